Background: an optimization exercise with open tools, aiming at small area. Do not read the settings as production practice.
In this exercise RTL edits were held to simulation tests only and were not proved equivalent to the original.
Runs are listed by start time; runs that overlapped did not see each other's results, and the first one shown may already differ from the original design.
The series may have gaps, and a smaller design here may also do less where the tests do not look.
Power is estimated from default activity; no workload was simulated.

`flow/design.v`:
```
`default_nettype none
package dmaBusPkg;
  localparam int ADDR_W = 32;
  localparam int DATA_W = 32;
  typedef logic [ADDR_W-1:0] addr_t;
  typedef logic [DATA_W-1:0] data_t;
  typedef logic [1:0]        busSize_t;
  localparam busSize_t SIZE_HALF = 2'b01;
  localparam busSize_t SIZE_WORD = 2'b10;
  localparam int STEP_HALF = 2;
  localparam int STEP_WORD = 4;
endpackage
`default_nettype wire
`default_nettype none
package dmaCtrlPkg;
  localparam int NUM_CHANNELS = 4;
  typedef logic [15:0] dmaCtrl_t;
  localparam int CTRL_ENABLE   = 15;
  localparam int CTRL_IRQ      = 14;
  localparam int CTRL_WORD     = 10;   
  localparam int CTRL_REPEAT   = 9;
  localparam int CTRL_SRC_STEP = 7;    
  localparam int CTRL_DST_STEP = 5;    
  typedef enum logic [1:0] {
    STEP_INC        = 2'b00,
    STEP_DEC        = 2'b01,
    STEP_FIXED      = 2'b10,
    STEP_INC_RELOAD = 2'b11
  } stepMode_t;
  typedef logic [13:0] unitCount_t;   
  typedef enum logic [2:0] {
    OFF,
    IDLE,
    QUEUED,
    READ,
    WRITE,
    PREEMPTED
  } chanState_t;
endpackage
`default_nettype wire
`timescale 1ns/1ps
`default_nettype none
module dmaController (
  input  logic         clk,
  input  logic         rst_b,
  input  logic [63:0]  ctrl,
  input  logic [127:0] srcAddr,
  input  logic [127:0] dstAddr,
  input  logic [55:0]  unitCount,
  input  logic [3:0]   startReq,
  input  logic         memWait,
  input  logic [31:0]  rdata,
  output logic [31:0]  addr,
  output logic [31:0]  wdata,
  output logic [1:0]   size,
  output logic         wen,
  output logic         busActive,
  output logic [3:0]   irq,
  output logic [3:0]   disableDma
);
  localparam int N = 4;
  localparam logic [2:0] S_OFF  = 3'b000;
  localparam logic [2:0] S_IDLE = 3'b001;
  localparam logic [2:0] S_QUE  = 3'b010;
  localparam logic [2:0] S_PRE  = 3'b011;
  localparam logic [2:0] S_RD   = 3'b100;
  localparam logic [2:0] S_WR   = 3'b101;
  logic [2:0]  state [N];
  logic [N-1:0] enPrev;
  logic [31:0] srcReg [N];
  logic [31:0] dstReg [N];
  logic [13:0] cntReg [N];
  logic [13:0] doneReg [N];
  logic [31:0] dataReg;
  logic [N-1:0] actR, actW, act, claim, pre, en, start, load, unitDone, last, passEnd;
  for (genvar i = 0; i < N; i++) begin : gDec
    assign en[i]    = ctrl[16*i + 15];
    assign start[i] = startReq[i];
    assign actR[i]  = state[i][2] & ~state[i][0];
    assign actW[i]  = state[i][2] &  state[i][0];
    assign act[i]   = state[i][2];
    assign claim[i] = state[i][2] | state[i][1] | ((state[i] == S_IDLE) & start[i]);
    assign load[i]  = (state[i] == S_OFF) & en[i] & ~enPrev[i];
  end
  assign pre[0] = 1'b0;
  for (genvar i = 1; i < N; i++) begin : gPre
    assign pre[i] = pre[i-1] | claim[i-1];
  end
  assign busActive = |act;
  assign wen       = |actW;
  logic [15:0] cSel;
  logic [13:0] doneSel, cntSel, doneNext;
  logic [31:0] stepAmt, nextAddr;
  logic [1:0]  mode;
  logic        lastSel;
  always_comb begin
    addr    = '0;
    cSel    = '0;
    doneSel = '0;
    cntSel  = '0;
    for (int i = 0; i < N; i++) begin
      addr    = addr    | ({32{actR[i]}} & srcReg[i]) | ({32{actW[i]}} & dstReg[i]);
      cSel    = cSel    | ({16{act[i]}} & ctrl[16*i +: 16]);
      doneSel = doneSel | ({14{act[i]}} & doneReg[i]);
      cntSel  = cntSel  | ({14{act[i]}} & cntReg[i]);
    end
  end
  assign size     = cSel[10] ? 2'b10 : 2'b01;
  assign mode     = wen ? cSel[6:5] : cSel[8:7];
  assign stepAmt  = cSel[10] ? 32'd4 : 32'd2;
  assign nextAddr = (mode == 2'b01) ? addr - stepAmt : (mode == 2'b10) ? addr : addr + stepAmt;
  assign doneNext = doneSel + 1'b1;
  assign lastSel  = (doneNext == cntSel);
  assign wdata = {(!cSel[10] && addr[1]) ? dataReg[15:0] : dataReg[31:16], dataReg[15:0]};
  always_ff @(posedge clk) begin
    if (|actR && !memWait) dataReg <= rdata;
  end
  for (genvar i = 0; i < N; i++) begin : gChan
    logic [15:0] c;
    logic [2:0]  nxt;
    logic        canStart;
    assign c        = ctrl[16*i +: 16];
    assign canStart = ~busActive & ~pre[i];
    assign unitDone[i] = actW[i] & ~memWait;
    assign last[i]     = lastSel;
    assign passEnd[i]  = unitDone[i] & lastSel;
    always_comb begin
      nxt = state[i];
      case (state[i])
        S_OFF:  if (en[i] && !enPrev[i]) nxt = S_IDLE;
        S_IDLE: if (!en[i]) nxt = S_OFF;
                else if (start[i]) nxt = canStart ? S_RD : S_QUE;
        S_QUE:  if (start[i] && canStart) nxt = S_RD;
        S_RD:   if (!memWait) nxt = S_WR;
        S_WR:   if (!memWait) begin
                  if (lastSel) nxt = c[9] ? S_IDLE : S_OFF;
                  else         nxt = pre[i] ? S_PRE : S_RD;
                end
        S_PRE:  if (canStart) nxt = S_RD;
        default: nxt = S_OFF;
      endcase
    end
    always_ff @(posedge clk or negedge rst_b) begin
      if (!rst_b) begin
        state[i]      <= S_OFF;
        enPrev[i]     <= 1'b0;
        irq[i]        <= 1'b0;
        disableDma[i] <= 1'b0;
      end else begin
        state[i]      <= nxt;
        enPrev[i]     <= en[i];
        irq[i]        <= passEnd[i] & c[14];
        disableDma[i] <= passEnd[i] & ~c[9];
      end
    end
    always_ff @(posedge clk) begin
      if (load[i]) begin
        srcReg[i] <= srcAddr[32*i +: 32];
        cntReg[i] <= unitCount[14*i +: 14];
      end else if (actR[i] && !memWait) begin
        srcReg[i] <= nextAddr;
      end
      if (load[i] || (passEnd[i] && c[9] && c[6:5] == 2'b11)) begin
        dstReg[i] <= dstAddr[32*i +: 32];
      end else if (unitDone[i]) begin
        dstReg[i] <= nextAddr;
      end
      if (load[i] || passEnd[i]) begin
        doneReg[i] <= '0;
      end else if (unitDone[i]) begin
        doneReg[i] <= doneNext;
      end
    end
  end
endmodule
`default_nettype wire
```
`flow/run.sh`:
```
#!/bin/bash
# synth_recipe.tcl (not shown) runs the flow's synth.tcl, then flattens the netlist and writes it again
# the make line also repeats each setting of config.mk as NAME=value (left out here)
make -C /OpenROAD-flow-scripts/flow DESIGN_CONFIG=/design/flow/config.mk WORK_HOME=/design/flow/orfs CLKGATE_MAP_FILE= SYNTH_SCRIPT=/design/flow/synth_recipe.tcl finish
```
`flow/config.mk`:
```
export PLATFORM = sky130hd
export DESIGN_NAME = dmaController
export DESIGN_NICKNAME = dmaController
export VERILOG_FILES = /design/flow/design.v
export SDC_FILE = /design/flow/constraint.sdc
export NUM_CORES = 4
export LEC_CHECK = 0
export ABC_AREA = 1
export CAP_MARGIN = 20
export CORE_MARGIN = 2
export CORE_UTILIZATION = 55
export SLEW_MARGIN = 20
```
`flow/constraint.sdc`:
```
create_clock -name core_clock -period 8.0 [get_ports {clk}]
set_input_delay 1.6000 -clock core_clock [delete_from_list [all_inputs] [get_ports {clk}]]
set_output_delay 1.6000 -clock core_clock [all_outputs]
set_load 0.01 [all_outputs]
```
==> results.cfg, run 1 <==
[global_route]
grt_util_all_layers = 0.411
antenna_found_initial = 3
first_global_vias = 21600
overflow = 0
grt_max_degree = 64
grt_pass1_wl_um = 129000

[layout]
syn2layout_area_growth_pct = 27.9
layout_common_cells = nand2_1 (1165), clkdlybuf4s50_1 (458), edfxtp_1 (344)
layout_commonest_cell = nand2_1
nets = 3580
n_fill_cell = 3194
final_cells = 3728
final_layout_size_suffix_gt1_frac = 0.0595

[outcome]
status = timing/DRC/antenna clean

[synthesis]
yosys-top-cells-area = edfxtp_1 (46%), nand2_1 (19%), nand3_1 (5.2%)
syn_area_um2 = 22600
ys_seq_area_frac = 0.533
synthArstFlopShare = 0.0566
yosys_warnings = 6
netlist-cell-type-count = 56
yosysTopAreaCell = edfxtp_1
synth_seq_cells = 424
avgSynthCellArea_um2 = 8.20
yosys_most_used_dff = edfxtp_1
synth_nets = 3178
syn_inst = 2756
synth_edf_count = 344
synth_top_area_frac = 0.457

[detailed_routing]
vias_per_cell = 6.00
first_pass_iters = 6
vias = 22400
initialDrtViolationCount = 2720
drc = 0
final_antenna_net_count = 0
wl_per_cell_um = 23.9
postRouteWirelength_um = 89100

[worst_setup_path]
startpoint_type = input pin
slowest_stage = ha_1
crit_family = adder cells
critPathKind = in2out
crit_top_cell = clkdlybuf4s50_1
cp.arrival_ps = 4870
path_max_fanout = 18
path_buf_inv = 2
crit_path_end_kind = output pin
cp_cell_sequence = clkdlybuf4s50_1 > a22o_1 > nor2_1 > ha_1 > mux2_2 > clkdlybuf4s50_1
cp_slowest_stage_delay_ps = 980
r2r-start = state[1][2]
cp.required_ps = 6400
crit_start = ctrl[42]

[pwr]
power.density_nw_per_um2 = 448
power.leakage_nw = 11.9
ir_drop_mv = 0.294

[floorplan]
initial_core_util = 0.555
rows = 74
die_width_um = 207
die_area_um2 = 42700
core_area_um2 = 40700
die_height_um = 207
ios = 491

[timing]
hold_viol = 0
tightestPinTransition_ps = 1190
maxSlewViolCount = 0
whs_ps = 465
finalCritPeriodShare = 0.809
finalCriticalPeriod_ps = 6470
finalSetupTns_ps = 0
finClkSkew_ps = 31.7
setup_viol = 0
slew_headroom = 0.206
max_freq_mhz = 154
rsz0062_at_grt = false

[clock_network]
ctsHoldBuffers = 0
cts_buffer_depth = 3
clock-sinks = 424
root_buffer = clkbuf_16
cts_max_level = 2
cts_buffers = 45
cts_tree = built
postCtsSetupRepairBufs = 0
cts_resized = 0
clock_insertion_delay_worst_skew_ps = 600
clkTransAtPathRegs_ps = 60

[placed_design]
io_buffers = 458
globalplace.congestion = 0.938
dp.final_hpwl_um = 58000
dp_cells = 3642

[worst_hold_path]
hp-start = doneReg[0][3]
hp-class = reg2reg

[run]
max_cap_viol_count = 0
-- worst min-delay path, cell delays in order (launching register included) --
cell     delay (ps)
dfxtp_1         310
nand2_1          60
a21oi_1          50
-- per-stage QoR --
step / total power [mW] / area (µm²) / setup WS, ps / utilization
final: 12.9 / 28900 / 1530 / 0.710
after global routing: 13.7 / 28900 / 1420 / 0.710
after CTS: 12.8 / 28900 / 1590 / 0.709
after detailed placement: 10.8 / 27500 / 1600 / 0.675
after global placement: 10.5 / 27500 / 1650 / 0.675
after floorplan: 8.32 / 22600 / 2860 / -
-- worst paths after layout --
check | slack (ps) | depth (start not counted) | to
max | 1530 | 6 | wdata[30]
min reg2reg | 460 | 2 | doneReg[0][3]
max reg2reg | 2330 | 17 | dstReg[2][17]
min in group asynchronous | 1380 | 2 | disableDma[3]
min | 460 | 2 | doneReg[0][3]
max in group asynchronous | 6320 | 2 | state[2][0]
-- cells by family after synthesis --
kind of cell | synth area share
simple gates | 0.311
flops | 0.533
mux | 0.00797
fa+ha+maj | 0.00454
buf+inv | 0.0602
compound gates | 0.0745
xor+xnor | 0.00830
-- sequential cells by signal, summed over array words and instances (netlist names) --
register / count
srcReg: 128
disableDma: 4
dataReg: 32
cntReg: 56
enPrev: 4
state: 12
doneReg: 56
irq: 4
dstReg: 128
-- where the power goes --
group / leakage [nW] / switching [mW] / total, mW / internal [mW]
Clock: 0.680 / 0.897 / 2.02 / 1.12
Combinational: 7.30 / 4.71 / 6.92 / 2.21
Sequential: 3.95 / 0.247 / 4.01 / 3.76
Total: 11.9 / 5.85 / 12.9 / 7.10
-- layer usage --
| metal | vias to the layer above | share of wire | global-route usage | wire (µm) |
|---|---|---|---|---|
| li1 | 9946 | - | - | - |
| met3 | 355 | 0.13 | 0.104 | 11900 |
| met5 | - | 0.00030 | 0 | 27 |
| met1 | 10300 | 0.34 | 0.495 | 30500 |
| met4 | 4 | 0.066 | 0.252 | 5870 |
| met2 | 1763 | 0.46 | 0.665 | 40800 |
-- final cells by class --
class	count	area, µm²	share of cell area
timing repair buffer	498	4900	0.169
multi-input combinational	2036	9340	0.323
tap	532	666	0.0230
clock buffer	63	1240	0.0430
clock inverter	20	144	0.00497
sequential	424	12100	0.417
inverter	153	574	0.0199
antenna	2	5.00	0.000173
-- synth_stat cells (6+ instances only) --
library cell,number
nand2_1,1169
edfxtp_1,344
nand3_1,233
nor2_1,214
o21ai_0,140
inv_1,133
clkbuf_1,59
dfxtp_1,56
a21oi_1,45
a22o_1,43
buf_2,38
buf_4,36
nand4_1,29
dfrtp_1,24
mux2_2,16
nor3_1,16
inv_2,15
o21ai_1,14
a31oi_1,10
xor2_1,10
buf_6,9
a221oi_1,7
nor2_2,7
o211ai_1,7
nand2_2,6
nand3_2,6
==> inputs of run 2 (changes only) <==
--- a/flow/config.mk
+++ b/flow/config.mk
@@ -5,8 +5,8 @@
 export SDC_FILE = /design/flow/constraint.sdc
 export NUM_CORES = 4
 export LEC_CHECK = 0
-export ABC_AREA = 1
 export CAP_MARGIN = 20
 export CORE_MARGIN = 2
 export CORE_UTILIZATION = 55
+export CTS_BUF_LIST = sky130_fd_sc_hd__clkbuf_2
 export SLEW_MARGIN = 20
==> run 2 against run 1 <==
Against the previous run:
- area after synthesis fell by 4.9%
- sequential cell count stayed put
- largest cell class unchanged
- still clean
- via count down 21%
- synthesized cell count is 36% lower
- cell count shrank 24%
- wire length down 16%
==> results.cfg, run 2 <==
[floorplan]
rows = 72
core_area_um2 = 38600
initial_core_util = 0.556
die_height_um = 202
die_area_um2 = 40700
ios = 491
die_width_um = 202

[worst_setup_path]
cp_cell_sequence = and2_1 > a22oi_1 > and4_1 > inv_1 > ha_1 > mux2_2 > clkdlybuf4s50_1
rr_endpoint = dstReg[1][19]
r2r-start = state[3][2]
cp.arrival_ps = 5050
crit_path_end_kind = output pin
cp_slowest_stage_delay_ps = 940
path_buf_inv = 2
startpoint_type = flip-flop
crit_family = simple AND/OR/NAND/NOR gates
reg2reg_slack_ps = 2060
r2r_cells = 13
path_max_fanout = 36
slowest_stage = dfrtp_2
critPathKind = reg2out
cp.required_ps = 6400

[worst_hold_path]
hold_depth = 2
hp-class = reg2reg
hp-start = doneReg[2][8]
hold_end = doneReg[2][8]

[detailed_routing]
drc = 0
vias = 17600
top_layer_used = met5
first_pass_iters = 6
wl_per_cell_um = 26.3
initialDrtViolationCount = 1685
met3WireLength_um = 7870
final_antenna_net_count = 0
vias_per_cell = 6.18
m1WireLength_um = 27100
met2_length_um = 36200
postRouteWirelength_um = 74800

[timing]
maxSlewViolCount = 0
finClkSkew_ps = 62.9
finalCritPeriodShare = 0.831
tightestPinTransition_ps = 1070
rsz0062_at_grt = false
setup_viol = 0
whs_ps = 462
slew_headroom = 0.286
hold_viol = 0
layout_setup_ws_ps = 1350
finalCriticalPeriod_ps = 6650
finalSetupTns_ps = 0
max_freq_mhz = 150

[synthesis]
synth_common_cells = edfxtp_1 (344), mux2_2 (279), nand2_1 (185)
synth_most_common_cell = edfxtp_1
synth_seq_cells = 424
ys_seq_area_frac = 0.560
yosysTopAreaCell = edfxtp_1
synth_nets = 2176
synth_edf_count = 344
synth_top_area_frac = 0.480
yosys_warnings = 6
avgSynthCellArea_um2 = 12.3
synthArstFlopShare = 0.0566
yosys-top-cells-area = edfxtp_1 (48%), mux2_2 (15%), dfxtp_1 (5.2%)
syn_area_um2 = 21500
yosys_most_used_dff = edfxtp_1
netlist-cell-type-count = 77
syn_inst = 1754

[placed_design]
io_buffers = 458
globalplace.congestion = 0.956
dp.final_hpwl_um = 48600
post-place-ws_ps = 1500

[layout]
final_layout_size_suffix_gt1_frac = 0.235
syn2layout_area_growth_pct = 28.4
layout_common_cells = clkdlybuf4s50_1 (458), edfxtp_1 (344), mux2_2 (279)
nets = 2656
largestRegisters = dstReg (128), srcReg (128)
layout_commonest_cell = clkdlybuf4s50_1

[clock_network]
cts_max_level = 3
cts_resized = 0
cts_buffers = 108
postCtsSetupRepairBufs = 0
cts_tree = built
root_buffer = clkbuf_2
clkTransAtPathRegs_ps = 100
clock_insertion_delay_worst_skew_ps = 1120
cts_buffer_depth = 3
clock-sinks = 424
ctsHoldBuffers = 0

[pwr]
power.density_nw_per_um2 = 423
power.leakage_nw = 10.1
ir_drop_mv = 0.249

[global_route]
grt_util_all_layers = 0.365
first_global_vias = 18000
grt_pass1_wl_um = 110000
grt_max_degree = 47
antenna_found_initial = 11
overflow = 0

[run]
max_cap_viol_count = 0

[outcome]
status = timing/DRC/antenna clean
run 2: cell count changes in the layout (fill, tap and decap cells not counted), moves of 31 or more:
| cell | before | now |
|---|---|---|
| inv_1 | 131 | 35 |
| clkbuf_16 | 46 | 0 |
| o21ai_0 | 136 | 14 |
| clkbuf_2 | 0 | 163 |
| mux2_2 | 16 | 279 |
| nand3_1 | 233 | 30 |
| nor2_1 | 210 | 87 |
| nand2_1 | 1165 | 178 |
| a21oi_1 | 45 | 76 |
| a22oi_1 | 0 | 96 |
run 2: power by group:
| part | internal [mW] | total [mW] | switching, mW |
|---|---|---|---|
| sequential | 3.63 | 3.91 | 0.282 |
| combinational | 2.80 | 6.29 | 3.48 |
| clock | 0.575 | 1.48 | 0.902 |
| total | 7.01 | 11.7 | 4.67 |
run 2: cells by family after synthesis:
| kind of cell | after synthesis | share of synthesized area |
|---|---|---|
| AOI/OAI and AO/OA | 323 | 0.105 |
| xor gates and xnor gates | 60 | 0.0271 |
| adders and majority gates | 7 | 0.00477 |
| buffers and inverters | 167 | 0.0348 |
| DFF | 424 | 0.560 |
| muxes | 315 | 0.164 |
| and+or+nand+nor | 458 | 0.104 |
run 2: cell type report:
type / instances / area (µm²)
Antenna cell: 7 / 17.5
Clock buffer: 163 / 816
Tap cell: 518 / 648
Clock inverter: 31 / 159
Fill cell: 2845 / 11000
Sequential cell: 424 / 12100
Multi-Input combinational cell: 1163 / 8850
Inverter: 36 / 135
Timing Repair Buffer: 501 / 4930
run 2: tightest hold or removal path: stages, from the launching register on:
cell,delay [ps]
dfxtp_1,320
nand2_1,50
a21oi_1,50
run 2: metrics by stage:
stage	cells	power, mW	instance area [µm²]	util
finish	2843	11.7	27600	0.715
global route	2843	12.3	27600	0.715
CTS	2835	11.6	27600	0.713
detailed placement	2641	10.1	26600	0.688
global placement	2640	9.93	26600	0.688
floorplan	1754	7.88	21500	-
run 2: how the worst max path moves through the flow:
stage	from	to	slack (ps)	cells past startpoint
after CTS	state[0][2]	wdata[25]	1410	9
final	state[3][2]	wdata[25]	1350	7
after floorplan	ctrl[42]	wdata[21]	2970	7
after detailed placement	ctrl[10]	srcReg[1][21]	1500	13
after global placement	ctrl[10]	srcReg[3][21]	1610	13
after global routing	state[0][2]	wdata[24]	1180	9
run 2: per-layer routing:
layer,up-vias,global-route usage
met5,-,0
met1,8539,0.444
met2,1130,0.605
li1,7683,-
met4,6,0.182
met3,219,0.0949
==> inputs of run 3 (changes only) <==
--- a/flow/config.mk
+++ b/flow/config.mk
@@ -8,5 +8,5 @@
 export CAP_MARGIN = 20
 export CORE_MARGIN = 2
 export CORE_UTILIZATION = 55
-export CTS_BUF_LIST = sky130_fd_sc_hd__clkbuf_2
+export CTS_BUF_LIST = sky130_fd_sc_hd__clkbuf_4
 export SLEW_MARGIN = 20
==> run 3 against run 2 <==
Against the previous run:
- design area grew 1.8%
- still clean on timing, DRC and antenna
- global-route usage grew 0.089 points
- total power grew 4.3%
- clock-buffer cell count grew 10
==> results.cfg, run 3 <==
[outcome]
status = timing/DRC/antenna clean

[layout]
final_cells = 2850
layout_commonest_cell = clkdlybuf4s50_1
final_layout_size_suffix_gt1_frac = 0.238
fin_util = 0.728
nets = 2661
layout_common_cells = clkdlybuf4s50_1 (458), edfxtp_1 (344), mux2_2 (279)
largestRegisters = dstReg (128), srcReg (128)
syn2layout_area_growth_pct = 30.8

[timing]
finalCriticalPeriod_ps = 6350
rsz0062_at_grt = false
max_freq_mhz = 157
slew_headroom = 0.269
finalCritPeriodShare = 0.794
tightestPinTransition_ps = 1090
finClkSkew_ps = 52.2
whs_ps = 455
hold_viol = 0
layout_setup_ws_ps = 1650
finalSetupTns_ps = 0
setup_viol = 0
maxSlewViolCount = 0

[synthesis]
synthArstFlopShare = 0.0566
ys_seq_area_frac = 0.560
synth_top_area_frac = 0.480
yosys_warnings = 6
synth_edf_count = 344
netlist-cell-type-count = 77
yosys-top-cells-area = edfxtp_1 (48%), mux2_2 (15%), dfxtp_1 (5.2%)
avgSynthCellArea_um2 = 12.3
synth_nets = 2176
syn_inst = 1754
synth_most_common_cell = edfxtp_1
synth_seq_cells = 424
synth_common_cells = edfxtp_1 (344), mux2_2 (279), nand2_1 (185)
yosysTopAreaCell = edfxtp_1
syn_area_um2 = 21500
yosys_most_used_dff = edfxtp_1

[clock_network]
clock_insertion_delay_worst_skew_ps = 850
cts_max_level = 3
root_buffer = clkbuf_4
cts_buffers = 113
ctsHoldBuffers = 0
cts_tree = built
clkTransAtPathRegs_ps = 60
cts_resized = 0
cts_buffer_depth = 3
postCtsSetupRepairBufs = 0
clock-sinks = 424

[placed_design]
dp_cells = 2641
dp.final_hpwl_um = 48600
io_buffers = 458
post-place-ws_ps = 1500
globalplace.congestion = 0.956

[worst_setup_path]
crit_family = simple AND/OR/NAND/NOR gates
cp.required_ps = 6400
reg2reg_slack_ps = 2110
cp.arrival_ps = 4750
slowest_stage = dfrtp_2
cp_cell_sequence = and2_1 > a22oi_1 > and4_1 > inv_1 > ha_1 > mux2_2 > clkdlybuf4s50_1
cp_slowest_stage_delay_ps = 920
critPathKind = reg2out
crit_path_end_kind = output pin
r2r-start = state[3][2]
path_buf_inv = 2
r2r_cells = 13
startpoint_type = flip-flop
rr_endpoint = dstReg[1][19]
path_max_fanout = 36

[detailed_routing]
initialDrtViolationCount = 1710
postRouteWirelength_um = 75000
vias = 17600
final_antenna_net_count = 0
vias_per_cell = 6.18
first_pass_iters = 6
drc = 0
wl_per_cell_um = 26.3

[worst_hold_path]
hold_end = doneReg[2][8]
hp-class = reg2reg
hp-start = doneReg[2][8]
hold_depth = 2

[floorplan]
die_area_um2 = 40700
initial_core_util = 0.556
ios = 491
die_height_um = 202
die_width_um = 202
rows = 72
core_area_um2 = 38600

[global_route]
grt_max_degree = 47
grt_pass1_wl_um = 110000
first_global_vias = 18100
overflow = 0
antenna_found_initial = 10
grt_util_all_layers = 0.366

[pwr]
ir_drop_mv = 0.251
power.leakage_nw = 10.2
power.density_nw_per_um2 = 433

[run]
max_cap_viol_count = 0
run 3: cell counts after synthesis:
No cell type changed its count.
run 3: logic make-up after synthesis:
family          share of synthesized area
fa+ha+maj                         0.00477
compound gates                      0.105
buf+inv                            0.0348
flops                               0.560
mux                                 0.164
xor+xnor                           0.0271
simple gates                        0.104
run 3: worst max path at each step:
stage | end | startpoint | cells after the start | slack (ps)
after floorplan | wdata[21] | ctrl[42] | 7 | 2970
after global placement | srcReg[3][21] | ctrl[10] | 13 | 1610
after detailed placement | srcReg[1][21] | ctrl[10] | 13 | 1500
after CTS | wdata[25] | state[3][2] | 7 | 1670
after global routing | wdata[24] | state[3][2] | 7 | 1440
final | wdata[25] | state[3][2] | 7 | 1650
run 3: final cells by class:
| class | count | area [µm²] |
|---|---|---|
| antenna | 7 | 17.5 |
| clock buffer | 173 | 1300 |
| clock inverter | 28 | 178 |
| fill | 2764 | 10500 |
| inverter | 36 | 135 |
| multi-input combinational | 1163 | 8850 |
| sequential | 424 | 12100 |
| tap | 518 | 648 |
| timing repair buffer | 501 | 4930 |
run 3: report_power, final:
group	internal, mW	switching [mW]
clock network	1.04	0.919
logic	2.80	3.49
registers	3.63	0.282
run 3: metrics by stage:
stage | total power [mW] | area, µm²
2_1_floorplan | 7.88 | 21500
3_3_place_gp | 9.93 | 26600
3_5_place_dp | 10.1 | 26600
4_1_cts | 12.1 | 28100
5_1_grt | 12.8 | 28100
6_report | 12.2 | 28100
run 3: worst min-delay path, cell delays in order, from the launching register on:
cell,delay (ps)
dfxtp_1,310
nand2_1,50
a21oi_1,50
run 3: routing by layer:
metal / global-route usage / part of all wire / wire length, µm
met1: 0.450 / 0.37 / 27500
met2: 0.603 / 0.48 / 36400
met3: 0.0849 / 0.10 / 7500
met4: 0.192 / 0.047 / 3540
met5: 0 / 0.00056 / 42
==> inputs of run 4 (changes only) <==
--- a/flow/design.v
+++ b/flow/design.v
@@ -67,8 +67,8 @@
   localparam logic [2:0] S_WR   = 3'b101;
   logic [2:0]  state [N];
   logic [N-1:0] enPrev;
-  logic [31:0] srcReg [N];
-  logic [31:0] dstReg [N];
+  logic [31:0] curRegN [N];   
+  logic [31:0] othReg [N];
   logic [13:0] cntReg [N];
   logic [13:0] doneReg [N];
   logic [31:0] dataReg;
@@ -99,7 +99,7 @@
     doneSel = '0;
     cntSel  = '0;
     for (int i = 0; i < N; i++) begin
-      addr    = addr    | ({32{actR[i]}} & srcReg[i]) | ({32{actW[i]}} & dstReg[i]);
+      addr    = addr    | ({32{act[i]}} & ~curRegN[i]);
       cSel    = cSel    | ({16{act[i]}} & ctrl[16*i +: 16]);
       doneSel = doneSel | ({14{act[i]}} & doneReg[i]);
       cntSel  = cntSel  | ({14{act[i]}} & cntReg[i]);
@@ -155,15 +155,12 @@
     end
     always_ff @(posedge clk) begin
       if (load[i]) begin
-        srcReg[i] <= srcAddr[32*i +: 32];
+        curRegN[i] <= ~srcAddr[32*i +: 32];
+        othReg[i] <= dstAddr[32*i +: 32];
         cntReg[i] <= unitCount[14*i +: 14];
-      end else if (actR[i] && !memWait) begin
-        srcReg[i] <= nextAddr;
-      end
-      if (load[i] || (passEnd[i] && c[9] && c[6:5] == 2'b11)) begin
-        dstReg[i] <= dstAddr[32*i +: 32];
-      end else if (unitDone[i]) begin
-        dstReg[i] <= nextAddr;
+      end else if (act[i] && !memWait) begin
+        curRegN[i] <= ~othReg[i];
+        othReg[i] <= (passEnd[i] && c[9] && c[6:5] == 2'b11) ? dstAddr[32*i +: 32] : nextAddr;
       end
       if (load[i] || passEnd[i]) begin
         doneReg[i] <= '0;
--- a/flow/config.mk
+++ b/flow/config.mk
@@ -8,5 +8,4 @@
 export CAP_MARGIN = 20
 export CORE_MARGIN = 2
 export CORE_UTILIZATION = 55
-export CTS_BUF_LIST = sky130_fd_sc_hd__clkbuf_4
 export SLEW_MARGIN = 20
==> run 4 against run 3 <==
Against the previous run:
- via count fell by 14%
- cell count decreased by 14%
- fmax increased by 8.0%
- setup slack better by 470 ps
- clock power is 5% higher
- register-to-register slack improved by 180 ps
- sequential power down 19%
- sequential share of layout area increased by 2.3 points
- synthesized cell count shrank 13%
- hold slack better by 11 ps
- sequential cell count did not move
- wire length is 15% lower
- critical path type is now in2out
- largest cell class unchanged
==> results.cfg, run 4 <==
[worst_setup_path]
critPathKind = in2out
cp_cell_sequence = clkdlybuf4s50_1 > a22oi_1 > and2_1 > ha_1 > mux2_2 > clkdlybuf4s50_1
slowest_stage = ha_1
cp_slowest_stage_delay_ps = 830
startpoint_type = input pin
crit_top_cell = clkdlybuf4s50_1
path_max_fanout = 18
cp.arrival_ps = 4280
cp.required_ps = 6400
crit_path_end_kind = output pin
reg2reg_slack_ps = 2290

[clock_network]
cts_max_level = 2
cts_tree = built
postCtsSetupRepairBufs = 0
cts_buffers = 45
ctsHoldBuffers = 0
cts_buffer_depth = 3
clkTransAtPathRegs_ps = 60
root_buffer = clkbuf_16
clock_insertion_delay_worst_skew_ps = 570
cts_resized = 0
clock-sinks = 424

[placed_design]
io_buffers = 458
post-place-ws_ps = 1700
globalplace.congestion = 0.903
dp.final_hpwl_um = 43500

[detailed_routing]
initialDrtViolationCount = 1522
final_antenna_net_count = 0
first_pass_iters = 7
vias = 15200
drc = 0
postRouteWirelength_um = 63900
vias_per_cell = 6.15
wl_per_cell_um = 26.0

[timing]
setup_viol = 0
finalCriticalPeriod_ps = 5880
finClkSkew_ps = 17.5
finalCritPeriodShare = 0.735
finalSetupTns_ps = 0
max_freq_mhz = 170
slew_headroom = 0.219
layout_setup_ws_ps = 2120
hold_viol = 0
maxSlewViolCount = 0
rsz0062_at_grt = false
tightestPinTransition_ps = 1170

[global_route]
antenna_found_initial = 18
grt_max_degree = 68
overflow = 0
first_global_vias = 15400
grt_util_all_layers = 0.328
grt_pass1_wl_um = 93900

[layout]
layout_commonest_cell = clkdlybuf4s50_1
layout_common_cells = clkdlybuf4s50_1 (457), edfxtp_1 (344), mux2i_1 (133)
final_layout_size_suffix_gt1_frac = 0.123
largestRegisters = curRegN (128), othReg (128)
syn2layout_area_growth_pct = 31.0
nets = 2367

[worst_hold_path]
hp-class = reg2reg

[synthesis]
synth_top_area_frac = 0.507
yosys-top-cells-area = edfxtp_1 (51%), mux2i_1 (6.5%), mux2_2 (6.2%)
yosysTopAreaCell = edfxtp_1
yosys_warnings = 6
synthAdderAreaFrac = 0.00553
syn_area_um2 = 20400
synthArstFlopShare = 0.0566
synth_most_common_cell = edfxtp_1
ys_seq_area_frac = 0.592
synth_compound_area_frac = 0.105
synth_seq_cells = 424
netlist-cell-type-count = 80
synth_comb_area_leader = multiplexers
synth_nets = 1945
synthXorXnorAreaFrac = 0.0252
synth_edf_count = 344
syn_inst = 1523
avgSynthCellArea_um2 = 13.4
yosys_most_used_dff = edfxtp_1
synth_common_cells = edfxtp_1 (344), mux2i_1 (133), mux2_2 (113)
synth.area.mux_share = 0.146
yosys.area_share.simple = 0.0937

[pwr]
ir_drop_mv = 0.188
finalPower_mw = 7.70
comb_power_share = 0.321
clock_power_share = 0.266
power_switching_mw = 2.40
power.leakage_nw = 8.99
seq_power_share = 0.413
swShare = 0.312
p_int_mw = 5.30
power.density_nw_per_um2 = 289

[floorplan]
die_height_um = 196
rows = 70
core_area_um2 = 36500
die_area_um2 = 38600
die_width_um = 196
ios = 491
initial_core_util = 0.558

[outcome]
status = timing/DRC/antenna clean

[run]
max_cap_viol_count = 0
## run 4: changes by cell type after synthesis, moves of 31 or more
| cell | before | now |
|---|---|---|
| a21oi_1 | 76 | 23 |
| a22oi_1 | 96 | 41 |
| a32o_1 | 1 | 48 |
| mux2_1 | 2 | 33 |
| mux2_2 | 279 | 113 |
| mux2i_1 | 30 | 133 |
| nand2_1 | 185 | 64 |
| nand2b_1 | 10 | 79 |
## run 4: metrics by stage
step                hold slack [ps]  utilization  instance area (µm²)  cells
floorplan                       434            -                20400   1523
global placement                446        0.690                25200   2366
detailed placement              454        0.690                25200   2366
CTS                             465        0.730                26600   2447
global route                    478        0.730                26700   2457
finish                          466        0.731                26700   2462
## run 4: power by group through the flow
stage,combinational [mW],clock (mW),sequential (mW)
floorplan,1.58,0,3.15
global placement,2.39,0,3.20
detailed placement,2.44,0,3.22
CTS,2.46,2.06,3.18
global route,2.66,2.14,3.22
finish,2.47,2.05,3.18
## run 4: area by class of cell
cell class | instances | area, µm²
Antenna cell | 15 | 37.5
Clock buffer | 65 | 1310
Clock inverter | 16 | 131
Fill cell | 2565 | 9840
Inverter | 25 | 93.8
Multi-Input combinational cell | 965 | 7700
Sequential cell | 424 | 12100
Tap cell | 468 | 586
Timing Repair Buffer | 484 | 4770
## run 4: layer usage
metal	part of all wire	up-vias	global-route usage
li1	-	6768	-
met1	0.40	7475	0.428
met2	0.47	773	0.529
met3	0.10	130	0.0880
met4	0.033	6	0.123
met5	0.00066	-	0
## run 4: worst paths after layout
path / startpoint / end / cells past startpoint
max in group asynchronous: rst_b / state[0][2] / 1
min in group asynchronous: rst_b / state[2][0] / 1
worst max register to register: state[1][2] / othReg[0][27] / 14
worst min register to register: doneReg[1][5] / doneReg[1][5] / 1
worst max-delay path: ctrl[42] / wdata[18] / 6
worst min-delay path: doneReg[1][5] / doneReg[1][5] / 1
## run 4: logic make-up after synthesis
kind of cell               Yosys count
buffers and inverters              134
muxes                              279
and+or+nand+nor                    354
DFF                                424
AOI/OAI and AO/OA                  267
xor gates and xnor gates            57
adders and majority gates            8
## run 4: worst max-delay path, delay by kind of cell
family	cells	cell delay (ps)
adders and majority gates	1	830
buffers and inverters	2	890
muxes	1	420
and+or+nand+nor	1	360
AOI/OAI and AO/OA	1	170
==> inputs of run 5 (changes only) <==
==> flow/flow/run.sh (new file) <==
#!/bin/bash
# Standard ORFS layout (standard.sh, unchanged synthesis), with two changes:
#  - port buffers use the smallest buffer cell (buf_1) instead of buffer_ports' default pick;
#  - clock tree synthesis without dummy balancing loads.
set -euo pipefail
export BUFFER_PORTS_ARGS="-buffer_cell sky130_fd_sc_hd__buf_1"
export CTS_ARGS="-sink_clustering_enable -repair_clock_nets -dont_use_dummy_load"
bash standard.sh > standard.log 2>&1
==> flow/standard.sh (new file) <==
#!/bin/bash
# synth_recipe.tcl (not shown) runs the flow's synth.tcl, then flattens the netlist and writes it again
# the make line also repeats each setting of config.mk as NAME=value (left out here)
make -C /OpenROAD-flow-scripts/flow DESIGN_CONFIG=/design/flow/config.mk WORK_HOME=/design/flow/orfs CLKGATE_MAP_FILE= SYNTH_SCRIPT=/design/flow/synth_recipe.tcl "${@:-finish}"
removed: flow/run.sh
==> run 5 against run 4 <==
Against the previous run:
- design area is 12% lower
- combinational power is 9.7% lower
- clock power is 14% lower
==> results.cfg, run 5 <==
[synthesis]
syn_inst = 1523
synth_common_cells = edfxtp_1 (344), mux2i_1 (133), mux2_2 (113)
synthArstFlopShare = 0.0566
yosys-top-cells-area = edfxtp_1 (51%), mux2i_1 (6.5%), mux2_2 (6.2%)
avgSynthCellArea_um2 = 13.4
synth_most_common_cell = edfxtp_1
yosys_most_used_dff = edfxtp_1
synth_edf_count = 344
netlist-cell-type-count = 80
yosysTopAreaCell = edfxtp_1
yosys_warnings = 6
synth_nets = 1945
syn_area_um2 = 20400
ys_seq_area_frac = 0.592
synth_seq_cells = 424
synth_top_area_frac = 0.507

[clock_network]
clock-sinks = 424
cts_tree = built
cts_resized = 0
cts_max_level = 2
clkTransAtPathRegs_ps = 60
cts_buffer_depth = 3
cts_buffers = 45
ctsHoldBuffers = 0
clock_insertion_delay_worst_skew_ps = 580
postCtsSetupRepairBufs = 0
root_buffer = clkbuf_16

[timing]
maxSlewViolCount = 0
layout_setup_ws_ps = 2310
finalCritPeriodShare = 0.712
rsz0062_at_grt = false
finClkSkew_ps = 38.2
finalSetupTns_ps = 0
finalCriticalPeriod_ps = 5690
setup_viol = 0
slew_headroom = 0.241
hold_viol = 0
tightestPinTransition_ps = 1130
max_freq_mhz = 176

[worst_hold_path]
hold_depth = 1
hold_end = doneReg[3][10]
hp-start = doneReg[3][10]
hp-class = reg2reg

[detailed_routing]
final_antenna_net_count = 0
vias_per_cell = 6.14
first_pass_iters = 5
drc = 0
postRouteWirelength_um = 62200
wl_per_cell_um = 25.7
initialDrtViolationCount = 1256
vias = 14900

[worst_setup_path]
reg2reg_slack_ps = 2310
cp.arrival_ps = 6010
path_buf_inv = 3
cp_cell_sequence = inv_1 > o22ai_1 > nor2_1 > inv_1 > ha_1 > inv_1 > fa_1 > nor2b_1 > nand4_1 > or2_2 > nor4_1 > o21ai_0 > xnor2_1 > mux2_1
cp_slowest_stage_delay_ps = 840
rr_endpoint = othReg[0][27]
crit_top_cell = inv_1
crit_path_end_kind = flip-flop
slowest_stage = dfrtp_2
cp.required_ps = 8320
crit_start = state[2][2]
r2r-start = state[2][2]
path_max_fanout = 28
r2r_cells = 14
critPathKind = reg2reg
crit_family = simple AND/OR/NAND/NOR gates
startpoint_type = flip-flop

[global_route]
grt_pass1_wl_um = 90600
first_global_vias = 14700
overflow = 0
grt_util_all_layers = 0.320
grt_max_degree = 68
antenna_found_initial = 18

[layout]
layout_common_cells = buf_1 (458), edfxtp_1 (344), mux2i_1 (133)
largestRegisters = curRegN (128), othReg (128)
nets = 2370
final_layout_size_suffix_gt1_frac = 0.117
n_fill_cell = 2933
finalInstanceArea_um2 = 23500
syn2layout_area_growth_pct = 15.5
final_cells = 2423
layout_commonest_cell = buf_1

[placed_design]
io_buffers = 458
dp_cells = 2369
post-place-ws_ps = 2000
globalplace.congestion = 0.884
dp.final_hpwl_um = 42200
placed_area_um2 = 22400

[outcome]
status = timing/DRC/antenna clean

[floorplan]
core_area_um2 = 36500
die_width_um = 196
die_area_um2 = 38600
rows = 70
die_height_um = 196
ios = 491
initial_core_util = 0.558

[pwr]
finalPower_mw = 7.19
power.density_nw_per_um2 = 306
power.leakage_nw = 7.61
ir_drop_mv = 0.214

[run]
max_cap_viol_count = 0
run 5: cell counts after synthesis:
Identical to the previous run, type by type.
run 5: per-layer routing:
metal	routed length, µm	global-route usage	share of wire
met5	103	0	0.0017
met1	25400	0.421	0.41
met2	28800	0.507	0.46
met4	1960	0.116	0.031
met3	5990	0.0910	0.096
run 5: power breakdown:
part	switching, mW	total (mW)	internal (mW)	leakage (nW)
clock	0.791	1.77	0.983	0.555
sequential	0.181	3.19	3.01	3.94
combinational	1.37	2.23	0.860	3.11
run 5: per-stage QoR:
step / hold WS [ps] / utilization
6_report: 465 / 0.644
5_1_grt: 476 / 0.644
4_1_cts: 466 / 0.643
3_5_place_dp: 454 / 0.613
3_3_place_gp: 446 / 0.613
2_1_floorplan: 434 / -
run 5: worst max-delay path by stage:
| stage | to | depth (start not counted) |
|---|---|---|
| finish | othReg[0][27] | 14 |
| global route | othReg[0][27] | 14 |
| CTS | othReg[0][27] | 14 |
| detailed placement | othReg[0][27] | 13 |
| floorplan | curRegN[0][0] | 2 |
| global placement | othReg[0][27] | 13 |
run 5: kinds of logic (layout without fill, tap and decap cells):
logic type,count (synthesis),count (layout),synth area share
adder cells (fa/ha/maj),8,8,0.00553
flip-flops,424,424,0.592
XOR/XNOR,57,57,0.0252
multiplexers,279,279,0.146
AND/OR/NAND/NOR,354,354,0.0937
buffers and inverters,134,557,0.0323
AO/OA/AOI/OAI,267,267,0.105
other,0,9,0
run 5: cell type report:
cell class / instances / area [µm²] / share of cell area
diodes: 9 / 22.5 / 0.000957
inverters: 25 / 95.1 / 0.00404
well taps: 468 / 586 / 0.0249
multi-input cells: 965 / 7700 / 0.327
clock buffers: 45 / 1130 / 0.0479
flip-flops and latches: 424 / 12100 / 0.512
repair buffers: 487 / 1940 / 0.0823
==> inputs of run 6 (changes only) <==
==> flow/flow/run.sh (replaced) <==
#!/bin/bash
# Layout flow: the standard flow (standard.sh) with three changes.
#  1. After the standard synthesis (unchanged), the combinational logic between
#     the flip-flops is re-mapped by ABC with an area script (remap.tcl). The
#     flip-flops keep their instances, names and cell types.
#  2. Port buffers use the smallest buffer cell (buf_1).
#  3. Clock tree synthesis without dummy balancing loads.
# Each tool's output goes to its own log in this folder.
set -euo pipefail
HERE=$(pwd)
R=$HERE/orfs/results/$FLOW_PLATFORM/dmaController/base
export BUFFER_PORTS_ARGS="-buffer_cell sky130_fd_sc_hd__buf_1"
export CTS_ARGS="-sink_clustering_enable -repair_clock_nets -dont_use_dummy_load"

bash standard.sh synth > synth.log 2>&1
cp $R/1_2_yosys.v $HERE/standard_synth.v
REMAP_LIB=$FLOW_HOME/platforms/sky130hd/lib/sky130_fd_sc_hd__tt_025C_1v80.lib \
REMAP_DONT_USE=$HERE/flow/dontuse.txt \
REMAP_IN=$HERE/standard_synth.v \
REMAP_TOP=$FLOW_TOP \
REMAP_SCRIPT=$HERE/flow/remap.abc \
REMAP_STAT=$HERE/remap_stat.txt \
REMAP_OUT=$HERE/remapped.v \
  yosys -c $HERE/flow/remap.tcl > remap.log 2>&1
# same flip-flops as the standard synthesis, or stop
grep -o 'sky130_fd_sc_hd__[a-z]*df[a-z0-9_]* [^ ]*' standard_synth.v | sort > regs_standard.txt
grep -o 'sky130_fd_sc_hd__[a-z]*df[a-z0-9_]* [^ ]*' remapped.v | sort > regs_remapped.txt
cmp regs_standard.txt regs_remapped.txt
cp remapped.v $R/1_2_yosys.v
rm -f $R/1_synth.odb $R/1_synth.sdc
bash standard.sh > standard.log 2>&1
==> flow/flow/dontuse.txt (new file) <==
sky130_fd_sc_hd__probe_p_8
sky130_fd_sc_hd__probec_p_8
sky130_fd_sc_hd__lpflow_bleeder_1
sky130_fd_sc_hd__lpflow_clkbufkapwr_1
sky130_fd_sc_hd__lpflow_clkbufkapwr_16
sky130_fd_sc_hd__lpflow_clkbufkapwr_2
sky130_fd_sc_hd__lpflow_clkbufkapwr_4
sky130_fd_sc_hd__lpflow_clkbufkapwr_8
sky130_fd_sc_hd__lpflow_clkinvkapwr_1
sky130_fd_sc_hd__lpflow_clkinvkapwr_16
sky130_fd_sc_hd__lpflow_clkinvkapwr_2
sky130_fd_sc_hd__lpflow_clkinvkapwr_4
sky130_fd_sc_hd__lpflow_clkinvkapwr_8
sky130_fd_sc_hd__lpflow_decapkapwr_12
sky130_fd_sc_hd__lpflow_decapkapwr_3
sky130_fd_sc_hd__lpflow_decapkapwr_4
sky130_fd_sc_hd__lpflow_decapkapwr_6
sky130_fd_sc_hd__lpflow_decapkapwr_8
sky130_fd_sc_hd__lpflow_inputiso0n_1
sky130_fd_sc_hd__lpflow_inputiso0p_1
sky130_fd_sc_hd__lpflow_inputiso1n_1
sky130_fd_sc_hd__lpflow_inputiso1p_1
sky130_fd_sc_hd__lpflow_inputisolatch_1
sky130_fd_sc_hd__lpflow_isobufsrc_1
sky130_fd_sc_hd__lpflow_isobufsrc_16
sky130_fd_sc_hd__lpflow_isobufsrc_2
sky130_fd_sc_hd__lpflow_isobufsrc_4
sky130_fd_sc_hd__lpflow_isobufsrc_8
sky130_fd_sc_hd__lpflow_isobufsrckapwr_16
sky130_fd_sc_hd__lpflow_lsbuf_lh_hl_isowell_tap_1
sky130_fd_sc_hd__lpflow_lsbuf_lh_hl_isowell_tap_2
sky130_fd_sc_hd__lpflow_lsbuf_lh_hl_isowell_tap_4
sky130_fd_sc_hd__lpflow_lsbuf_lh_isowell_4
sky130_fd_sc_hd__lpflow_lsbuf_lh_isowell_tap_1
sky130_fd_sc_hd__lpflow_lsbuf_lh_isowell_tap_2
sky130_fd_sc_hd__lpflow_lsbuf_lh_isowell_tap_4
==> flow/flow/remap.abc (new file) <==
strash
dch
amap
topo
==> flow/flow/remap.tcl (new file) <==
# Re-map the combinational logic of the standard synthesis netlist for area.
# Flip-flops are kept as they are (same instances, names and cell types); only
# the logic between them is re-mapped by ABC with an area-oriented script.
yosys -import
set lib $::env(REMAP_LIB)
set dont_use {}
foreach c [split [string trim [read [open $::env(REMAP_DONT_USE)]]] "\n"] { lappend dont_use -dont_use $c }
read_liberty -ignore_miss_func $lib
setattr -mod -set keep_hierarchy 1 sky130_fd_sc_hd__*df* sky130_fd_sc_hd__*dl*
read_verilog $::env(REMAP_IN)
hierarchy -top $::env(REMAP_TOP)
flatten
opt_clean -purge
abc -liberty $lib {*}$dont_use -script $::env(REMAP_SCRIPT)
opt_clean -purge
setundef -zero
hilomap -singleton -hicell sky130_fd_sc_hd__conb_1 HI -locell sky130_fd_sc_hd__conb_1 LO
splitnets
opt_clean -purge
insbuf -buf sky130_fd_sc_hd__buf_4 A X
select -module $::env(REMAP_TOP)
tee -o $::env(REMAP_STAT) stat -liberty $lib
select -clear
select $::env(REMAP_TOP)
write_verilog -noattr -nohex -nodec -selected $::env(REMAP_OUT)
==> run 6 against run 5 <==
Against the previous run:
- still clean on timing, DRC and antenna
- die area decreased by 11%
- sequential power about the same
- area after synthesis decreased by 11%
- global-route usage increased by 2.2 points
- fmax decreased by 9.9%
- clock-buffer cell count decreased by 1
- critical path depth increased by 7
- setup slack got worse by 630 ps
- first-iteration DRC count increased by 16%
- clock skew increased by 3.7 ps
- hold slack got worse by 7.7 ps
==> results.cfg, run 6 <==
[pwr]
ir_drop_mv = 0.198
comb_power_share = 0.305
power.density_nw_per_um2 = 325
power.leakage_nw = 7.08
p_int_mw = 4.69
seq_power_share = 0.452
swShare = 0.337
clock_power_share = 0.243
power_switching_mw = 2.39

[worst_setup_path]
path_buf_inv = 5
cp.required_ps = 8240
r2r-start = state[1][2]
crit_path_end_kind = flip-flop
crit_family = simple AND/OR/NAND/NOR gates
startpoint_type = flip-flop
cp.arrival_ps = 6550
cp.depth = 21
reg2reg_slack_ps = 1680
cp_cell_sequence = buf_4 > clkinv_1 > o22ai_1 > a221oi_1 > nor2_1 > clkinv_1 > nor2_1 > clkinv_1 > nor2_1 > nor2_1 > nor4_1 > o21ai_0 > a2111oi_0 > nand4_1 > a2111oi_0 > nand2_1 > nor3_1 > nor2_4 > buf_4 > nor2_1 > a21oi_1
r2r_cells = 21
critPathKind = reg2reg
endpoint = othReg[0][3]
crit_start = state[1][2]
cp_slowest_stage_delay_ps = 750
crit_top_cell = nor2_1
rr_endpoint = othReg[0][3]
path_max_fanout = 64
slowest_stage = nor3_1

[detailed_routing]
first_pass_iters = 5
final_antenna_net_count = 0
m1WireLength_um = 23300
initialDrtViolationCount = 1463
vias_per_cell = 6.22
drc = 0
wl_per_cell_um = 23.6
vias = 15800
met2_length_um = 28800
top_layer_used = met5
met3WireLength_um = 5710
postRouteWirelength_um = 60000

[clock_network]
postCtsSetupRepairBufs = 0
clock-sinks = 424
cts_resized = 0
cts_buffers = 44
clock_insertion_delay_worst_skew_ps = 560
cts_tree = built
cts_buffer_depth = 3
ctsHoldBuffers = 0
root_buffer = clkbuf_16
clkTransAtPathRegs_ps = 60
cts_max_level = 2

[layout]
final_cells = 2546
n_fill_cell = 2663
largestRegisters = curRegN (128), othReg (128)
regArea_um2 = 12100
syn2layout_area_growth_pct = 19.9
final_layout_size_suffix_gt1_frac = 0.0434
layout_common_cells = buf_1 (458), edfxtp_1 (344), o22ai_1 (250)
layout_commonest_cell = buf_1
nets = 2516
multi_input_area_um2 = 5630

[synthesis]
avgSynthCellArea_um2 = 11.5
yosys_warnings = 6
syn_area_um2 = 18100
syn_inst = 1584
synth_nets = 1999

[timing]
setup_viol = 0
maxSlewViolCount = 0
finalCritPeriodShare = 0.790
max_freq_mhz = 158
rsz0062_at_grt = false
finalSetupTns_ps = 0
finalCriticalPeriod_ps = 6320
slew_headroom = 0.268
tightestPinTransition_ps = 1100
finClkSkew_ps = 41.9
hold_viol = 0

[outcome]
status = timing/DRC/antenna clean

[floorplan]
rows = 66
die_area_um2 = 34500
initial_core_util = 0.558
die_height_um = 186
die_width_um = 186
core_area_um2 = 32500
ios = 491

[global_route]
antenna_found_initial = 6
grt_max_degree = 65
first_global_vias = 15200
overflow = 0
grt_pass1_wl_um = 86900
grt_util_all_layers = 0.341

[placed_design]
globalplace.congestion = 0.929
io_buffers = 458
dp_cells = 2497
dp.final_hpwl_um = 38100

[run]
max_cap_viol_count = 0

[worst_hold_path]
hp-class = reg2reg
==> run 6: stage by stage <==
| step | setup slack [ps] | instance area (µm²) | util | power (mW) | hold WS (ps) |
|---|---|---|---|---|---|
| 4_1_cts | 1790 | 21700 | 0.668 | 7.06 | 458 |
| 6_report | 1680 | 21700 | 0.668 | 7.07 | 457 |
| 3_3_place_gp | 1860 | 20600 | 0.634 | 5.30 | 442 |
| 2_1_floorplan | 558 | 18100 | - | 4.62 | 434 |
| 5_1_grt | 1190 | 21700 | 0.668 | 7.41 | 476 |
| 3_5_place_dp | 1770 | 20600 | 0.634 | 5.36 | 449 |
==> run 6: how the worst min path moves through the flow <==
stage / start / end / slack, ps / depth (start not counted)
floorplan: doneReg[3][5] / doneReg[3][5] / 430 / 2
global placement: doneReg[2][12] / doneReg[2][12] / 440 / 2
detailed placement: doneReg[3][10] / doneReg[3][10] / 450 / 2
CTS: doneReg[2][12] / doneReg[2][12] / 460 / 2
global route: doneReg[0][5] / doneReg[0][5] / 480 / 2
finish: doneReg[2][10] / doneReg[2][10] / 460 / 2
==> run 6: layout make-up <==
cell class	count	area share
flip-flops and latches	424	0.554
multi-input cells	1020	0.259
repair buffers	487	0.0891
clock buffers	44	0.0506
well taps	442	0.0254
inverters	124	0.0214
diodes	5	0.000575
==> run 6: power groups by stage <==
stage	logic, mW	clock network, mW	registers [mW]
after global routing	2.35	1.82	3.24
after CTS	2.13	1.73	3.20
after global placement	2.08	0	3.22
after floorplan	1.36	0	3.26
final	2.16	1.72	3.20
after detailed placement	2.12	0	3.24
==> run 6: per-layer routing <==
metal / track usage / vias up
met5: 0 / -
met4: 0.135 / 4
met3: 0.0657 / 143
met2: 0.569 / 905
met1: 0.443 / 7567
li1: - / 7214
==> run 6: worst min-delay path, delay by kind of cell, from the launching register on <==
family          cells  cell delay, ps
flops               1             300
compound gates      1              60
buf+inv             1              50
==> inputs of run 7 (changes only) <==
--- a/flow/flow/run.sh
+++ b/flow/flow/run.sh
@@ -4,13 +4,14 @@
 #     the flip-flops is re-mapped by ABC with an area script (remap.tcl). The
 #     flip-flops keep their instances, names and cell types.
 #  2. Port buffers use the smallest buffer cell (buf_1).
-#  3. Clock tree synthesis without dummy balancing loads.
+#  3. Clock tree synthesis without dummy balancing loads, with clusters of up
+#     to 20 flip-flops within 80 um.
 # Each tool's output goes to its own log in this folder.
 set -euo pipefail
 HERE=$(pwd)
 R=$HERE/orfs/results/$FLOW_PLATFORM/dmaController/base
 export BUFFER_PORTS_ARGS="-buffer_cell sky130_fd_sc_hd__buf_1"
-export CTS_ARGS="-sink_clustering_enable -repair_clock_nets -dont_use_dummy_load"
+export CTS_ARGS="-sink_clustering_enable -repair_clock_nets -dont_use_dummy_load -sink_clustering_size 20 -sink_clustering_max_diameter 80"
 
 bash standard.sh synth > synth.log 2>&1
 cp $R/1_2_yosys.v $HERE/standard_synth.v
--- a/flow/config.mk
+++ b/flow/config.mk
@@ -7,5 +7,5 @@
 export LEC_CHECK = 0
 export CAP_MARGIN = 20
 export CORE_MARGIN = 2
-export CORE_UTILIZATION = 55
+export CORE_UTILIZATION = 65
 export SLEW_MARGIN = 20
==> run 7 against run 6 <==
Against the previous run:
- combinational power about the same
- still clean
- cell count down 3.1%
- design area down 2.5%
- clock power down 28%
- clock skew up 4.9 ps
==> results.cfg, run 7 <==
[pwr]
swShare = 0.352
comb_power_share = 0.326
power.leakage_nw = 6.85
ir_drop_mv = 0.195
p_int_mw = 4.27
clock_power_share = 0.188
seq_power_share = 0.486
power_switching_mw = 2.32
power.density_nw_per_um2 = 311

[worst_setup_path]
cp_cell_sequence = buf_1 > a22o_1 > a221oi_1 > clkinv_1 > nor2_1 > buf_4 > nor2_1 > or4b_1 > nor4_1 > nand2_1 > or3_1 > o32ai_1 > nand2_1 > o21ai_0 > a21oi_1
crit_family = simple AND/OR/NAND/NOR gates
slowest_stage = nor4_1
startpoint_type = input pin
crit_path_end_kind = flip-flop
cp_slowest_stage_delay_ps = 920
path_max_fanout = 19
cp.arrival_ps = 6470
path_buf_inv = 3
cp.required_ps = 8280
critPathKind = in2reg

[detailed_routing]
postRouteWirelength_um = 59500
vias = 16300
vias_per_cell = 6.61
first_pass_iters = 6
wl_per_cell_um = 24.1
final_antenna_net_count = 0
initialDrtViolationCount = 2093
drc = 0

[run]
max_cap_viol_count = 0

[floorplan]
initial_core_util = 0.657
ios = 491
die_width_um = 171
die_area_um2 = 29300
core_area_um2 = 27600
die_height_um = 171
rows = 61

[layout]
final_layout_size_suffix_gt1_frac = 0.0346
layout_commonest_cell = buf_1
syn2layout_area_growth_pct = 16.8
nets = 2496
final_cells = 2468
layout_common_cells = buf_1 (458), edfxtp_1 (344), o22ai_1 (250)
n_fill_cell = 1896
largestRegisters = curRegN (128), othReg (128)

[timing]
finalCritPeriodShare = 0.774
rsz0062_at_grt = false
layout_setup_ws_ps = 1800
slew_headroom = 0.279
finalSetupTns_ps = 0
hold_viol = 0
maxSlewViolCount = 0
tightestPinTransition_ps = 1080
setup_viol = 0
max_freq_mhz = 161
finalCriticalPeriod_ps = 6200
finClkSkew_ps = 46.8

[clock_network]
cts_buffers = 25
cts_buffer_depth = 3
clock_insertion_delay_worst_skew_ps = 560
cts_resized = 0
clkTransAtPathRegs_ps = 80
cts_tree = built
ctsHoldBuffers = 0
root_buffer = clkbuf_16
clock-sinks = 424
cts_max_level = 1
postCtsSetupRepairBufs = 0

[global_route]
grt_util_all_layers = 0.399
first_global_vias = 15900
grt_pass1_wl_um = 87500
grt_max_degree = 65
overflow = 0
antenna_found_initial = 12

[placed_design]
io_buffers = 458
dp.final_hpwl_um = 38600
dp_cells = 2432
post-place-ws_ps = 1490
globalplace.congestion = 0.968

[worst_hold_path]
hp-class = reg2reg

[synthesis]
avgSynthCellArea_um2 = 11.5
yosys_warnings = 6
syn_inst = 1584
syn_area_um2 = 18100
synth_nets = 1999

[outcome]
status = timing/DRC/antenna clean
==> run 7: power by group through the flow <==
stage               combinational, mW  sequential [mW]  clock [mW]
global route                     2.33             3.24        1.30
finish                           2.15             3.20        1.24
CTS                              2.09             3.20        1.23
floorplan                        1.36             3.26           0
global placement                 2.01             3.22           0
detailed placement               2.09             3.24           0
==> run 7: routing by layer <==
metal	track usage	vias to the layer above	share of wire
met3	0.0932	202	0.13
li1	-	7182	-
met4	0.190	4	0.044
met5	0	-	0.00042
met2	0.652	1280	0.48
met1	0.506	7651	0.34
==> run 7: worst reg2reg max path, cell delays in order, from the launching register on <==
cell and delay [ps]:
dfrtp_1 320, buf_4 360, inv_2 250, buf_4 320, o21ai_0 470, nand3_1 170
nor4b_1 420, nand2_1 130, clkinv_1 110, nand2_1 100, nor2_1 240, clkinv_1 130
o22ai_1 230, clkinv_1 130, a2111oi_0 450, nand2_1 470, buf_4 340, nor2_1 180
a41oi_4 130, buf_4 340, nor2_1 340, a21oi_1 70
==> run 7: metrics by stage <==
step | instance area (µm²) | hold slack, ps | util | total power [mW]
floorplan | 18100 | 434 | - | 4.62
global placement | 20500 | 442 | 0.744 | 5.23
detailed placement | 20500 | 445 | 0.744 | 5.33
CTS | 21200 | 459 | 0.766 | 6.52
global route | 21200 | 472 | 0.767 | 6.88
finish | 21200 | 462 | 0.767 | 6.59
==> run 7: layout make-up <==
type                    instances  area [µm²]  area share
diodes                         11        27.5     0.00130
clock buffers                  25         626      0.0295
inverters                     124         465      0.0220
multi-input cells            1020        5630       0.265
flip-flops and latches        424       12100       0.568
well taps                     378         473      0.0223
repair buffers                486        1930      0.0910
==> run 7: worst paths after layout <==
check                                  to      startpoint  cells after the start  slack [ps]
min                        doneReg[2][10]  doneReg[2][10]                      2         460
max in group asynchronous       enPrev[0]           rst_b                      2        6710
max reg2reg                  othReg[3][7]     state[3][2]                     21        2030
max                         othReg[1][31]        ctrl[58]                     15        1800
min in group asynchronous     state[3][1]           rst_b                      2        1030
min reg2reg                doneReg[2][10]  doneReg[2][10]                      2         460
==> inputs of run 8 (changes only) <==
--- a/flow/config.mk
+++ b/flow/config.mk
@@ -5,7 +5,7 @@
 export SDC_FILE = /design/flow/constraint.sdc
 export NUM_CORES = 4
 export LEC_CHECK = 0
-export CAP_MARGIN = 20
+export CAP_MARGIN = 5
 export CORE_MARGIN = 2
 export CORE_UTILIZATION = 65
-export SLEW_MARGIN = 20
+export SLEW_MARGIN = 5
==> run 8 against run 7 <==
Against the previous run:
- non-clock buffer count stayed put
- sequential share of layout area stayed put
- sequential cell count stayed put
- clock power hardly changed
- fmax stayed put
- combinational power hardly changed
- area after synthesis stayed put
- sequential power hardly changed
- clock-buffer cell count stayed put
- critical path type unchanged
- largest cell class unchanged
- largest power group unchanged
==> results.cfg, run 8 <==
[clock_network]
cts_buffer_depth = 3
ctsHoldBuffers = 0
postCtsSetupRepairBufs = 0
cts_max_level = 1
clock_insertion_delay_worst_skew_ps = 560
clkTransAtPathRegs_ps = 80
cts_buffers = 25
cts_resized = 0
cts_tree = built
clock-sinks = 424
root_buffer = clkbuf_16

[layout]
syn2layout_area_growth_pct = 16.8
layout_common_cells = buf_1 (458), edfxtp_1 (344), o22ai_1 (250)
finalInstanceArea_um2 = 21200
nets = 2496
layout_commonest_cell = buf_1
final_layout_size_suffix_gt1_frac = 0.0346
largestRegisters = curRegN (128), othReg (128)

[global_route]
first_global_vias = 15900
antenna_found_initial = 12
grt_util_all_layers = 0.399
grt_max_degree = 65
grt_pass1_wl_um = 87500
overflow = 0

[floorplan]
ios = 491
die_width_um = 171
rows = 61
die_area_um2 = 29300
core_area_um2 = 27600
initial_core_util = 0.657
die_height_um = 171

[detailed_routing]
postRouteWirelength_um = 59500
final_antenna_net_count = 0
drc = 0
vias = 16300
first_pass_iters = 6
initialDrtViolationCount = 2093
wl_per_cell_um = 24.1
vias_per_cell = 6.61

[placed_design]
io_buffers = 458
post-place-ws_ps = 1490
dp.final_hpwl_um = 38600
placed_area_um2 = 20500
globalplace.congestion = 0.968

[run]
max_cap_viol_count = 0

[pwr]
power.density_nw_per_um2 = 311
ir_drop_mv = 0.195
power.leakage_nw = 6.85

[synthesis]
synth_nets = 1999
syn_inst = 1584
avgSynthCellArea_um2 = 11.5
syn_area_um2 = 18100
yosys_warnings = 6

[worst_setup_path]
path_max_fanout = 19
startpoint_type = input pin
cp.arrival_ps = 6470
cp.required_ps = 8280
critPathKind = in2reg
crit_path_end_kind = flip-flop

[timing]
slew_headroom = 0.279
max_freq_mhz = 161
maxSlewViolCount = 0
layout_setup_ws_ps = 1800
finClkSkew_ps = 46.8
finalCritPeriodShare = 0.774
rsz0062_at_grt = false
hold_viol = 0
finalSetupTns_ps = 0
finalCriticalPeriod_ps = 6200
tightestPinTransition_ps = 1080
setup_viol = 0

[worst_hold_path]
hp-class = reg2reg

[outcome]
status = timing/DRC/antenna clean
[run 8: cell counts in the layout (fill, tap and decap cells not counted)]
Identical to the previous run, type by type.
[run 8: worst paths after layout]
kind / from / end / slack [ps] / cells after the start
worst min-delay path: doneReg[2][10] / doneReg[2][10] / 460 / 2
worst min register to register: doneReg[2][10] / doneReg[2][10] / 460 / 2
worst max-delay path: ctrl[58] / othReg[1][31] / 1800 / 15
min in group asynchronous: rst_b / state[3][1] / 1030 / 2
worst max register to register: state[3][2] / othReg[3][7] / 2030 / 21
max in group asynchronous: rst_b / enPrev[0] / 6710 / 2
[run 8: worst max-delay path, cell delays in order]
cell and delay (ps):
buf_1 110, a22o_1 200, a221oi_1 570, clkinv_1 270, nor2_1 140, buf_4 260, nor2_1 100, or4b_1 660
nor4_1 920, nand2_1 310, or3_1 470, o32ai_1 410, nand2_1 90, o21ai_0 220, a21oi_1 140
[run 8: layer usage]
metal / global-route usage / vias to the layer above / wire (µm)
li1: - / 7182 / -
met1: 0.506 / 7651 / 20500
met2: 0.652 / 1280 / 28600
met3: 0.0932 / 202 / 7830
met4: 0.190 / 4 / 2610
met5: 0 / - / 25
[run 8: stage by stage]
stage	power, mW	hold slack, ps	std cells	util
final	6.59	462	2468	0.767
after global routing	6.88	472	2464	0.767
after CTS	6.52	459	2457	0.766
after detailed placement	5.33	445	2432	0.744
after global placement	5.23	442	2432	0.744
after floorplan	4.62	434	1584	-
[run 8: power breakdown]
part	internal (mW)	total [mW]	switching, mW
logic	0.680	2.15	1.47
clock network	0.554	1.24	0.684
registers	3.04	3.20	0.167
total	4.27	6.59	2.32
[run 8: cell type report]
cell class                 count  area, µm²
fill                        1896       6430
multi-input combinational   1020       5630
clock buffer                  25        626
antenna                       11       27.5
inverter                     124        465
timing repair buffer         486       1930
sequential                   424      12100
tap                          378        473
==> inputs of run 9 (changes only) <==
--- a/flow/design.v
+++ b/flow/design.v
@@ -67,7 +67,7 @@
   localparam logic [2:0] S_WR   = 3'b101;
   logic [2:0]  state [N];
   logic [N-1:0] enPrev;
-  logic [31:0] curRegN [N];   
+  logic [31:0] curReg [N];
   logic [31:0] othReg [N];
   logic [13:0] cntReg [N];
   logic [13:0] doneReg [N];
@@ -99,7 +99,7 @@
     doneSel = '0;
     cntSel  = '0;
     for (int i = 0; i < N; i++) begin
-      addr    = addr    | ({32{act[i]}} & ~curRegN[i]);
+      addr    = addr    | ({32{act[i]}} & curReg[i]);
       cSel    = cSel    | ({16{act[i]}} & ctrl[16*i +: 16]);
       doneSel = doneSel | ({14{act[i]}} & doneReg[i]);
       cntSel  = cntSel  | ({14{act[i]}} & cntReg[i]);
@@ -153,14 +153,22 @@
         disableDma[i] <= passEnd[i] & ~c[9];
       end
     end
+    logic        selLoad, selSwap, selHold, othLoad, othStep;
+    logic [31:0] curNext, othNext;
+    assign selLoad = load[i];
+    assign selSwap = act[i] & ~memWait;
+    assign selHold = ~(selLoad | selSwap);
+    assign othLoad = selLoad | (passEnd[i] & c[9] & (c[6:5] == 2'b11));
+    assign othStep = selSwap & ~othLoad;
+    assign curNext = ({32{selLoad}} & srcAddr[32*i +: 32]) | ({32{selSwap}} & othReg[i]) |
+                     ({32{selHold}} & curReg[i]);
+    assign othNext = ({32{othLoad}} & dstAddr[32*i +: 32]) | ({32{othStep}} & nextAddr) |
+                     ({32{selHold}} & othReg[i]);
     always_ff @(posedge clk) begin
+      curReg[i] <= curNext;
+      othReg[i] <= othNext;
       if (load[i]) begin
-        curRegN[i] <= ~srcAddr[32*i +: 32];
-        othReg[i] <= dstAddr[32*i +: 32];
         cntReg[i] <= unitCount[14*i +: 14];
-      end else if (act[i] && !memWait) begin
-        curRegN[i] <= ~othReg[i];
-        othReg[i] <= (passEnd[i] && c[9] && c[6:5] == 2'b11) ? dstAddr[32*i +: 32] : nextAddr;
       end
       if (load[i] || passEnd[i]) begin
         doneReg[i] <= '0;
--- a/flow/config.mk
+++ b/flow/config.mk
@@ -5,7 +5,7 @@
 export SDC_FILE = /design/flow/constraint.sdc
 export NUM_CORES = 4
 export LEC_CHECK = 0
-export CAP_MARGIN = 5
+export CAP_MARGIN = 20
 export CORE_MARGIN = 2
 export CORE_UTILIZATION = 65
-export SLEW_MARGIN = 5
+export SLEW_MARGIN = 20
==> run 9 against run 8 <==
Against the previous run:
- non-clock buffer count is 9 higher
- global-route usage is 5.4 points higher
- die area is 4.6% lower
- fmax is 15% lower
- setup slack worse by 1100 ps
- critical path depth is 13 higher
- clock-buffer cell count stayed put
- area after synthesis is 4.8% lower
- total power is 24% higher
- first-iteration DRC count is 56% higher
- sequential cell count stayed put
- largest power group is now combinational logic
==> results.cfg, run 9 <==
[synthesis]
syn_inst = 1720
synth_nets = 2135
syn_area_um2 = 17300
avgSynthCellArea_um2 = 10.0
yosys_warnings = 6

[clock_network]
cts_tree = built
cts_buffers = 25
ctsHoldBuffers = 0
cts_resized = 0
root_buffer = clkbuf_16
postCtsSetupRepairBufs = 0
clock-sinks = 424
clock_insertion_delay_worst_skew_ps = 560
cts_max_level = 1
clkTransAtPathRegs_ps = 80
cts_buffer_depth = 3

[detailed_routing]
vias_per_cell = 7.05
first_pass_iters = 7
vias = 18200
final_antenna_net_count = 0
postRouteWirelength_um = 66500
initialDrtViolationCount = 3260
drc = 0
wl_per_cell_um = 25.8

[worst_setup_path]
path_max_fanout = 21
crit_path_end_kind = flip-flop
cp.required_ps = 8420
critPathKind = reg2reg
cp_slowest_stage_delay_ps = 660
startpoint_type = flip-flop
slowest_stage = dfrtp_2
cp.arrival_ps = 7740

[timing]
maxSlewViolCount = 0
tightestPinTransition_ps = 1010
finClkSkew_ps = 42.2
whs_ps = 452
finalSetupTns_ps = 0
finalCritPeriodShare = 0.915
hold_viol = 0
slew_headroom = 0.326
setup_viol = 0
finalCriticalPeriod_ps = 7320
max_freq_mhz = 137
rsz0062_at_grt = false

[pwr]
power.density_nw_per_um2 = 399
power.leakage_nw = 7.14
ir_drop_mv = 0.307

[layout]
layout_commonest_cell = buf_1
nets = 2641
layout_common_cells = buf_1 (458), dfxtp_1 (312), clkinv_1 (216)
n_fill_cell = 1838
syn2layout_area_growth_pct = 18.3
largestRegisters = curReg (128), othReg (128)
final_layout_size_suffix_gt1_frac = 0.0396

[global_route]
grt_util_all_layers = 0.452
antenna_found_initial = 18
first_global_vias = 17400
overflow = 0
grt_max_degree = 65
grt_pass1_wl_um = 98000

[outcome]
status = timing/DRC/antenna clean

[floorplan]
rows = 59
die_height_um = 167
initial_core_util = 0.663
die_width_um = 167
die_area_um2 = 27900
core_area_um2 = 26100
ios = 491

[run]
max_cap_viol_count = 0

[worst_hold_path]
hp-class = reg2reg

[placed_design]
dp.final_hpwl_um = 44100
globalplace.congestion = 0.956
io_buffers = 458
==> run 9: final timing paths <==
kind	endpoint	start	slack [ps]	depth (start not counted)
max	othReg[3][0]	state[2][2]	680	28
min	curReg[3][9]	othReg[3][9]	450	2
max reg2reg	othReg[3][0]	state[2][2]	680	28
min reg2reg	curReg[3][9]	othReg[3][9]	450	2
max in group asynchronous	state[3][2]	rst_b	6700	2
min in group asynchronous	state[2][1]	rst_b	1030	2
==> run 9: cell type report <==
type,count,area (µm²),share of cell area
Timing Repair Buffer,495,2020,0.0987
Tap cell,335,419,0.0205
Inverter,219,822,0.0402
Multi-Input combinational cell,1061,7020,0.343
Clock buffer,25,626,0.0306
Sequential cell,424,9490,0.464
Antenna cell,18,45.0,0.00220
==> run 9: critical path: cells and delay by family (launching register included) <==
kind                   cells  cell delay, ps
DFF                        1             660
buffers and inverters     11            2350
AOI/OAI and AO/OA          6            2050
and+or+nand+nor           11            2080
==> run 9: per-layer routing <==
metal	part of all wire	up-vias	global-route usage
met2	0.45	1556	0.714
met3	0.15	312	0.155
met4	0.066	8	0.269
met5	0.00081	-	0
li1	-	7782	-
met1	0.33	8504	0.536
==> run 9: metrics by stage <==
step	cells	util	total power, mW	worst slack [ps]	instance area, µm²
after floorplan	1720	-	5.49	359	17300
after global placement	2533	0.758	6.62	1160	19700
after detailed placement	2533	0.758	6.77	1000	19700
after CTS	2558	0.782	7.98	897	20400
after global routing	2572	0.784	8.51	47.5	20400
final	2577	0.785	8.16	681	20400
==> run 9: power breakdown <==
| group | internal (mW) | switching [mW] |
|---|---|---|
| combinational | 1.21 | 2.35 |
| clock | 0.554 | 0.686 |
| sequential | 2.92 | 0.438 |
| total | 4.69 | 3.47 |
==> inputs of run 10 (changes only) <==
==> flow/flow/run.sh (replaced) <==
#!/bin/bash
# Layout flow: the standard flow (standard.sh) with three changes.
#  1. After the standard synthesis (unchanged), the combinational logic between
#     the flip-flops is re-mapped by ABC with area scripts (remap.tcl, one run
#     per remap*.abc script; the smallest result is kept). The flip-flops keep
#     their instances, names and cell types.
#  2. Port buffers use the smallest buffer cell (buf_1).
#  3. Clock tree synthesis with clkbuf_4 buffers, clusters of up to 8
#     flip-flops within 50 um, and no dummy balancing loads.
# Each tool's output goes to its own log in this folder.
set -euo pipefail
HERE=$(pwd)
R=$HERE/orfs/results/$FLOW_PLATFORM/dmaController/base
export BUFFER_PORTS_ARGS="-buffer_cell sky130_fd_sc_hd__buf_1"
export CTS_ARGS="-sink_clustering_enable -repair_clock_nets -dont_use_dummy_load -buf_list sky130_fd_sc_hd__clkbuf_4 -sink_clustering_size 8 -sink_clustering_max_diameter 50"

bash standard.sh synth > synth.log 2>&1
cp $R/1_2_yosys.v $HERE/standard_synth.v
grep -o 'sky130_fd_sc_hd__[a-z]*df[a-z0-9_]* [^ ]*' standard_synth.v | sort > regs_standard.txt
best=""
best_area=""
for s in $HERE/flow/remap*.abc; do
  n=$(basename $s .abc)
  REMAP_LIB=$FLOW_HOME/platforms/sky130hd/lib/sky130_fd_sc_hd__tt_025C_1v80.lib \
  REMAP_DONT_USE=$HERE/flow/dontuse.txt \
  REMAP_IN=$HERE/standard_synth.v \
  REMAP_TOP=$FLOW_TOP \
  REMAP_SCRIPT=$s \
  REMAP_STAT=$HERE/${n}_stat.txt \
  REMAP_OUT=$HERE/${n}.v \
    yosys -c $HERE/flow/remap.tcl > ${n}.log 2>&1 || continue
  # same flip-flops as the standard synthesis, or skip this result
  grep -o 'sky130_fd_sc_hd__[a-z]*df[a-z0-9_]* [^ ]*' ${n}.v | sort > regs_${n}.txt
  cmp -s regs_standard.txt regs_${n}.txt || continue
  a=$(grep 'Chip area' ${n}_stat.txt | awk '{print $NF}')
  echo "$n $a" >> remap_areas.txt
  if [[ -z "$best" ]] || awk -v a="$a" -v b="$best_area" 'BEGIN{exit !(a < b)}'; then
    best=$n; best_area=$a
  fi
done
echo "chosen $best $best_area" >> remap_areas.txt
if [[ -n "$best" ]]; then
  cp ${best}.v $R/1_2_yosys.v
  rm -f $R/1_synth.odb $R/1_synth.sdc
fi
bash standard.sh > standard.log 2>&1
==> flow/flow/remap1.abc (new file) <==
strash
dch
amap
topo
==> flow/flow/remap2.abc (new file) <==
strash
dc2
dch -f
amap
topo
==> flow/flow/remap3.abc (new file) <==
strash
dc2
dch
amap
topo
==> flow/flow/remap4.abc (new file) <==
strash
dch
amap
strash
dch
amap
topo
removed: flow/flow/remap.abc
==> run 10 against run 9 <==
Against the previous run:
- still clean
- design area decreased by 2.0%
- sequential power hardly changed
- fmax is 7.0% higher
- clock skew grew 45 ps
- hold slack better by 1.8 ps
- critical endpoint is now othReg[0][8]
- largest cell class unchanged
- largest power group unchanged
- highest routed layer unchanged
==> results.cfg, run 10 <==
[placed_design]
globalplace.congestion = 0.977
dp.final_hpwl_um = 41000
placed_area_um2 = 19600
io_buffers = 458
dp_cells = 2524

[pwr]
ir_drop_mv = 0.235
power.density_nw_per_um2 = 397
seq_power_share = 0.426
swShare = 0.438
finalPower_mw = 7.95
power.leakage_nw = 6.98
p_int_mw = 4.47
power_switching_mw = 3.48
clock_power_share = 0.129
comb_power_share = 0.444

[clock_network]
cts_buffers = 58
clock-sinks = 424
cts_tree = built
clock_insertion_delay_worst_skew_ps = 780
ctsHoldBuffers = 0
postCtsSetupRepairBufs = 0
cts_max_level = 2
cts_buffer_depth = 3
clkTransAtPathRegs_ps = 100
root_buffer = clkbuf_4
cts_resized = 0

[floorplan]
die_area_um2 = 27700
core_area_um2 = 26000
die_width_um = 166
initial_core_util = 0.660
die_height_um = 166
ios = 491
rows = 59

[global_route]
antenna_found_initial = 15
grt_pass1_wl_um = 94600
first_global_vias = 17100
grt_util_all_layers = 0.433
overflow = 0
grt_max_degree = 66

[worst_hold_path]
hold_end = curReg[3][16]
hp-start = othReg[3][16]
hold_depth = 2
hp-class = reg2reg

[timing]
finalCritPeriodShare = 0.855
finalCriticalPeriod_ps = 6840
finalSetupTns_ps = 0
rsz0062_at_grt = false
maxSlewViolCount = 0
slew_headroom = 0.329
hold_viol = 0
tightestPinTransition_ps = 1010
setup_viol = 0
max_freq_mhz = 146
finClkSkew_ps = 87.5

[detailed_routing]
postRouteWirelength_um = 62700
vias_per_cell = 6.82
drc = 0
final_antenna_net_count = 0
initialDrtViolationCount = 2894
vias = 17700
wl_per_cell_um = 24.1
first_pass_iters = 9

[worst_setup_path]
crit_path_end_kind = flip-flop
cp.required_ps = 8660
cp.arrival_ps = 7500
crit_family = simple AND/OR/NAND/NOR gates
slowest_stage = dfrtp_2
r2r_cells = 26
critPathKind = reg2reg
path_max_fanout = 33
r2r-start = state[0][2]
reg2reg_slack_ps = 1160
rr_endpoint = othReg[0][8]
startpoint_type = flip-flop
crit_top_cell = nor2_1
path_buf_inv = 7
cp_slowest_stage_delay_ps = 940

[synthesis]
yosys_warnings = 6
syn_area_um2 = 17200
syn_inst = 1713
avgSynthCellArea_um2 = 10.0
synth_nets = 2128

[layout]
final_cells = 2597
final_layout_size_suffix_gt1_frac = 0.0507
layout_common_cells = buf_1 (458), dfxtp_1 (312), clkinv_1 (241)
layout_commonest_cell = buf_1
n_fill_cell = 1932
syn2layout_area_growth_pct = 16.8
finalInstanceArea_um2 = 20000
largestRegisters = curReg (128), othReg (128)
nets = 2664

[outcome]
status = timing/DRC/antenna clean

[run]
max_cap_viol_count = 0
run 10: cell count changes in the layout (fill, tap and decap cells not counted), moves of 7 or more:
cell       delta
clkinv_1     +25
clkbuf_4     +58
a21oi_1       +7
nand2_1      -17
o32ai_1      +21
nand4_1       -8
nor2_1       -12
a221o_1      -45
clkbuf_16    -25
o21ai_0       +9
a22oi_1      +44
a22o_1        -7
nand3_1      -13
run 10: worst min-delay path: stages, from the launching register on:
cell	delay [ps]
dfxtp_1	340
a222oi_1	80
clkinv_1	50
run 10: per-layer routing:
| metal | share of wire | GRT usage | wire length, µm | vias up |
|---|---|---|---|---|
| li1 | - | - | - | 7784 |
| met1 | 0.35 | 0.545 | 21800 | 8255 |
| met2 | 0.46 | 0.695 | 28700 | 1386 |
| met3 | 0.14 | 0.109 | 8490 | 283 |
| met4 | 0.058 | 0.225 | 3650 | 2 |
| met5 | 0.00022 | 0 | 14 | - |
run 10: power groups by stage:
stage          Clock, mW  Sequential [mW]  Combinational [mW]
2_1_floorplan          0             3.36                2.23
3_3_place_gp           0             3.37                3.31
3_5_place_dp           0             3.41                3.42
4_1_cts             1.02             3.37                3.43
5_1_grt             1.11             3.45                3.82
6_report            1.03             3.39                3.53
run 10: layout make-up:
cell class                 instances  area [µm²]  area share
tap                              335         419      0.0209
sequential                       424        9490       0.474
inverter                         242         908      0.0453
multi-input combinational       1031        6770       0.338
clock buffer                      58         435      0.0217
timing repair buffer             492        1970      0.0985
antenna                           15        37.5     0.00187
run 10: metrics by stage:
stage,hold WS (ps),utilization,setup slack (ps)
6_report,454,0.771,1160
5_1_grt,477,0.771,507
4_1_cts,453,0.770,1360
3_5_place_dp,444,0.753,1350
3_3_place_gp,438,0.753,1470
2_1_floorplan,432,-,433
run 10: worst max-delay path by stage:
| stage | slack (ps) | endpoint | cells past startpoint | from |
|---|---|---|---|---|
| CTS | 1360 | othReg[2][31] | 23 | state[0][2] |
| global placement | 1470 | othReg[1][31] | 23 | state[0][2] |
| global route | 510 | othReg[2][31] | 23 | state[0][2] |
| floorplan | 430 | othReg[1][0] | 24 | state[3][2] |
| finish | 1160 | othReg[0][8] | 26 | state[0][2] |
| detailed placement | 1350 | othReg[2][31] | 23 | state[0][2] |
==> inputs of run 11 (changes only) <==
--- a/flow/design.v
+++ b/flow/design.v
@@ -72,7 +72,7 @@
   logic [13:0] cntReg [N];
   logic [13:0] doneReg [N];
   logic [31:0] dataReg;
-  logic [N-1:0] actR, actW, act, claim, pre, en, start, load, unitDone, last, passEnd;
+  logic [N-1:0] actR, actW, act, claim, pre, en, start, load, unitDone, passEnd;
   for (genvar i = 0; i < N; i++) begin : gDec
     assign en[i]    = ctrl[16*i + 15];
     assign start[i] = startReq[i];
@@ -110,7 +110,7 @@
   assign stepAmt  = cSel[10] ? 32'd4 : 32'd2;
   assign nextAddr = (mode == 2'b01) ? addr - stepAmt : (mode == 2'b10) ? addr : addr + stepAmt;
   assign doneNext = doneSel + 1'b1;
-  assign lastSel  = (doneNext == cntSel);
+  assign lastSel  = (doneSel == cntSel);
   assign wdata = {(!cSel[10] && addr[1]) ? dataReg[15:0] : dataReg[31:16], dataReg[15:0]};
   always_ff @(posedge clk) begin
     if (|actR && !memWait) dataReg <= rdata;
@@ -122,7 +122,6 @@
     assign c        = ctrl[16*i +: 16];
     assign canStart = ~busActive & ~pre[i];
     assign unitDone[i] = actW[i] & ~memWait;
-    assign last[i]     = lastSel;
     assign passEnd[i]  = unitDone[i] & lastSel;
     always_comb begin
       nxt = state[i];
@@ -153,13 +152,14 @@
         disableDma[i] <= passEnd[i] & ~c[9];
       end
     end
-    logic        selLoad, selSwap, selHold, othLoad, othStep;
+    logic        selLoad, selSwap, selHold, othLoad, othStep, doneStep;
     logic [31:0] curNext, othNext;
     assign selLoad = load[i];
     assign selSwap = act[i] & ~memWait;
     assign selHold = ~(selLoad | selSwap);
     assign othLoad = selLoad | (passEnd[i] & c[9] & (c[6:5] == 2'b11));
     assign othStep = selSwap & ~othLoad;
+    assign doneStep = unitDone[i] & ~lastSel;
     assign curNext = ({32{selLoad}} & srcAddr[32*i +: 32]) | ({32{selSwap}} & othReg[i]) |
                      ({32{selHold}} & curReg[i]);
     assign othNext = ({32{othLoad}} & dstAddr[32*i +: 32]) | ({32{othStep}} & nextAddr) |
@@ -170,11 +170,8 @@
       if (load[i]) begin
         cntReg[i] <= unitCount[14*i +: 14];
       end
-      if (load[i] || passEnd[i]) begin
-        doneReg[i] <= '0;
-      end else if (unitDone[i]) begin
-        doneReg[i] <= doneNext;
-      end
+      doneReg[i] <= ({14{doneStep}} & doneNext) | ({14{~(selLoad | unitDone[i])}} & doneReg[i]) |
+                    {13'd0, selLoad | (unitDone[i] & lastSel)};
     end
   end
 endmodule
==> run 11 against run 10 <==
Against the previous run:
- first-iteration DRC count is 14% higher
- clock-buffer cell count rose by 1
- hold slack worse by 16 ps
- sequential power shrank 3%
- area after synthesis decreased by 2.1%
- combinational power fell by 26%
- die area down 2.1%
- sequential share of layout area increased by 0.91 points
- global-route usage grew 2.3 points
- critical path type unchanged
- critical endpoint is now othReg[1][31]
- largest cell class unchanged
- highest routed layer unchanged
==> results.cfg, run 11 <==
[outcome]
status = timing/DRC/antenna clean

[worst_setup_path]
cp.depth = 32
cp_slowest_stage_delay_ps = 760
crit_path_end_kind = flip-flop
critPathKind = reg2reg
startpoint_type = flip-flop
rr_endpoint = othReg[1][31]
crit_top_cell = nand2_1
reg2reg_slack_ps = 1110
crit_family = simple AND/OR/NAND/NOR gates
slowest_stage = dfrtp_2
cp.required_ps = 8590
path_max_fanout = 30
crit_start = state[0][2]
r2r_cells = 32
path_buf_inv = 2
r2r-start = state[0][2]
cp.arrival_ps = 7480

[layout]
final_layout_size_suffix_gt1_frac = 0.0516
largestRegisters = curReg (128), othReg (128)
multi_input_area_um2 = 6310
nets = 2626
regArea_um2 = 9490
layout_commonest_cell = buf_1
layout_common_cells = buf_1 (458), dfxtp_1 (312), clkinv_1 (257)
n_fill_cell = 1864
syn2layout_area_growth_pct = 17.1

[clock_network]
clock_insertion_delay_worst_skew_ps = 740
cts_buffer_depth = 3
postCtsSetupRepairBufs = 0
cts_buffers = 59
cts_max_level = 2
cts_tree = built
ctsHoldBuffers = 0
clkTransAtPathRegs_ps = 110
root_buffer = clkbuf_4
clock-sinks = 424
cts_resized = 0

[timing]
finalCriticalPeriod_ps = 6890
maxSlewViolCount = 0
hold_viol = 0
finalSetupTns_ps = 0
rsz0062_at_grt = false
finalCritPeriodShare = 0.862
setup_viol = 0
slew_headroom = 0.189
max_freq_mhz = 145
tightestPinTransition_ps = 1210
finClkSkew_ps = 50.3
whs_ps = 439

[detailed_routing]
drc = 0
postRouteWirelength_um = 64300
initialDrtViolationCount = 3305
vias = 17600
wl_per_cell_um = 25.2
vias_per_cell = 6.90
final_antenna_net_count = 0
first_pass_iters = 10

[worst_hold_path]
hp-class = reg2reg
hold_depth = 2
hp-start = othReg[0][10]
hold_end = curReg[0][10]

[global_route]
grt_pass1_wl_um = 93300
grt_max_degree = 62
grt_util_all_layers = 0.456
overflow = 0
first_global_vias = 16700
antenna_found_initial = 16

[pwr]
power.density_nw_per_um2 = 353
ir_drop_mv = 0.256
power.leakage_nw = 7.02

[placed_design]
io_buffers = 458
globalplace.congestion = 0.907
dp.final_hpwl_um = 42300

[floorplan]
die_width_um = 165
die_height_um = 165
die_area_um2 = 27100
ios = 491
initial_core_util = 0.665
rows = 58
core_area_um2 = 25300

[run]
max_cap_viol_count = 0

[synthesis]
syn_inst = 1674
yosys_warnings = 6
syn_area_um2 = 16800
synth_nets = 2089
avgSynthCellArea_um2 = 10.0
[run 11: through the flow]
step	worst slack [ps]	power, mW	util	area [µm²]	std cells
floorplan	359	4.93	-	16800	1674
global placement	693	5.71	0.758	19100	2478
detailed placement	558	5.85	0.759	19200	2479
CTS	1280	6.83	0.777	19600	2538
global route	423	7.29	0.778	19700	2552
finish	1110	6.94	0.779	19700	2554
[run 11: worst reg2reg max path, delay by kind of cell, from the launching register on]
| family | cells | cell delay (ps) |
|---|---|---|
| AOI/OAI and AO/OA | 11 | 2500 |
| DFF | 1 | 760 |
| buffers and inverters | 2 | 660 |
| and+or+nand+nor | 19 | 2870 |
[run 11: worst max path at each step]
| stage | end | slack [ps] |
|---|---|---|
| 2_1_floorplan | doneReg[2][10] | 360 |
| 3_3_place_gp | othReg[1][31] | 690 |
| 3_5_place_dp | othReg[1][31] | 560 |
| 4_1_cts | othReg[1][31] | 1280 |
| 5_1_grt | othReg[3][31] | 420 |
| 6_report | othReg[1][31] | 1110 |
[run 11: power by group]
| group | total, mW | internal [mW] | switching, mW | leakage [nW] |
|---|---|---|---|---|
| Sequential | 3.30 | 2.91 | 0.391 | 3.71 |
| Combinational | 2.62 | 0.938 | 1.69 | 3.04 |
| Clock | 1.02 | 0.336 | 0.688 | 0.272 |
[run 11: final cells by class]
cell class,instances,area share
Sequential cell,424,0.483
Multi-Input combinational cell,977,0.321
Timing Repair Buffer,492,0.101
Inverter,257,0.0491
Clock buffer,59,0.0225
Tap cell,330,0.0210
Antenna cell,15,0.00191
[run 11: layer usage]
metal  vias to the layer above  track usage  part of all wire
met3                       350        0.142              0.16
met4                         4        0.285             0.065
met1                      8152        0.546              0.33
met2                      1536        0.718              0.45
met5                         -            0           0.00036
li1                       7586            -                 -
==> inputs of run 12 (changes only) <==
--- a/flow/config.mk
+++ b/flow/config.mk
@@ -7,5 +7,5 @@
 export LEC_CHECK = 0
 export CAP_MARGIN = 20
 export CORE_MARGIN = 2
-export CORE_UTILIZATION = 65
+export CORE_UTILIZATION = 75
 export SLEW_MARGIN = 20
==> run 12 against run 11 <==
Against the previous run:
- sequential power barely moved
- area after synthesis did not move
- setup slack got worse by 510 ps
- largest cell class unchanged
- largest power group unchanged
==> results.cfg, run 12 <==
[layout]
layout_commonest_cell = buf_1
largestRegisters = curReg (128), othReg (128)
finalInstanceArea_um2 = 19600
final_layout_size_suffix_gt1_frac = 0.0495
layout_common_cells = buf_1 (458), dfxtp_1 (312), clkinv_1 (256)
syn2layout_area_growth_pct = 16.6
final_cells = 2499
fin_util = 0.895
nets = 2621

[global_route]
grt_pass1_wl_um = 103000
grt_util_all_layers = 0.567
antenna_found_initial = 15
first_global_vias = 19000
grt_max_degree = 65
overflow = 0

[clock_network]
clock_insertion_delay_worst_skew_ps = 800
cts_buffers = 58
cts_max_level = 2
cts_buffer_depth = 3
postCtsSetupRepairBufs = 0
root_buffer = clkbuf_4
cts_resized = 0
cts_tree = built
clkTransAtPathRegs_ps = 100
clock-sinks = 424
ctsHoldBuffers = 0

[floorplan]
rows = 54
die_height_um = 154
core_area_um2 = 21900
die_width_um = 154
ios = 491
die_area_um2 = 23600
initial_core_util = 0.767

[worst_setup_path]
cp_slowest_stage_delay_ps = 490
path_max_fanout = 14
critPathKind = reg2reg
crit_top_cell = nand2_1
cp.required_ps = 8590
slowest_stage = nor3_1
crit_path_end_kind = flip-flop
crit_family = simple AND/OR/NAND/NOR gates
path_buf_inv = 4
cp.arrival_ps = 7990
startpoint_type = flip-flop

[timing]
maxSlewViolCount = 0
setup_viol = 0
rsz0062_at_grt = false
finClkSkew_ps = 99.2
max_freq_mhz = 135
finalCritPeriodShare = 0.925
whs_ps = 456
finalSetupTns_ps = 0
slew_headroom = 0.172
tightestPinTransition_ps = 1240
finalCriticalPeriod_ps = 7400
hold_viol = 0

[detailed_routing]
wl_per_cell_um = 28.0
vias_per_cell = 7.59
drc = 0
postRouteWirelength_um = 70000
initialDrtViolationCount = 4552
first_pass_iters = 15
vias = 19000
final_antenna_net_count = 0

[pwr]
power.density_nw_per_um2 = 365
power.leakage_nw = 7.01
ir_drop_mv = 0.230

[synthesis]
avgSynthCellArea_um2 = 10.0
yosys_warnings = 6
syn_area_um2 = 16800
synth_nets = 2089
syn_inst = 1674

[outcome]
status = timing/DRC/antenna clean

[worst_hold_path]
hp-class = reg2reg

[placed_design]
dp_cells = 2423
io_buffers = 458
placed_area_um2 = 19100
dp.final_hpwl_um = 45100
globalplace.congestion = 1.06

[run]
max_cap_viol_count = 0
run 12: power by group:
group | internal (mW) | leakage [nW] | switching [mW]
registers | 2.91 | 3.71 | 0.417
logic | 0.936 | 3.03 | 1.86
clock network | 0.331 | 0.267 | 0.700
total | 4.17 | 7.01 | 2.97
run 12: metrics by stage:
step / total power [mW] / setup WS (ps)
after global routing: 7.40 / 329
after floorplan: 4.93 / 359
after CTS: 6.90 / 1100
final: 7.15 / 599
after global placement: 5.67 / 741
after detailed placement: 5.91 / 545
run 12: worst paths after layout:
check,startpoint,end,slack (ps),cells after the start
setup / recovery,state[0][2],othReg[2][31],600,35
hold / removal,othReg[2][20],curReg[2][20],460,2
setup reg to reg,state[0][2],othReg[2][31],600,35
hold reg to reg,othReg[2][20],curReg[2][20],460,2
max in group asynchronous,rst_b,state[2][2],6850,2
min in group asynchronous,rst_b,state[1][1],870,2
run 12: metal layers:
| metal | routed length [µm] | part of all wire | global-route usage | vias up |
|---|---|---|---|---|
| met3 | 12700 | 0.18 | 0.242 | 805 |
| met2 | 29100 | 0.42 | 0.841 | 2231 |
| met1 | 20000 | 0.29 | 0.633 | 8340 |
| met4 | 8010 | 0.11 | 0.466 | 8 |
| met5 | 105 | 0.0015 | 0.0228 | - |
| li1 | - | - | - | 7573 |
run 12: final cells by class:
cell class | instances | area [µm²]
tap | 280 | 350
clock buffer | 58 | 435
timing repair buffer | 488 | 1990
sequential | 424 | 9490
multi-input combinational | 977 | 6310
fill | 1039 | 2300
antenna | 15 | 37.5
inverter | 257 | 965
run 12: worst reg2reg max path: cells and delay by family, from the launching register on:
| kind | cells | cell delay, ps |
|---|---|---|
| buffers and inverters | 4 | 710 |
| AOI/OAI and AO/OA | 11 | 2440 |
| DFF | 1 | 430 |
| and+or+nand+nor | 20 | 3670 |

-- separate check: timing with driven ports --
How much do the figures lean on ideal ports? The routed layouts below were timed once more, with nothing changed but the port constraints.
Step 1: set_driving_cell puts a clkbuf_16 on clk and a buf_2 on each other input, an assumption about the parent block.
Step 2, shift: input delay + t, output delay - t, t = (earliest + latest rising clock arrival at the registers) / 2. This alone moves slack from input paths to output paths.
Slacks: ideal ports / drivers / drivers and shift; pairs: ideal ports / drivers.
run | shift t [ns] | slack for setup (ns) | worst setup path at the end | latest minus earliest clock arrival (ns)
run 1 | 0.645 | 1.525 / 1.470 / 1.505 | input to output | 0.032 / 0.032
run 2 | 1.138 | 1.350 / 1.295 / 1.323 | input to register | 0.068 / 0.068
run 3 | 0.875 | 1.650 / 1.598 / 1.269 | input to register | 0.052 / 0.053
run 4 | 0.616 | 2.123 / 2.097 / 1.637 | input to register | 0.018 / 0.018
run 5 | 0.621 | 2.306 / 2.306 / 1.922 | input to register | 0.039 / 0.038
run 6 | 0.591 | 1.680 / 1.680 / 1.645 | input to register | 0.042 / 0.042
run 7 | 0.586 | 1.804 / 1.799 / 1.213 | input to register | 0.047 / 0.047
run 8 | 0.586 | 1.804 / 1.799 / 1.213 | input to register | 0.047 / 0.047
run 9 | 0.593 | 0.681 / 0.681 / 0.681 | register to register | 0.043 / 0.043
run 10 | 0.782 | 1.161 / 1.161 / 1.161 | register to register | 0.088 / 0.088
run 11 | 0.766 | 1.107 / 1.107 / 0.430 | input to register | 0.052 / 0.051
run 12 | 0.795 | 0.599 / 0.599 / 0.104 | input to register | 0.099 / 0.099
After both steps setup and hold are still met in every run listed. For run 11, which loses most, drivers alone change the setup slack by 0.000 ns; drivers and shift together by -0.677 ns.
